What follows belongs to an exercise in optimizing a design on an open flow for small area, a short achievable clock period and few clock cycles per item; a production flow would make more cautious choices.
In this exercise RTL edits were held to simulation tests only and were not proved equivalent to the original.
Order is by start time. A run may have started before the one above it ended, and the first run may already hold edits.
The series may have gaps, and a smaller design here may also do less where the tests do not look.
No activity file was given, so power comes from the tool's default toggle rates.

--- design/flow/design.v ---
`default_nettype none
package cpu_pkg;
    typedef logic [32-1:0] word_t;
    typedef logic [12-1:0] addr_t;
    typedef logic [4-1:0] reg_idx_t;
    typedef enum logic [3:0] {
        op_nop = 4'd0,
        op_ld  = 4'd1,
        op_str = 4'd2,
        op_bra = 4'd3,
        op_xor = 4'd4,
        op_add = 4'd5,
        op_rot = 4'd6,
        op_shf = 4'd7,
        op_hlt = 4'd8,
        op_cmp = 4'd9
    } opcode_e;
    typedef enum logic [3:0] {
        cond_always   = 4'd0,
        cond_parity   = 4'd1,
        cond_even     = 4'd2,
        cond_carry    = 4'd3,
        cond_negative = 4'd4,
        cond_zero     = 4'd5,
        cond_no_carry = 4'd6,
        cond_positive = 4'd7
    } cond_e;
    typedef enum logic [2:0] {
        st_restart,
        st_fetch,
        st_decode,
        st_execute,
        st_memory,
        st_writeback,
        st_halted
    } stage_e;
    typedef struct packed {
        opcode_e opcode;
        cond_e   cond;      
        addr_t   addr_hi;   
        addr_t   addr_lo;   
    } instr_t;
    typedef struct packed {
        logic  en;
        logic  write;
        addr_t addr;
        word_t wdata;
    } mem_req_t;
    typedef struct packed {
        logic zero;
        logic negative;
        logic even;
        logic parity;
        logic carry;
    } flags_t;
    function automatic logic is_alu_op(opcode_e op);
        logic alu;
        case (op)
            4'd4, 4'd5, 4'd6, 4'd7, 4'd9: alu = 1'b1;   
            default: alu = 1'b0;
        endcase
        is_alu_op = alu;
    endfunction
endpackage
`default_nettype wire
`default_nettype none
module cpu_regfile (
    input  wire logic              clk,
    input  wire logic              wr_en,
    input  wire cpu_pkg::reg_idx_t wr_idx,
    input  wire cpu_pkg::word_t    wr_data,
    input  wire cpu_pkg::reg_idx_t rd_idx_a,
    input  wire cpu_pkg::reg_idx_t rd_idx_b,
    output cpu_pkg::word_t         rd_data_a,
    output cpu_pkg::word_t         rd_data_b
);
    cpu_pkg::word_t regs [16];
    always_ff @(posedge clk)
    begin
        if (wr_en)
        begin
            regs[wr_idx] <= wr_data;
        end
    end
    assign rd_data_a = regs[rd_idx_a];
    assign rd_data_b = regs[rd_idx_b];
endmodule
`default_nettype wire
`default_nettype none
module cpu_alu (
    input  wire logic             clk,
    input  wire logic             reset,
    input  wire logic             exec_strobe,
    input  wire cpu_pkg::opcode_e opcode,
    input  wire cpu_pkg::word_t   op1,
    input  wire cpu_pkg::word_t   op2,
    output cpu_pkg::word_t        result,
    output logic                  carry
);
    logic [3:0]              amt;
    logic                    left;
    logic [32:0]    sum;
    logic [32:0]    shl;
    logic [2*32-1:0] rot_l;
    logic [2*32-1:0] rot_r;
    cpu_pkg::word_t          res_next;
    logic                    carry_next;
    always_comb
    begin
        amt   = op1[3:0];
        left  = op1[4];
        sum   = {1'b0, op1} + {1'b0, op2};
        shl   = {1'b0, op2} << amt;          
        rot_l = {op2, op2} << amt;
        rot_r = {op2, op2} >> amt;
        res_next   = '0;
        carry_next = 1'b0;
        case (opcode)
            cpu_pkg::op_xor: res_next = op1 ^ op2;
            cpu_pkg::op_add: {carry_next, res_next} = sum;
            cpu_pkg::op_cmp: res_next = ~op1 + 1'b1;
            cpu_pkg::op_rot: res_next = left ? rot_l[2*32-1:32]
                                             : rot_r[32-1:0];
            cpu_pkg::op_shf:
            begin
                if (left)
                begin
                    {carry_next, res_next} = shl;
                end
                else
                begin
                    res_next = op2 >> amt;   
                end
            end
            default: ;
        endcase
    end
    always_ff @(posedge clk)
    begin
        if (reset)
        begin
            result <= '0;
            carry  <= 1'b0;
        end
        else if (exec_strobe && cpu_pkg::is_alu_op(opcode))
        begin
            result <= res_next;
            carry  <= carry_next;
        end
    end
endmodule
`default_nettype wire
`default_nettype none
module cpu_status (
    input  wire cpu_pkg::word_t result,
    input  wire logic           carry,
    input  wire cpu_pkg::cond_e cond,
    output cpu_pkg::flags_t     flags,
    output logic                branch_taken
);
    always_comb
    begin
        flags.zero     = (result == '0);
        flags.negative = result[32-1];
        flags.even     = ~result[0];
        flags.parity   = ^result;               
        flags.carry    = carry;
    end
    always_comb
    begin
        case (cond)
            cpu_pkg::cond_always:   branch_taken = 1'b1;
            cpu_pkg::cond_parity:   branch_taken = flags.parity;
            cpu_pkg::cond_even:     branch_taken = flags.even;
            cpu_pkg::cond_carry:    branch_taken = flags.carry;
            cpu_pkg::cond_negative: branch_taken = flags.negative;
            cpu_pkg::cond_zero:     branch_taken = flags.zero;
            cpu_pkg::cond_no_carry: branch_taken = ~flags.carry;
            cpu_pkg::cond_positive: branch_taken = ~(flags.negative | flags.zero);
            default:                branch_taken = 1'b0;
        endcase
    end
endmodule
`default_nettype wire
`default_nettype none
module cpu_control (
    input  wire logic              clk,
    input  wire logic              reset,
    input  wire cpu_pkg::word_t    rdata,
    output cpu_pkg::mem_req_t      mem_req,
    output cpu_pkg::reg_idx_t      rd_idx_a,
    output cpu_pkg::reg_idx_t      rd_idx_b,
    input  wire cpu_pkg::word_t    rd_data_a,
    input  wire cpu_pkg::word_t    rd_data_b,
    output logic                   wr_en,
    output cpu_pkg::reg_idx_t      wr_idx,
    output cpu_pkg::word_t         wr_data,
    output cpu_pkg::word_t         op1,
    output cpu_pkg::word_t         op2,
    output cpu_pkg::opcode_e       opcode,
    output logic                   exec_strobe,
    input  wire cpu_pkg::word_t    alu_result,
    output cpu_pkg::cond_e         cond,
    input  wire logic              branch_taken
);
    cpu_pkg::stage_e stage;
    cpu_pkg::addr_t  pc;
    cpu_pkg::instr_t ir;
    cpu_pkg::addr_t  next_pc;
    logic            req_en;
    logic            req_write;
    cpu_pkg::addr_t  req_addr;
    cpu_pkg::word_t  req_wdata;
    assign opcode      = ir.opcode;
    assign cond        = ir.cond;
    assign rd_idx_a    = ir.addr_hi[4-1:0];   
    assign rd_idx_b    = ir.addr_lo[4-1:0];   
    assign exec_strobe = (stage == cpu_pkg::st_execute);
    assign next_pc = (ir.opcode == cpu_pkg::op_bra && branch_taken) ? ir.addr_hi
                                                                    : pc + 1'b1;
    assign wr_en   = (stage == cpu_pkg::st_writeback) &&
                     (ir.opcode == cpu_pkg::op_ld || cpu_pkg::is_alu_op(ir.opcode));
    assign wr_idx  = ir.addr_lo[4-1:0];
    assign wr_data = (ir.opcode == cpu_pkg::op_ld) ? rdata : alu_result;
    assign mem_req = {req_en, req_write, req_addr, req_wdata};   
    always_ff @(posedge clk)
    begin
        if (reset)
        begin
            stage     <= cpu_pkg::st_restart;
            pc        <= cpu_pkg::addr_t'(3);
            ir        <= '0;                       
            req_en    <= 1'b0;
            req_write <= 1'b0;
        end
        else
        begin
            case (stage)
                cpu_pkg::st_restart:
                begin
                    req_en    <= 1'b1;             
                    req_write <= 1'b0;
                    stage     <= cpu_pkg::st_writeback;
                end
                cpu_pkg::st_fetch:
                begin
                    ir    <= cpu_pkg::instr_t'(rdata);
                    stage <= cpu_pkg::st_decode;
                end
                cpu_pkg::st_decode:
                begin
                    stage <= cpu_pkg::st_execute;
                end
                cpu_pkg::st_execute:
                begin
                    req_en    <= (ir.opcode == cpu_pkg::op_ld) ||
                                 (ir.opcode == cpu_pkg::op_str);
                    req_write <= (ir.opcode == cpu_pkg::op_str);
                    stage     <= (ir.opcode == cpu_pkg::op_hlt) ? cpu_pkg::st_halted
                                                                : cpu_pkg::st_memory;
                end
                cpu_pkg::st_memory:
                begin
                    pc        <= next_pc;
                    req_en    <= 1'b1;
                    req_write <= 1'b0;
                    stage     <= cpu_pkg::st_writeback;
                end
                cpu_pkg::st_writeback:
                begin
                    req_en <= 1'b0;
                    stage  <= cpu_pkg::st_fetch;
                end
                cpu_pkg::st_halted:
                begin
                    stage <= cpu_pkg::st_halted;   
                end
                default:
                begin
                    stage <= cpu_pkg::st_restart;
                end
            endcase
        end
    end
    always_ff @(posedge clk)
    begin
        if (stage == cpu_pkg::st_decode)
        begin
            op1 <= ir.cond[3] ? {{(32-12){1'b0}}, ir.addr_hi} : rd_data_a;
            op2 <= ir.cond[2] ? '0 : rd_data_b;
        end
        case (stage)
            cpu_pkg::st_restart: req_addr <= pc;
            cpu_pkg::st_memory:  req_addr <= next_pc;
            cpu_pkg::st_execute:
            begin
                req_addr  <= (ir.opcode == cpu_pkg::op_str) ? ir.addr_lo : ir.addr_hi;
                req_wdata <= op1;                   
            end
            default: ;
        endcase
    end
endmodule
`default_nettype wire
`default_nettype none
module cpu_top (
    input  wire logic              clk,
    input  wire logic              reset,
    input  wire cpu_pkg::word_t    rdata,
    output cpu_pkg::mem_req_t      mem_req
);
    cpu_pkg::reg_idx_t rd_idx_a;
    cpu_pkg::reg_idx_t rd_idx_b;
    cpu_pkg::word_t    rd_data_a;
    cpu_pkg::word_t    rd_data_b;
    logic              wr_en;
    cpu_pkg::reg_idx_t wr_idx;
    cpu_pkg::word_t    wr_data;
    cpu_pkg::word_t    op1;
    cpu_pkg::word_t    op2;
    cpu_pkg::opcode_e  opcode;
    logic              exec_strobe;
    cpu_pkg::word_t    alu_result;
    logic              alu_carry;
    cpu_pkg::cond_e    cond;
    logic              branch_taken;
    cpu_control i_cpu_control (
        .clk          (clk),
        .reset        (reset),
        .rdata        (rdata),
        .mem_req      (mem_req),
        .rd_idx_a     (rd_idx_a),
        .rd_idx_b     (rd_idx_b),
        .rd_data_a    (rd_data_a),
        .rd_data_b    (rd_data_b),
        .wr_en        (wr_en),
        .wr_idx       (wr_idx),
        .wr_data      (wr_data),
        .op1          (op1),
        .op2          (op2),
        .opcode       (opcode),
        .exec_strobe  (exec_strobe),
        .alu_result   (alu_result),
        .cond         (cond),
        .branch_taken (branch_taken)
    );
    cpu_regfile i_cpu_regfile (
        .clk       (clk),
        .wr_en     (wr_en),
        .wr_idx    (wr_idx),
        .wr_data   (wr_data),
        .rd_idx_a  (rd_idx_a),
        .rd_idx_b  (rd_idx_b),
        .rd_data_a (rd_data_a),
        .rd_data_b (rd_data_b)
    );
    cpu_alu i_cpu_alu (
        .clk         (clk),
        .reset       (reset),
        .exec_strobe (exec_strobe),
        .opcode      (opcode),
        .op1         (op1),
        .op2         (op2),
        .result      (alu_result),
        .carry       (alu_carry)
    );
    cpu_status i_cpu_status (
        .result       (alu_result),
        .carry        (alu_carry),
        .cond         (cond),
        .flags        (),               
        .branch_taken (branch_taken)
    );
endmodule
`default_nettype wire
--- design/flow/run.sh ---
#!/bin/bash
# synth_recipe.tcl (not shown) runs the flow's synth.tcl, then flattens the netlist and writes it again
# the make line also repeats each setting of config.mk as NAME=value (left out here)
make -C /OpenROAD-flow-scripts/flow DESIGN_CONFIG=/design/flow/config.mk WORK_HOME=/design/flow/orfs CLKGATE_MAP_FILE= SYNTH_SCRIPT=/design/flow/synth_recipe.tcl finish
--- design/flow/config.mk ---
export PLATFORM = sky130hd
export DESIGN_NAME = cpu_top
export DESIGN_NICKNAME = cpu_top
export VERILOG_FILES = /design/flow/design.v
export SDC_FILE = /design/flow/constraint.sdc
export NUM_CORES = 4
export LEC_CHECK = 0
export CAP_MARGIN = 20
export CORE_MARGIN = 2
export CORE_UTILIZATION = 40
export SLEW_MARGIN = 20
--- design/flow/constraint.sdc ---
create_clock -name core_clock -period 10.0 [get_ports {clk}]
set_input_delay 2.0000 -clock core_clock [delete_from_list [all_inputs] [get_ports {clk}]]
set_output_delay 2.0000 -clock core_clock [all_outputs]
set_load 0.01 [all_outputs]
==> flow_summary.ini, run 1 <==
[outcome]
status = no timing/DRC/antenna violations

[placement]
placed_area_um2 = 39900
detailed_place_hpwl_mm = 85.4
gp_congestion = 1.00
pre_cts_ws_ns = 5.44
port_buffers = 79

[die]
core_area_um2 = 93200
ios = 80
die_w_um = 311
initial_core_util_pct = 40.3
row_count = 112
die_h_um = 311
dieArea_um2 = 96400

[drt]
via_count = 25301
drcViolationCount = 0
firstDrtPassIters = 6
wl_mm = 127
wl_per_cell_um = 31.9
drt_iter0_markers = 3042
via_per_inst = 6.37
ant_nets = 0

[yosys]
synth_area_um2 = 37600
yosysUniqueCellTypes = 84
synth-seq-cells = 706
syn_avg_cell_area_um2 = 14.4
ys_warn_count = 4
syn_inst = 2610
synth_enable_flop_cells = 620
synthesis.nets = 2696
async_reset_ff_share_pct = 0
seq_area_frac_synth_pct = 54.1
synthFlopType = edfxtp_1

[power]
power_density_nw_per_um2 = 172
leakage_nw = 14.0
ir_drop_v = 0.000121

[clock_tree]
cts_root_buf = clkbuf_16
clk-insertion-delay-late_ns = 0.65
cts_buffer_depth = 3
cts_tree = done
htree_num_levels = 3
post_cts_buffers = 0
cts_buffers = 80
hold_buffers = 0
cts.sinks = 706
ctsResizeCount = 0
clk_pin_slew_worst_paths_ns = 0.07

[min_path]
hp-class = flop to flop

[timing]
final_max_slew_viol_count = 0
min_period_ns = 4.63
max_freq_mhz = 216
hold_violations = 0
relSlewSlack_pct = 20.3
fin_tns_setup_ns = 0
fin_ws_ns = 5.37
max_slew.worst_pin.slew_ns = 1.18
fin_skew_ns = 0.0387
rsz0062_at_grt = no
post-route-period-util_pct = 46.3
setup_viol_count_final = 0

[setup_path]
worst_ep_required_time_ns = 10.52
crit_fanout = 68
worstPathArrival_ns = 5.16
slowest_delay_ns = 0.88
setup.worst_path.end_class = flop
start_kind = flop
path_delay_family = compound AO/OA/AOI/OAI gates
slowest_stage = o311ai_0
crit_chain = buf_4, fa_1, a21o_1, a221oi_2, nor3_1, o311ai_0, o211ai_1, a31oi_1, o2111ai_1, and2_1
crit_buf_inv = 1
crit_type = flop to flop

[finish]
n_fill_cell = 8160
final_common_cell = edfxtp_1
drive_above_1_share_pct = 24.0
areaGrowthSynthToFinish_pct = 13.2
fin_area_um2 = 42500
num-nets-final = 2738
layout_common_cells = edfxtp_1, mux4_2, nand2_1, a21oi_1, o21ai_0

[global_route]
grt_pass1_wl_mm = 183
grt_util_all_layers_pct = 26.0
grt_pass1_vias = 25299
grt_max_degree = 110
antenna_found_initial = 4
grt_overflow = 0

[flow_run]
cap_viol_max_count = 0
[Yosys cell counts, types with 14 or more instances]
cell | instances | area share (%)
and3_1 | 18 | 0.30
nor2b_1 | 62 | 1.0
edfxtp_1 | 620 | 50
mux2_2 | 51 | 1.5
o211ai_1 | 18 | 0.36
buf_1 | 38 | 0.38
a21o_1 | 18 | 0.36
buf_2 | 17 | 0.23
mux4_2 | 335 | 20
nand2_1 | 216 | 2.2
nor3_1 | 35 | 0.47
a21oi_1 | 133 | 1.8
a211o_1 | 17 | 0.40
o21ai_0 | 124 | 1.7
a221oi_1 | 24 | 0.56
ha_1 | 51 | 1.7
mux2i_1 | 98 | 2.6
xor2_1 | 24 | 0.56
clkbuf_1 | 134 | 1.3
inv_1 | 54 | 0.54
a31oi_1 | 20 | 0.33
a211oi_1 | 24 | 0.48
nand4_1 | 14 | 0.23
xnor2_1 | 49 | 1.1
nand2b_1 | 21 | 0.35
nand3_1 | 25 | 0.33
dfxtp_1 | 86 | 4.6
nor2_1 | 119 | 1.2
[worst paths after layout]
check	start	cells after the start	endpoint	slack, ns
setup / recovery	i_cpu_control.op1[1]	10	i_cpu_alu.carry	5.37
hold / removal	i_cpu_control.ir[4]	2	i_cpu_control.ir[4]	0.46
setup reg to reg	i_cpu_control.op1[1]	10	i_cpu_alu.carry	5.37
hold reg to reg	i_cpu_control.ir[4]	2	i_cpu_control.ir[4]	0.46
[state kept, by name, summed over array words and instances (netlist names), named ones only]
| signal | count |
|---|---|
| i_cpu_regfile.regs | 512 |
| i_cpu_alu.result | 32 |
| i_cpu_control.ir | 32 |
| i_cpu_control.op1 | 32 |
| i_cpu_control.op2 | 32 |
| i_cpu_control.req_wdata | 32 |
| i_cpu_control.pc | 12 |
| i_cpu_control.req_addr | 12 |
| i_cpu_control.stage | 3 |
| i_cpu_alu.carry | 1 |
| i_cpu_control.req_en | 1 |
| i_cpu_control.req_write | 1 |
[metrics by stage]
| step | hold WS, ns | std cells | utilization (%) | total power, mW |
|---|---|---|---|---|
| 2_1_floorplan | 0.436 | 2610 | - | 4.06 |
| 3_5_place_dp | 0.452 | 3824 | 42.8 | 4.44 |
| 6_report | 0.462 | 3969 | 45.6 | 7.31 |
| 3_3_place_gp | 0.448 | 3824 | 42.8 | 4.43 |
| 4_1_cts | 0.460 | 3968 | 45.6 | 7.35 |
| 5_1_grt | 0.488 | 3969 | 45.6 | 7.54 |
[power by group]
group,internal [mW],switching (mW),total [mW]
combinational,0.423,0.579,1.00
sequential,3.27,0.119,3.39
clock,1.70,1.23,2.92
[layout make-up]
| type | count | area, um^2 | area share (%) |
|---|---|---|---|
| sequential | 706 | 20400 | 47.9 |
| timing repair buffer | 157 | 1380 | 3.25 |
| tap | 1254 | 1570 | 3.69 |
| clock buffer | 94 | 2110 | 4.95 |
| antenna | 1 | 2.50 | 0.00588 |
| inverter | 55 | 206 | 0.485 |
| multi-input combinational | 1652 | 16400 | 38.6 |
| clock inverter | 50 | 482 | 1.13 |
[routing by layer]
layer | vias up | share of wire (%) | GRT usage [%]
met3 | 251 | 8.7 | 4.54
li1 | 10570 | - | -
met2 | 1326 | 48 | 41.5
met4 | 2 | 3.4 | 8.85
met1 | 13152 | 40 | 36.1
met5 | - | 0.014 | 0
[kinds of logic after synthesis]
group / synth area share (%)
XOR/XNOR: 1.70
multiplexers: 24.2
AND/OR/NAND/NOR: 7.18
flip-flops: 54.1
adder cells (fa/ha/maj): 1.75
buffers and inverters: 2.66
AO/OA/AOI/OAI: 8.37
[worst register-to-register path, cell delays in order (launching register included)]
cell and delay (ns):
edfxtp_1 0.75, buf_4 0.56, fa_1 0.56, a21o_1 0.19, a221oi_2 0.38, nor3_1 0.18
o311ai_0 0.89, o211ai_1 0.32, a31oi_1 0.36, o2111ai_1 0.16, and2_1 0.17
Testbench counts, summed over its fixed seeds: cycles 128,503, instructions 25,803.
==> run 2, diff against run 1 <==
==> design/flow/design.v (replaced) <==
`default_nettype none
package cpu_pkg;
    typedef logic [32-1:0] word_t;
    typedef logic [12-1:0] addr_t;
    typedef logic [4-1:0] reg_idx_t;
    typedef enum logic [3:0] {
        op_nop = 4'd0,
        op_ld  = 4'd1,
        op_str = 4'd2,
        op_bra = 4'd3,
        op_xor = 4'd4,
        op_add = 4'd5,
        op_rot = 4'd6,
        op_shf = 4'd7,
        op_hlt = 4'd8,
        op_cmp = 4'd9
    } opcode_e;
    typedef enum logic [3:0] {
        cond_always   = 4'd0,
        cond_parity   = 4'd1,
        cond_even     = 4'd2,
        cond_carry    = 4'd3,
        cond_negative = 4'd4,
        cond_zero     = 4'd5,
        cond_no_carry = 4'd6,
        cond_positive = 4'd7
    } cond_e;
    typedef enum logic [2:0] {
        st_restart,
        st_fetch,
        st_decode,
        st_execute,
        st_memory,
        st_writeback,
        st_halted
    } stage_e;
    typedef struct packed {
        opcode_e opcode;
        cond_e   cond;      
        addr_t   addr_hi;   
        addr_t   addr_lo;   
    } instr_t;
    typedef struct packed {
        logic  en;
        logic  write;
        addr_t addr;
        word_t wdata;
    } mem_req_t;
    typedef struct packed {
        logic zero;
        logic negative;
        logic even;
        logic parity;
        logic carry;
    } flags_t;
    function automatic logic is_alu_op(opcode_e op);
        logic alu;
        case (op)
            4'd4, 4'd5, 4'd6, 4'd7, 4'd9: alu = 1'b1;   
            default: alu = 1'b0;
        endcase
        is_alu_op = alu;
    endfunction
endpackage
`default_nettype wire
`default_nettype none
module cpu_regfile (
    input  wire logic              clk,
    input  wire logic              wr_en,
    input  wire cpu_pkg::reg_idx_t wr_idx,
    input  wire cpu_pkg::word_t    wr_data,
    input  wire cpu_pkg::reg_idx_t rd_idx_a,
    input  wire cpu_pkg::reg_idx_t rd_idx_b,
    output cpu_pkg::word_t         rd_data_a,
    output cpu_pkg::word_t         rd_data_b
);
    cpu_pkg::word_t regs [16];
    always_ff @(posedge clk)
    begin
        if (wr_en)
        begin
            regs[wr_idx] <= wr_data;
        end
    end
    assign rd_data_a = regs[rd_idx_a];
    assign rd_data_b = regs[rd_idx_b];
endmodule
`default_nettype wire
`default_nettype none
module cpu_alu (
    input  wire cpu_pkg::word_t op1,
    input  wire cpu_pkg::word_t op2,       
    input  wire logic           s_xor,
    input  wire logic           s_add,
    input  wire logic           s_cmp,
    input  wire logic           s_rot,
    input  wire logic           s_shf,
    output cpu_pkg::word_t      result,
    output logic                carry
);
    logic [3:0]           amt;
    logic                 left;
    logic [4:0]           k;
    logic [32:0] sum;
    logic [2*32-1:0] rot2;
    cpu_pkg::word_t       rot;
    cpu_pkg::word_t       mask;
    cpu_pkg::word_t       rmask;
    logic [32:0] shl;
    always_comb
    begin
        amt  = op1[3:0];
        left = op1[4];
        sum  = {1'b0, op1 ^ {32{s_cmp}}} + {1'b0, op2} + {{32{1'b0}}, s_cmp};
        k    = left ? (5'd0 - {1'b0, amt}) : {1'b0, amt};
        rot2 = {op2, op2} >> k;
        rot  = rot2[32-1:0];
        mask = left ? ({32{1'b1}} << amt) : ({32{1'b1}} >> amt);
        rmask = s_rot ? {32{1'b1}} : (s_shf ? mask : '0);
        shl  = {1'b0, op2} << amt;           
        result = ({32{s_xor}} & (op1 ^ op2))
               | ({32{s_add | s_cmp}} & sum[32-1:0])
               | (rot & rmask);
        carry  = (s_add & sum[32]) | (s_shf & left & shl[32]);
    end
endmodule
`default_nettype wire
`default_nettype none
module cpu_status (
    input  wire cpu_pkg::flags_t flags,
    input  wire logic [7:0]      cond_hot,
    output logic                 branch_taken
);
    logic [7:0] hold;
    always_comb
    begin
        hold[0] = 1'b1;                               
        hold[1] = flags.parity;                       
        hold[2] = flags.even;                         
        hold[3] = flags.carry;                        
        hold[4] = flags.negative;                     
        hold[5] = flags.zero;                         
        hold[6] = ~flags.carry;                       
        hold[7] = ~(flags.negative | flags.zero);     
        branch_taken = |(hold & cond_hot);
    end
endmodule
`default_nettype wire
`default_nettype none
module cpu_control (
    input  wire logic              clk,
    input  wire logic              reset,
    input  wire cpu_pkg::word_t    rdata,
    output cpu_pkg::mem_req_t      mem_req,
    output cpu_pkg::reg_idx_t      rd_idx_a,
    output cpu_pkg::reg_idx_t      rd_idx_b,
    input  wire cpu_pkg::word_t    rd_data_a,
    input  wire cpu_pkg::word_t    rd_data_b,
    output logic                   wr_en,
    output cpu_pkg::reg_idx_t      wr_idx,
    output cpu_pkg::word_t         wr_data,
    output cpu_pkg::word_t         op1,
    output cpu_pkg::word_t         op2,
    output logic                   s_xor,
    output logic                   s_add,
    output logic                   s_cmp,
    output logic                   s_rot,
    output logic                   s_shf,
    input  wire cpu_pkg::word_t    alu_result,
    input  wire logic              alu_carry,
    output cpu_pkg::flags_t        flags,
    output logic [7:0]             cond_hot,
    input  wire logic              branch_taken
);
    logic            run;         
    logic            halted;
    cpu_pkg::addr_t  fpc;         
    logic            f_v;         
    logic            ir_v;
    cpu_pkg::instr_t ir;
    logic              e_v;
    logic              e_ld;
    logic              e_str;
    logic              e_bra;
    logic              e_hlt;
    logic              e_alu;
    cpu_pkg::reg_idx_t e_dest;    
    cpu_pkg::reg_idx_t e_aidx;
    logic              e_areg;    
    logic              e_breg;    
    logic              pend;
    cpu_pkg::reg_idx_t pdest;
    logic       d_ld, d_str, d_bra, d_hlt;
    logic       d_xor, d_add, d_rot, d_shf, d_cmp, d_alu;
    logic       a_imm;
    logic       b_reg;
    logic [7:0] d_cond_hot;
    logic       byp_a, byp_b;
    cpu_pkg::word_t op1_next, op2_next;
    logic       e_ok, e_wr, do_ld, do_st, do_br, do_hlt, use_e, req_en, fetch;
    cpu_pkg::addr_t req_addr;
    always_comb
    begin
        d_ld  = (ir.opcode == cpu_pkg::op_ld);
        d_str = (ir.opcode == cpu_pkg::op_str);
        d_bra = (ir.opcode == cpu_pkg::op_bra);
        d_hlt = (ir.opcode == cpu_pkg::op_hlt);
        d_xor = (ir.opcode == cpu_pkg::op_xor);
        d_add = (ir.opcode == cpu_pkg::op_add);
        d_rot = (ir.opcode == cpu_pkg::op_rot);
        d_shf = (ir.opcode == cpu_pkg::op_shf);
        d_cmp = (ir.opcode == cpu_pkg::op_cmp);
        d_alu = d_xor | d_add | d_rot | d_shf | d_cmp;
        a_imm = ir.cond[3] | d_ld | d_bra;
        b_reg = d_alu & ~d_cmp & ~ir.cond[2];
        d_cond_hot = ir.cond[3] ? 8'd0 : (8'd1 << ir.cond[2:0]);
    end
    assign rd_idx_a = ir.addr_hi[4-1:0];
    assign rd_idx_b = ir.addr_lo[4-1:0];
    always_comb
    begin
        e_ok   = e_v & ~pend & ~halted;
        e_wr   = e_ok & e_alu;
        do_ld  = e_ok & e_ld;
        do_st  = e_ok & e_str;
        do_br  = e_ok & e_bra & branch_taken;
        do_hlt = e_ok & e_hlt;
        use_e  = do_ld | do_st | do_br;
        req_en = run & ~halted & ~do_hlt;
        req_addr = use_e ? (e_str ? op2[12-1:0] : op1[12-1:0]) : fpc;
        fetch  = req_en & ~do_ld & ~do_st;
        byp_a = e_wr & (e_dest == ir.addr_hi[4-1:0]);
        byp_b = e_wr & (e_dest == ir.addr_lo[4-1:0]);
        op1_next = a_imm ? {{(32-12){1'b0}}, ir.addr_hi}
                         : (byp_a ? alu_result : rd_data_a);
        op2_next = b_reg ? (byp_b ? alu_result : rd_data_b)
                         : (d_str ? {{(32-12){1'b0}}, ir.addr_lo} : '0);
    end
    assign mem_req = {req_en, do_st, req_addr, op1};   
    assign wr_en   = e_wr | pend;
    assign wr_idx  = pend ? pdest : e_dest;
    assign wr_data = pend ? rdata : alu_result;
    logic [7:0] cond_hot_q;
    assign cond_hot = cond_hot_q;
    always_ff @(posedge clk)
    begin
        if (reset)
        begin
            run    <= 1'b0;
            halted <= 1'b0;
            fpc    <= cpu_pkg::addr_t'(3);
            f_v    <= 1'b0;
            ir_v   <= 1'b0;
            e_v    <= 1'b0;
            pend   <= 1'b0;
        end
        else
        begin
            run    <= 1'b1;
            halted <= halted | do_hlt;
            if (fetch)
            begin
                fpc <= req_addr + 1'b1;
            end
            f_v  <= fetch;
            pend <= do_ld;
            if (f_v & ~do_br)
            begin
                ir_v <= 1'b1;
            end
            else if (~pend)
            begin
                ir_v <= 1'b0;
            end
            if (~pend)
            begin
                e_v <= ir_v & ~do_br;
            end
        end
    end
    always_ff @(posedge clk)
    begin
        if (f_v & ~do_br)
        begin
            ir <= cpu_pkg::instr_t'(rdata);
        end
        if (do_ld)
        begin
            pdest <= e_dest;
        end
        if (~pend)
        begin
            e_ld   <= d_ld;
            e_str  <= d_str;
            e_bra  <= d_bra;
            e_hlt  <= d_hlt;
            e_alu  <= d_alu;
            s_xor  <= d_xor;
            s_add  <= d_add;
            s_rot  <= d_rot;
            s_shf  <= d_shf;
            s_cmp  <= d_cmp;
            cond_hot_q <= d_cond_hot;
            e_dest <= ir.addr_lo[4-1:0];
            e_aidx <= ir.addr_hi[4-1:0];
            e_areg <= ~a_imm;
            e_breg <= b_reg;
            op1    <= op1_next;
            op2    <= op2_next;
        end
        else
        begin
            if (e_areg && e_aidx == pdest)
            begin
                op1 <= rdata;
            end
            if (e_breg && e_dest == pdest)
            begin
                op2 <= rdata;
            end
        end
    end
    always_ff @(posedge clk)
    begin
        if (reset)
        begin
            flags <= 5'b10100;    
        end
        else if (e_wr)
        begin
            flags.zero     <= (alu_result == '0);
            flags.negative <= alu_result[32-1];
            flags.even     <= ~alu_result[0];
            flags.parity   <= ^alu_result;
            flags.carry    <= alu_carry;
        end
    end
endmodule
`default_nettype wire
`default_nettype none
module cpu_top (
    input  wire logic              clk,
    input  wire logic              reset,
    input  wire cpu_pkg::word_t    rdata,
    output cpu_pkg::mem_req_t      mem_req
);
    cpu_pkg::reg_idx_t rd_idx_a;
    cpu_pkg::reg_idx_t rd_idx_b;
    cpu_pkg::word_t    rd_data_a;
    cpu_pkg::word_t    rd_data_b;
    logic              wr_en;
    cpu_pkg::reg_idx_t wr_idx;
    cpu_pkg::word_t    wr_data;
    cpu_pkg::word_t    op1;
    cpu_pkg::word_t    op2;
    logic              s_xor, s_add, s_cmp, s_rot, s_shf;
    cpu_pkg::word_t    alu_result;
    logic              alu_carry;
    cpu_pkg::flags_t   flags;
    logic [7:0]        cond_hot;
    logic              branch_taken;
    cpu_control i_cpu_control (
        .clk          (clk),
        .reset        (reset),
        .rdata        (rdata),
        .mem_req      (mem_req),
        .rd_idx_a     (rd_idx_a),
        .rd_idx_b     (rd_idx_b),
        .rd_data_a    (rd_data_a),
        .rd_data_b    (rd_data_b),
        .wr_en        (wr_en),
        .wr_idx       (wr_idx),
        .wr_data      (wr_data),
        .op1          (op1),
        .op2          (op2),
        .s_xor        (s_xor),
        .s_add        (s_add),
        .s_cmp        (s_cmp),
        .s_rot        (s_rot),
        .s_shf        (s_shf),
        .alu_result   (alu_result),
        .alu_carry    (alu_carry),
        .flags        (flags),
        .cond_hot     (cond_hot),
        .branch_taken (branch_taken)
    );
    cpu_regfile i_cpu_regfile (
        .clk       (clk),
        .wr_en     (wr_en),
        .wr_idx    (wr_idx),
        .wr_data   (wr_data),
        .rd_idx_a  (rd_idx_a),
        .rd_idx_b  (rd_idx_b),
        .rd_data_a (rd_data_a),
        .rd_data_b (rd_data_b)
    );
    cpu_alu i_cpu_alu (
        .op1    (op1),
        .op2    (op2),
        .s_xor  (s_xor),
        .s_add  (s_add),
        .s_cmp  (s_cmp),
        .s_rot  (s_rot),
        .s_shf  (s_shf),
        .result (alu_result),
        .carry  (alu_carry)
    );
    cpu_status i_cpu_status (
        .flags        (flags),
        .cond_hot     (cond_hot),
        .branch_taken (branch_taken)
    );
endmodule
`default_nettype wire
==> run 2 against run 1 <==
Compared with the run above: still clean on timing, DRC and antenna; register-to-register slack worse by 1.7 ns; hold slack improved by 0.022 ns; count of clock-buffer cells in the layout shrank 6.
==> flow_summary.ini, run 2 <==
[yosys]
synthTopCellsByCount = edfxtp_1, mux4_2, nand2_1
synth_compound_area_share_pct = 7.36
synth-seq-cells = 671
seq_area_frac_synth_pct = 55.1
yosysTopAreaCell = edfxtp_1
synth_area_um2 = 36000
syn_inst = 2296
synth_simple_gate_area_share_pct = 4.47
synth.mux.area_fraction_pct = 25.5
synth_comb_area_leader = multiplexers
synth.top_cell.area_share_pct = 53.4
synthAdderAreaFrac_pct = 2.11
async_reset_ff_share_pct = 0
synth_enable_flop_cells = 640
ys_warn_count = 4
syn_avg_cell_area_um2 = 15.7
synth_most_common_cell = edfxtp_1
synth_xor_area_share_pct = 3.14
synthFlopType = edfxtp_1
synthTopCellsByArea = edfxtp_1, mux4_2, mux2i_1, xor2_1, ha_1
yosysUniqueCellTypes = 78
synthesis.nets = 2390

[die]
initial_core_util_pct = 40.2
dieArea_um2 = 92400
die_w_um = 304
core_area_um2 = 89600
die_h_um = 304
ios = 80
row_count = 110

[drt]
wl_per_cell_um = 32.8
firstDrtPassIters = 6
drcViolationCount = 0
drt_iter0_markers = 2830
via_per_inst = 6.47
via_count = 23166
ant_nets = 0
wl_mm = 117

[timing]
fin_tns_setup_ns = 0
fin_skew_ns = 0.0255
final_max_slew_viol_count = 0
relSlewSlack_pct = 12.7
post-route-period-util_pct = 62.9
max_freq_mhz = 159
rsz0062_at_grt = no
hold_violations = 0
min_period_ns = 6.29
max_slew.worst_pin.slew_ns = 1.31
setup_viol_count_final = 0

[setup_path]
cp_common_cell = xnor2_1
slowest_stage = a222oi_1
crit_chain = buf_4, inv_2, ha_1, mux2i_4, buf_4, mux4_2, mux2i_1, mux2i_1, nand2_1, o21ai_1, a222oi_1, ha_1, xnor2_1, xnor2_1, xnor2_1, xnor2_1, and4_1, o2111ai_1, o311ai_1
crit_fanout = 32
crit_start = i_cpu_control.op1[0]
crit_type = flop to flop
worst_ep_required_time_ns = 10.49
r2r-start = i_cpu_control.op1[0]
slowest_delay_ns = 1.11
setup.worst_path.end_class = flop
start_kind = flop
worstPathArrival_ns = 6.79

[power]
sequentialPowerShare_pct = 47.1
power_switching_mw = 1.81
pwr-share-clk_pct = 37.3
finalPower_mw = 6.87
power_density_nw_per_um2 = 169
leakage_nw = 13.8
switching_share_pct = 26.4
intPower_mw = 5.06
p_comb_share_pct = 15.7
ir_drop_v = 0.000118

[placement]
gp_congestion = 0.950
port_buffers = 79
detailed_place_hpwl_mm = 75.4

[finish]
layout_common_cells = edfxtp_1, mux4_2, nand2_1, nor2_1, o21ai_0
num-nets-final = 2445
areaGrowthSynthToFinish_pct = 12.8
n_fill_cell = 7698
drive_above_1_share_pct = 25.1
final_common_cell = edfxtp_1
multi_input_area_um2 = 15600
regArea_um2 = 19900
largest_register_ffs = 512
registers.top_by_ff_count = i_cpu_regfile.regs

[clock_tree]
cts_root_buf = clkbuf_16
clk_pin_slew_worst_paths_ns = 0.06
post_cts_buffers = 0
ctsResizeCount = 0
cts_buffers = 70
hold_buffers = 0
cts.sinks = 671
cts_buffer_depth = 3
clk-insertion-delay-late_ns = 0.63
htree_num_levels = 3
cts_tree = done

[global_route]
grt_pass1_wl_mm = 168
grt_pass1_vias = 23192
grt_util_all_layers_pct = 25.1
grt_max_degree = 92
grt_overflow = 0
antenna_found_initial = 0

[min_path]
hp-class = flop to flop
min-delay-start = i_cpu_control.ir_v

[outcome]
status = no timing/DRC/antenna violations

[flow_run]
cap_viol_max_count = 0
==> run 2: routing by layer <==
layer  up-vias  global-route usage [%]  part of all wire (%)
met5         -                       0                     0
met4         0                    9.63                   3.9
met3       215                    3.87                   8.1
met2      1275                    41.5                    49
met1     12155                    33.6                    39
li1       9521                       -                     -
==> run 2: worst paths after layout <==
kind,slack [ns],to,depth (start not counted)
setup / recovery,3.71,i_cpu_control.flags[1],19
hold / removal,0.48,i_cpu_control.ir_v,2
setup reg to reg,3.71,i_cpu_control.flags[1],19
hold reg to reg,0.48,i_cpu_control.ir_v,2
==> run 2: area by class of cell <==
class	instances	share of cell area (%)
clock inverters	35	0.888
repair buffers	141	3.21
clock buffers	88	4.56
well taps	1176	3.62
inverters	47	0.438
flip-flops and latches	671	48.9
multi-input cells	1420	38.3
diodes	2	0.0123
==> run 2: logic make-up (layout without fill, tap and decap cells) <==
family,count (synthesis),after routing
DFF,671,671
muxes,467,467
AOI/OAI and AO/OA,401,401
and+or+nand+nor,364,364
buffers and inverters,205,311
xor gates and xnor gates,128,128
adders and majority gates,60,60
other,0,2
==> run 2: power groups by stage <==
stage / Combinational [mW] / Clock (mW) / Sequential, mW
floorplan: 0.742 / 0 / 3.23
global placement: 1.05 / 0 / 3.30
detailed placement: 1.06 / 0 / 3.30
CTS: 1.06 / 2.60 / 3.24
global route: 1.14 / 2.70 / 3.24
finish: 1.08 / 2.56 / 3.24
==> run 2: worst max-delay path, delay by kind of cell, from the launching register on <==
kind / cells / cell delay [ns]
muxes: 4 / 0.92
AOI/OAI and AO/OA: 4 / 1.51
DFF: 1 / 0.38
adders and majority gates: 2 / 0.80
and+or+nand+nor: 2 / 0.32
xor gates and xnor gates: 4 / 0.78
buffers and inverters: 3 / 1.41
==> run 2: stage by stage <==
stage	cell area, um^2	setup WS, ns	std cells	utilization (%)	hold slack (ns)
5_1_grt	40600	3.38	3578	45.3	0.499
3_3_place_gp	38300	3.44	3452	42.7	0.449
4_1_cts	40500	3.80	3577	45.2	0.486
2_1_floorplan	36000	5.10	2296	-	0.424
3_5_place_dp	38300	3.84	3454	42.8	0.475
6_report	40600	3.71	3580	45.3	0.484
Testbench counts for the RTL of run 2, summed over its fixed seeds: cycles 37,679, instructions 25,803.
==> run 3, diff against run 2 <==
==> design/flow/design.v (replaced) <==
`default_nettype none
package cpu_pkg;
    typedef logic [32-1:0] word_t;
    typedef logic [12-1:0] addr_t;
    typedef logic [4-1:0] reg_idx_t;
    typedef enum logic [3:0] {
        op_nop = 4'd0,
        op_ld  = 4'd1,
        op_str = 4'd2,
        op_bra = 4'd3,
        op_xor = 4'd4,
        op_add = 4'd5,
        op_rot = 4'd6,
        op_shf = 4'd7,
        op_hlt = 4'd8,
        op_cmp = 4'd9
    } opcode_e;
    typedef enum logic [3:0] {
        cond_always   = 4'd0,
        cond_parity   = 4'd1,
        cond_even     = 4'd2,
        cond_carry    = 4'd3,
        cond_negative = 4'd4,
        cond_zero     = 4'd5,
        cond_no_carry = 4'd6,
        cond_positive = 4'd7
    } cond_e;
    typedef enum logic [2:0] {
        st_restart,
        st_fetch,
        st_decode,
        st_execute,
        st_memory,
        st_writeback,
        st_halted
    } stage_e;
    typedef struct packed {
        opcode_e opcode;
        cond_e   cond;      
        addr_t   addr_hi;   
        addr_t   addr_lo;   
    } instr_t;
    typedef struct packed {
        logic  en;
        logic  write;
        addr_t addr;
        word_t wdata;
    } mem_req_t;
    typedef struct packed {
        logic zero;
        logic negative;
        logic even;
        logic parity;
        logic carry;
    } flags_t;
    function automatic logic is_alu_op(opcode_e op);
        logic alu;
        case (op)
            4'd4, 4'd5, 4'd6, 4'd7, 4'd9: alu = 1'b1;   
            default: alu = 1'b0;
        endcase
        is_alu_op = alu;
    endfunction
endpackage
`default_nettype wire
`default_nettype none
module cpu_regfile (
    input  wire logic                     clk,
    input  wire logic                     wr_en,
    input  wire cpu_pkg::reg_idx_t        wr_idx,
    input  wire cpu_pkg::word_t           wr_data,
    input  wire cpu_pkg::reg_idx_t        rd_idx_a,
    input  wire cpu_pkg::reg_idx_t        rd_idx_b,
    output cpu_pkg::word_t                rd_data_a,
    output cpu_pkg::word_t                rd_data_b
);
    cpu_pkg::word_t regs [16];
    logic [16-1:0] rd_sel_a, rd_sel_b;
    always_ff @(posedge clk)
    begin
        if (wr_en)
        begin
            regs[wr_idx] <= wr_data;
        end
    end
    always_comb
    begin
        rd_sel_a  = 16'(1) << rd_idx_a;
        rd_sel_b  = 16'(1) << rd_idx_b;
        rd_data_a = '0;
        rd_data_b = '0;
        for (int i = 0; i < 16; i++)
        begin
            rd_data_a = rd_data_a | ({32{rd_sel_a[i]}} & regs[i]);
            rd_data_b = rd_data_b | ({32{rd_sel_b[i]}} & regs[i]);
        end
    end
endmodule
`default_nettype wire
`default_nettype none
module cpu_alu (
    input  wire cpu_pkg::word_t op1,
    input  wire cpu_pkg::word_t op2,       
    input  wire logic           s_xor,
    input  wire logic           s_add,
    input  wire logic           s_cmp,
    input  wire logic           s_rot,
    input  wire logic           s_shf,
    output cpu_pkg::word_t      result,
    output logic                carry,
    output logic                zero,
    output logic [7:0]          nib_par
);
    logic [3:0]           amt;
    logic                 left;
    logic [3:0]           m;
    logic [32:0] sum;
    cpu_pkg::word_t       x;
    cpu_pkg::word_t       r1, r2, r4, rot;
    cpu_pkg::word_t       mask;
    cpu_pkg::word_t       bmask;
    cpu_pkg::word_t       rmask;
    logic [32:0] shl;
    cpu_pkg::word_t       t, o;
    logic                 z_add;
    always_comb
    begin
        amt  = op1[3:0];
        left = op1[4];
        sum  = {1'b0, op1} + {1'b0, op2};
        x    = left ? {op2[16:0], op2[31:17]} : op2;
        m    = amt ^ {4{left}};
        r1   = m[0] ? {x[0], x[31:1]}     : x;
        r2   = m[1] ? {r1[1:0], r1[31:2]} : r1;
        r4   = m[2] ? {r2[3:0], r2[31:4]} : r2;
        rot  = m[3] ? {r4[7:0], r4[31:8]} : r4;
        mask  = left ? ({32{1'b1}} << amt) : ({32{1'b1}} >> amt);
        bmask = left ? ({32{1'b1}} >> amt) : ({32{1'b1}} << amt);
        rmask = s_rot ? {32{1'b1}} : (s_shf ? mask : '0);
        shl  = {1'b0, op2} << amt;           
        result = ({32{s_xor}} & (op1 ^ op2))
               | ({32{s_add}} & sum[32-1:0])
               | ({32{s_cmp}} & ~sum[32-1:0])
               | (rot & rmask);
        carry  = (s_add & sum[32]) | (s_shf & left & shl[32]);
        t     = op1 ^ op2;
        o     = op1 | op2;
        z_add = ~t[0] & (t[32-1:1] == o[32-2:0]);
        zero  = (s_xor & (t == '0))
              | (s_add & z_add)
              | (s_cmp & (op1 == '0))
              | (s_rot & (op2 == '0))
              | (s_shf & ((op2 & bmask) == '0));
        for (int i = 0; i < 8; i++)
        begin
            nib_par[i] = ^result[4*i +: 4];
        end
    end
endmodule
`default_nettype wire
`default_nettype none
module cpu_status (
    input  wire cpu_pkg::flags_t flags,
    input  wire logic [7:0]      cond_hot,
    output logic                 branch_taken
);
    logic [7:0] hold;
    always_comb
    begin
        hold[0] = 1'b1;                               
        hold[1] = flags.parity;                       
        hold[2] = flags.even;                         
        hold[3] = flags.carry;                        
        hold[4] = flags.negative;                     
        hold[5] = flags.zero;                         
        hold[6] = ~flags.carry;                       
        hold[7] = ~(flags.negative | flags.zero);     
        branch_taken = |(hold & cond_hot);
    end
endmodule
`default_nettype wire
`default_nettype none
module cpu_control (
    input  wire logic                    clk,
    input  wire logic                    reset,
    input  wire cpu_pkg::word_t          rdata,
    output cpu_pkg::mem_req_t            mem_req,
    output cpu_pkg::reg_idx_t            rd_idx_a,
    output cpu_pkg::reg_idx_t            rd_idx_b,
    input  wire cpu_pkg::word_t          rd_data_a,
    input  wire cpu_pkg::word_t          rd_data_b,
    output logic                         wr_en,
    output cpu_pkg::reg_idx_t            wr_idx,
    output cpu_pkg::word_t               wr_data,
    output cpu_pkg::word_t               op1,
    output cpu_pkg::word_t               op2,
    output logic                         s_xor,
    output logic                         s_add,
    output logic                         s_cmp,
    output logic                         s_rot,
    output logic                         s_shf,
    input  wire cpu_pkg::word_t          alu_result,
    input  wire logic                    alu_carry,
    input  wire logic                    alu_zero,
    input  wire logic [7:0]              alu_nib_par,
    output cpu_pkg::flags_t              flags,         
    output cpu_pkg::flags_t              alu_flags,     
    output logic [7:0]                   cond_hot,      
    input  wire logic                    taken_now,     
    input  wire logic                    taken_alu      
);
    logic              q_en;
    logic              q_wr;
    logic              q_ld;
    cpu_pkg::addr_t    q_addr;
    logic              halted;
    cpu_pkg::addr_t    fpc;       
    logic              f_v;       
    logic              e_v;
    logic              e_ld;
    logic              e_str;
    logic              e_bra;
    logic              e_hlt;
    logic              e_alu;
    logic              e_go;      
    logic              e_late;    
    cpu_pkg::reg_idx_t e_dest;    
    cpu_pkg::reg_idx_t e_aidx;
    logic              e_areg;    
    logic              e_breg;    
    logic [7:0]        e_cond_hot;
    logic              pend;
    cpu_pkg::reg_idx_t pdest;
    cpu_pkg::flags_t   flags_q;
    logic [7:0]        par_nib;
    cpu_pkg::instr_t d;
    logic       d_ld, d_str, d_bra, d_hlt;
    logic       d_xor, d_add, d_rot, d_shf, d_cmp, d_alu;
    logic       a_imm;
    logic       b_reg;
    logic [7:0] d_cond_hot;
    logic       byp_a, byp_b, fix_a, fix_b;
    cpu_pkg::word_t op1_d, op2_d;
    logic       e_ok, e_wr, do_hlt, late, d_v, advance, q_fetch;
    cpu_pkg::addr_t fpc_next;
    logic       n_v, n_ok, n_ld, n_str, n_bra, n_go, n_late, halted_next;
    logic [7:0] n_cond_hot;
    cpu_pkg::addr_t n_hi, n_lo;
    cpu_pkg::flags_t flags_next, flags_now;
    always_comb
    begin
        d     = cpu_pkg::instr_t'(rdata);
        d_ld  = (d.opcode == cpu_pkg::op_ld);
        d_str = (d.opcode == cpu_pkg::op_str);
        d_bra = (d.opcode == cpu_pkg::op_bra);
        d_hlt = (d.opcode == cpu_pkg::op_hlt);
        d_xor = (d.opcode == cpu_pkg::op_xor);
        d_add = (d.opcode == cpu_pkg::op_add);
        d_rot = (d.opcode == cpu_pkg::op_rot);
        d_shf = (d.opcode == cpu_pkg::op_shf);
        d_cmp = (d.opcode == cpu_pkg::op_cmp);
        d_alu = d_xor | d_add | d_rot | d_shf | d_cmp;
        a_imm = d.cond[3] | d_ld | d_bra;
        b_reg = d_alu & ~d_cmp & ~d.cond[2];
        d_cond_hot = d.cond[3] ? 8'd0 : (8'd1 << d.cond[2:0]);
        rd_idx_a = d.addr_hi[4-1:0];
        rd_idx_b = d.addr_lo[4-1:0];
    end
    always_comb
    begin
        e_ok    = e_v & ~pend & ~halted;
        e_wr    = e_ok & e_alu;
        do_hlt  = e_ok & e_hlt;
        late    = e_ok & e_late & ^par_nib;
        d_v     = f_v & ~(e_go & e_ok) & ~late;
        advance = ~pend;
        q_fetch = q_en & ~q_wr & ~q_ld;
        fpc_next = q_fetch ? q_addr + 1'b1 : fpc;
        byp_a = e_wr & (e_dest == d.addr_hi[4-1:0]);
        byp_b = e_wr & (e_dest == d.addr_lo[4-1:0]);
        fix_a = pend & e_areg & (e_aidx == pdest);
        fix_b = pend & e_breg & (e_dest == pdest);
        op1_d = ({32{advance & ~a_imm & ~byp_a}} & rd_data_a)
              | ({32{advance & byp_a & ~a_imm}} & alu_result)
              | ({32{advance & a_imm}} & {{(32-12){1'b0}}, d.addr_hi})
              | ({32{fix_a}} & rdata);
        op2_d = ({32{advance & b_reg & ~byp_b}} & rd_data_b)
              | ({32{advance & byp_b & b_reg}} & alu_result)
              | ({32{advance & d_str}} & {{(32-12){1'b0}}, d.addr_lo})
              | {32{advance & d_cmp}}
              | ({32{fix_b}} & rdata);
        halted_next = halted | do_hlt;
        n_v   = advance ? d_v : e_v;
        n_ok  = n_v & ~q_ld & ~halted_next;    
        n_ld  = n_ok & (advance ? d_ld : e_ld);
        n_str = n_ok & (advance ? d_str : e_str);
        n_bra = n_ok & (advance ? d_bra : e_bra);
        n_cond_hot = advance ? d_cond_hot : e_cond_hot;
        n_hi  = advance ? d.addr_hi : op1[12-1:0];
        n_lo  = advance ? d.addr_lo : op2[12-1:0];
        n_late = n_cond_hot[1] & e_wr;
        alu_flags.zero     = alu_zero;
        alu_flags.negative = alu_result[32-1];
        alu_flags.even     = ~alu_result[0];
        alu_flags.carry    = alu_carry;
        alu_flags.parity   = 1'b0;               
        flags_now          = flags_q;
        flags_now.parity   = ^par_nib;
        flags_next         = e_wr ? alu_flags : flags_now;
        n_go = n_bra & ~n_late & (e_wr ? taken_alu : taken_now);
    end
    assign cond_hot = n_cond_hot;
    assign flags    = flags_now;
    assign mem_req  = {q_en, q_wr, q_addr, op1};   
    assign wr_en   = e_wr | pend;
    assign wr_idx  = pend ? pdest : e_dest;
    assign wr_data = pend ? rdata : alu_result;
    always_ff @(posedge clk)
    begin
        if (reset)
        begin
            q_en   <= 1'b0;
            q_wr   <= 1'b0;
            q_ld   <= 1'b0;
            q_addr <= cpu_pkg::addr_t'(3);
            halted <= 1'b0;
            fpc    <= cpu_pkg::addr_t'(3);
            f_v    <= 1'b0;
            e_v    <= 1'b0;
            e_go   <= 1'b0;
            e_late <= 1'b0;
            pend   <= 1'b0;
        end
        else
        begin
            halted <= halted_next;
            fpc    <= fpc_next;
            f_v    <= q_fetch & ~late;
            pend   <= q_ld;
            q_en   <= ~halted_next;
            q_wr   <= ~late & n_str;
            q_ld   <= ~late & n_ld;
            if (late)
            begin
                q_addr <= op1[12-1:0];
            end
            else if (n_go | n_ld)
            begin
                q_addr <= n_hi;
            end
            else if (n_str)
            begin
                q_addr <= n_lo;
            end
            else
            begin
                q_addr <= fpc_next;
            end
            if (advance)
            begin
                e_v <= d_v;
            end
            e_go   <= n_go;
            e_late <= n_bra & n_late;
        end
    end
    always_ff @(posedge clk)
    begin
        if (q_ld)
        begin
            pdest <= e_dest;
        end
        if (advance)
        begin
            e_ld   <= d_ld;
            e_str  <= d_str;
            e_bra  <= d_bra;
            e_hlt  <= d_hlt;
            e_alu  <= d_alu;
            s_xor  <= d_xor;
            s_add  <= d_add;
            s_rot  <= d_rot;
            s_shf  <= d_shf;
            s_cmp  <= d_cmp;
            e_cond_hot <= d_cond_hot;
            e_dest <= d.addr_lo[4-1:0];
            e_aidx <= d.addr_hi[4-1:0];
            e_areg <= ~a_imm;
            e_breg <= b_reg;
        end
        if (advance | fix_a)
        begin
            op1 <= op1_d;
        end
        if (advance | fix_b)
        begin
            op2 <= op2_d;
        end
    end
    always_ff @(posedge clk)
    begin
        if (reset)
        begin
            flags_q <= 5'b10100;    
            par_nib <= '0;
        end
        else
        begin
            flags_q <= flags_next;
            if (e_wr)
            begin
                par_nib <= alu_nib_par;
            end
        end
    end
endmodule
`default_nettype wire
`default_nettype none
module cpu_top (
    input  wire logic              clk,
    input  wire logic              reset,
    input  wire cpu_pkg::word_t    rdata,
    output cpu_pkg::mem_req_t      mem_req
);
    cpu_pkg::reg_idx_t rd_idx_a;
    cpu_pkg::reg_idx_t rd_idx_b;
    cpu_pkg::word_t    rd_data_a;
    cpu_pkg::word_t    rd_data_b;
    logic              wr_en;
    cpu_pkg::reg_idx_t wr_idx;
    cpu_pkg::word_t    wr_data;
    cpu_pkg::word_t    op1;
    cpu_pkg::word_t    op2;
    logic              s_xor, s_add, s_cmp, s_rot, s_shf;
    cpu_pkg::word_t    alu_result;
    logic              alu_carry;
    logic              alu_zero;
    logic [7:0]        alu_nib_par;
    cpu_pkg::flags_t   flags;
    cpu_pkg::flags_t   alu_flags;
    logic              taken_alu;
    logic [7:0]        cond_hot;
    logic              branch_taken;
    cpu_control i_cpu_control (
        .clk          (clk),
        .reset        (reset),
        .rdata        (rdata),
        .mem_req      (mem_req),
        .rd_idx_a     (rd_idx_a),
        .rd_idx_b     (rd_idx_b),
        .rd_data_a    (rd_data_a),
        .rd_data_b    (rd_data_b),
        .wr_en        (wr_en),
        .wr_idx       (wr_idx),
        .wr_data      (wr_data),
        .op1          (op1),
        .op2          (op2),
        .s_xor        (s_xor),
        .s_add        (s_add),
        .s_cmp        (s_cmp),
        .s_rot        (s_rot),
        .s_shf        (s_shf),
        .alu_result   (alu_result),
        .alu_carry    (alu_carry),
        .alu_zero     (alu_zero),
        .alu_nib_par  (alu_nib_par),
        .flags        (flags),
        .alu_flags    (alu_flags),
        .cond_hot     (cond_hot),
        .taken_now    (branch_taken),
        .taken_alu    (taken_alu)
    );
    cpu_regfile i_cpu_regfile (
        .clk       (clk),
        .wr_en     (wr_en),
        .wr_idx    (wr_idx),
        .wr_data   (wr_data),
        .rd_idx_a  (rd_idx_a),
        .rd_idx_b  (rd_idx_b),
        .rd_data_a (rd_data_a),
        .rd_data_b (rd_data_b)
    );
    cpu_alu i_cpu_alu (
        .op1    (op1),
        .op2    (op2),
        .s_xor  (s_xor),
        .s_add  (s_add),
        .s_cmp  (s_cmp),
        .s_rot  (s_rot),
        .s_shf  (s_shf),
        .result (alu_result),
        .carry  (alu_carry),
        .zero   (alu_zero),
        .nib_par(alu_nib_par)
    );
    cpu_status i_cpu_status (
        .flags        (flags),
        .cond_hot     (cond_hot),
        .branch_taken (branch_taken)
    );
    cpu_status i_cpu_status_alu (
        .flags        (alu_flags),
        .cond_hot     (cond_hot),
        .branch_taken (taken_alu)
    );
endmodule
`default_nettype wire
==> design/flow/flow/run.sh (new file) <==
#!/bin/bash
set -euo pipefail
bash standard.sh SETUP_SLACK_MARGIN=6 finish > standard.log 2>&1
==> design/flow/standard.sh (new file) <==
#!/bin/bash
# synth_recipe.tcl (not shown) runs the flow's synth.tcl, then flattens the netlist and writes it again
# the make line also repeats each setting of config.mk as NAME=value (left out here)
make -C /OpenROAD-flow-scripts/flow DESIGN_CONFIG=/design/flow/config.mk WORK_HOME=/design/flow/orfs CLKGATE_MAP_FILE= SYNTH_SCRIPT=/design/flow/synth_recipe.tcl "${@:-finish}"
--- a/design/flow/config.mk
+++ b/design/flow/config.mk
@@ -8,4 +8,6 @@
 export CAP_MARGIN = 20
 export CORE_MARGIN = 2
-export CORE_UTILIZATION = 40
+export CORE_UTILIZATION = 65
+export CTS_BUF_LIST = sky130_fd_sc_hd__clkbuf_8 sky130_fd_sc_hd__clkbuf_4
+export PLACE_DENSITY = 0.75
 export SLEW_MARGIN = 20
removed: design/flow/run.sh
==> run 3 against run 2 <==
Compared with the run above: highest routed layer is now met5; synthesized area fell by 0.25%; worst setup slack better by 1.8 ns; first-iteration DRC count increased by 130%; sequential power down 2%; cell area increased by 2.7%; via count grew 43%; die area is 38% lower; register-to-register slack gained 1.8 ns; largest power group unchanged; combinational power up 51%; now fails the layout checks on capacitance limit, slew limit; synthesized cell count is 36% higher; sequential share of layout area decreased by 3.2 points; clock power fell by 12%.
==> flow_summary.ini, run 3 <==
[global_route]
grtUsageMet2_pct = 73.4
grt_overflow = 0
grtUsageMet3_pct = 25.9
antenna_found_initial = 9
grt_max_degree = 70
grt_pass1_vias = 31558
grt.met1_usage_pct = 62.3
grt_busiest_layer = met2
grt_util_all_layers_pct = 52.7
grt_pass1_wl_mm = 215

[finish]
registers.top_by_ff_count = i_cpu_regfile.regs
layout_common_cells = edfxtp_1, a221oi_1, a22o_1, nor2_1, buf_4
n_fill_cell = 3523
drive_above_1_share_pct = 20.4
largest_register_ffs = 512
fin_area_um2 = 41700
areaGrowthSynthToFinish_pct = 16.1
fin_util_pct = 76.0
num-nets-final = 3333
reg_top3 = i_cpu_regfile.regs: 512 flops, i_cpu_control.op1: 32 flops, i_cpu_control.op2: 32 flops
final_common_cell = edfxtp_1

[power]
power_density_nw_per_um2 = 170
finalPower_mw = 7.08
leakage_nw = 14.4
ir_drop_v = 0.000203

[drt]
firstDrtPassIters = 12
wl_per_cell_um = 37.7
ant_nets = 0
drcViolationCount = 0
drt_iter0_markers = 6384
via_count = 33049
via_per_inst = 8.23
wl_mm = 151

[timing]
setup_viol_count_final = 0
post-route-period-util_pct = 44.9
hold_violations = 0
max_slew.worst_pin.slew_ns = 1.51
fin_ws_ns = 5.51
rsz0062_at_grt = yes
final_max_slew_viol_count = 2
relSlewSlack_pct = -3.71
fin_tns_setup_ns = 0
min_period_ns = 4.49
max_freq_mhz = 223
fin_skew_ns = 0.0691

[die]
row_count = 86
initial_core_util_pct = 65.4
ios = 80
die_h_um = 239
die_w_um = 239
core_area_um2 = 54900
dieArea_um2 = 57100

[yosys]
synth.top_cell.area_share_pct = 49.9
syn_inst = 3132
syn_avg_cell_area_um2 = 11.5
synth_area_um2 = 35900
seq_area_frac_synth_pct = 53.1
ys_warn_count = 4
yosysTopAreaCell = edfxtp_1
synthTopCellsByCount = edfxtp_1, a221oi_1, clkbuf_1
async_reset_ff_share_pct = 0
synth-seq-cells = 653
yosysUniqueCellTypes = 89
synth_most_common_cell = edfxtp_1
synth_enable_flop_cells = 597
synthFlopType = edfxtp_1
synthTopCellsByArea = edfxtp_1, a221oi_1, a22o_1, dfxtp_1, mux4_2
synthesis.nets = 3233

[setup_path]
worst-r2r-setup-slack_ns = 5.51
slowest_delay_ns = 1.19
path_delay_family = multiplexers
crit_fanout = 23
start_kind = flop
crit_buf_inv = 4
worstPathArrival_ns = 4.91
crit_type = flop to flop
worst_ep_required_time_ns = 10.42
setup.worst_path.end_class = flop
crit_chain = buf_12, buf_4, buf_12, xnor2_1, buf_4, nor2_1, a21oi_1, mux2i_1, mux2i_1, a22oi_2, a21oi_2
slowest_stage = mux2i_1

[clock_tree]
clk_pin_slew_worst_paths_ns = 0.07
cts_root_buf = clkbuf_8
cts_buffers = 99
clk-insertion-delay-late_ns = 0.75
cts_buffer_depth = 3
htree_num_levels = 3
cts_tree = done
cts.sinks = 653
hold_buffers = 0

[flow_run]
cap_viol_max_count = 1

[placement]
pre_cts_ws_ns = 4.52
detailed_place_hpwl_mm = 87.2
port_buffers = 79
placed_area_um2 = 37500
gp_congestion = 1.16

[outcome]
failed_checks = capacitance limit, slew limit
status = failed layout checks

[min_path]
hp-class = flop to flop
==> run 3: repair_timing <==
action | CTS | global route
endpoints found under the setup margin | 589 | 472
gates resized for setup | 189 | 119
cloned | 6 | 3
pin swaps | 13 | 36
setup buffers | 74 | 32
==> run 3: area by class of cell <==
| type | instances | area [um^2] | share of cell area, % |
|---|---|---|---|
| multi-input combinational | 2105 | 16700 | 40.1 |
| clock inverter | 40 | 352 | 0.844 |
| inverter | 97 | 403 | 0.967 |
| timing repair buffer | 276 | 2620 | 6.28 |
| clock buffer | 134 | 1640 | 3.94 |
| antenna | 5 | 12.5 | 0.0300 |
| tap | 704 | 881 | 2.11 |
| sequential | 653 | 19000 | 45.7 |
==> run 3: worst reg2reg max path, delay by kind of cell, from the launching register on <==
| kind | cells | cell delay (ns) |
|---|---|---|
| AO/OA/AOI/OAI | 3 | 1.21 |
| AND/OR/NAND/NOR | 1 | 0.09 |
| buffers and inverters | 4 | 0.85 |
| multiplexers | 2 | 1.37 |
| flip-flops | 1 | 0.48 |
| XOR/XNOR | 1 | 0.18 |
==> run 3: path summary, 6_finish.rpt <==
check | from | to | cells past startpoint
worst min-delay path | i_cpu_control.e_ld | i_cpu_control.e_ld | 2
worst max register to register | i_cpu_control.op1[1] | i_cpu_regfile.regs[3][9] | 11
worst min register to register | i_cpu_control.e_ld | i_cpu_control.e_ld | 2
worst max-delay path | i_cpu_control.op1[1] | i_cpu_regfile.regs[3][9] | 11
==> run 3: kinds of logic after synthesis <==
logic type,Yosys count,synth area share [%]
compound gates,1087,22.6
simple gates,701,9.41
flops,653,53.1
buf+inv,376,4.18
mux,164,6.29
xor+xnor,84,2.09
fa+ha+maj,67,2.36
==> run 3: layer usage <==
metal	wire length [um]	share of wire [%]
met5	62	0.041
met2	61000	40
met4	15900	10
met1	46600	31
met3	27900	18
==> run 3: stage by stage <==
stage	instances	hold WS, ns
after global routing	4010	0.511
after detailed placement	3719	0.443
after CTS	3973	0.458
final	4014	0.483
after global placement	3719	0.434
after floorplan	3132	0.414
==> run 3: where the power goes <==
| part | switching, mW | internal (mW) |
|---|---|---|
| Sequential | 0.0525 | 3.13 |
| Clock | 1.06 | 1.20 |
| Combinational | 1.06 | 0.569 |
Testbench counts for the RTL of run 3, summed over its fixed seeds: cycles 35,456, instructions 25,803.
==> run 4, diff against run 3 <==
--- a/design/flow/design.v
+++ b/design/flow/design.v
@@ -102,4 +102,6 @@
     input  wire cpu_pkg::word_t op1,
     input  wire cpu_pkg::word_t op2,       
+    input  wire logic [3:0]     rot_m,     
+    input  wire logic           rot_left,  
     input  wire logic           s_xor,
     input  wire logic           s_add,
@@ -109,6 +111,5 @@
     output cpu_pkg::word_t      result,
     output logic                carry,
-    output logic                zero,
-    output logic [7:0]          nib_par
+    output logic                zero
 );
     logic [3:0]           amt;
@@ -129,6 +130,6 @@
         left = op1[4];
         sum  = {1'b0, op1} + {1'b0, op2};
-        x    = left ? {op2[16:0], op2[31:17]} : op2;
-        m    = amt ^ {4{left}};
+        x    = rot_left ? {op2[16:0], op2[31:17]} : op2;
+        m    = rot_m;
         r1   = m[0] ? {x[0], x[31:1]}     : x;
         r2   = m[1] ? {r1[1:0], r1[31:2]} : r1;
@@ -152,8 +153,4 @@
               | (s_rot & (op2 == '0))
               | (s_shf & ((op2 & bmask) == '0));
-        for (int i = 0; i < 8; i++)
-        begin
-            nib_par[i] = ^result[4*i +: 4];
-        end
     end
 endmodule
@@ -195,4 +192,6 @@
     output cpu_pkg::word_t               op1,
     output cpu_pkg::word_t               op2,
+    output logic [3:0]                   rot_m,
+    output logic                         rot_left,
     output logic                         s_xor,
     output logic                         s_add,
@@ -203,5 +202,4 @@
     input  wire logic                    alu_carry,
     input  wire logic                    alu_zero,
-    input  wire logic [7:0]              alu_nib_par,
     output cpu_pkg::flags_t              flags,         
     output cpu_pkg::flags_t              alu_flags,     
@@ -230,8 +228,12 @@
     logic              e_breg;    
     logic [7:0]        e_cond_hot;
+    logic              wb_v;
+    cpu_pkg::reg_idx_t wb_dest;
+    cpu_pkg::word_t    wb_res;
     logic              pend;
     cpu_pkg::reg_idx_t pdest;
     cpu_pkg::flags_t   flags_q;
-    logic [7:0]        par_nib;
+    logic              par_q;
+    logic              par_now;
     cpu_pkg::instr_t d;
     logic       d_ld, d_str, d_bra, d_hlt;
@@ -240,8 +242,8 @@
     logic       b_reg;
     logic [7:0] d_cond_hot;
-    logic       byp_a, byp_b, fix_a, fix_b;
+    logic       byp_a, byp_b, wbp_a, wbp_b, fix_a, fix_b;
     cpu_pkg::word_t op1_d, op2_d;
     logic       e_ok, e_wr, do_hlt, late, d_v, advance, q_fetch;
-    cpu_pkg::addr_t fpc_next;
+    cpu_pkg::addr_t fpc_next, req_addr;
     logic       n_v, n_ok, n_ld, n_str, n_bra, n_go, n_late, halted_next;
     logic [7:0] n_cond_hot;
@@ -272,22 +274,29 @@
         e_wr    = e_ok & e_alu;
         do_hlt  = e_ok & e_hlt;
-        late    = e_ok & e_late & ^par_nib;
+        par_now = wb_v ? ^wb_res : par_q;
+        late    = e_ok & e_late & par_now;
         d_v     = f_v & ~(e_go & e_ok) & ~late;
         advance = ~pend;
         q_fetch = q_en & ~q_wr & ~q_ld;
-        fpc_next = q_fetch ? q_addr + 1'b1 : fpc;
+        fpc_next = q_fetch ? req_addr + 1'b1 : fpc;
         byp_a = e_wr & (e_dest == d.addr_hi[4-1:0]);
         byp_b = e_wr & (e_dest == d.addr_lo[4-1:0]);
+        wbp_a = wb_v & (wb_dest == d.addr_hi[4-1:0]) & ~byp_a;
+        wbp_b = wb_v & (wb_dest == d.addr_lo[4-1:0]) & ~byp_b;
         fix_a = pend & e_areg & (e_aidx == pdest);
         fix_b = pend & e_breg & (e_dest == pdest);
-        op1_d = ({32{advance & ~a_imm & ~byp_a}} & rd_data_a)
+        op1_d = ({32{advance & ~a_imm & ~byp_a & ~wbp_a}} & rd_data_a)
               | ({32{advance & byp_a & ~a_imm}} & alu_result)
+              | ({32{advance & wbp_a & ~a_imm}} & wb_res)
               | ({32{advance & a_imm}} & {{(32-12){1'b0}}, d.addr_hi})
-              | ({32{fix_a}} & rdata);
-        op2_d = ({32{advance & b_reg & ~byp_b}} & rd_data_b)
+              | ({32{fix_a}} & rdata)
+              | ({32{~advance & ~fix_a}} & op1);
+        op2_d = ({32{advance & b_reg & ~byp_b & ~wbp_b}} & rd_data_b)
               | ({32{advance & byp_b & b_reg}} & alu_result)
+              | ({32{advance & wbp_b & b_reg}} & wb_res)
               | ({32{advance & d_str}} & {{(32-12){1'b0}}, d.addr_lo})
               | {32{advance & d_cmp}}
-              | ({32{fix_b}} & rdata);
+              | ({32{fix_b}} & rdata)
+              | ({32{~advance & ~fix_b}} & op2);
         halted_next = halted | do_hlt;
         n_v   = advance ? d_v : e_v;
@@ -306,5 +315,5 @@
         alu_flags.parity   = 1'b0;               
         flags_now          = flags_q;
-        flags_now.parity   = ^par_nib;
+        flags_now.parity   = par_now;
         flags_next         = e_wr ? alu_flags : flags_now;
         n_go = n_bra & ~n_late & (e_wr ? taken_alu : taken_now);
@@ -312,8 +321,9 @@
     assign cond_hot = n_cond_hot;
     assign flags    = flags_now;
-    assign mem_req  = {q_en, q_wr, q_addr, op1};   
-    assign wr_en   = e_wr | pend;
-    assign wr_idx  = pend ? pdest : e_dest;
-    assign wr_data = pend ? rdata : alu_result;
+    assign req_addr = e_go ? op1[12-1:0] : q_addr;
+    assign mem_req  = {q_en, q_wr, req_addr, op1};   
+    assign wr_en   = wb_v | pend;
+    assign wr_idx  = pend ? pdest : wb_dest;
+    assign wr_data = pend ? rdata : wb_res;
     always_ff @(posedge clk)
     begin
@@ -331,4 +341,5 @@
             e_late <= 1'b0;
             pend   <= 1'b0;
+            wb_v   <= 1'b0;
         end
         else
@@ -338,4 +349,5 @@
             f_v    <= q_fetch & ~late;
             pend   <= q_ld;
+            wb_v   <= e_wr;
             q_en   <= ~halted_next;
             q_wr   <= ~late & n_str;
@@ -345,5 +357,5 @@
                 q_addr <= op1[12-1:0];
             end
-            else if (n_go | n_ld)
+            else if (n_ld)
             begin
                 q_addr <= n_hi;
@@ -371,4 +383,6 @@
             pdest <= e_dest;
         end
+        wb_dest <= e_dest;
+        wb_res  <= alu_result;
         if (advance)
         begin
@@ -389,12 +403,8 @@
             e_breg <= b_reg;
         end
-        if (advance | fix_a)
-        begin
-            op1 <= op1_d;
-        end
-        if (advance | fix_b)
-        begin
-            op2 <= op2_d;
-        end
+        op1 <= op1_d;
+        op2 <= op2_d;
+        rot_m    <= op1_d[3:0] ^ {4{op1_d[4]}};
+        rot_left <= op1_d[4];
     end
     always_ff @(posedge clk)
@@ -403,13 +413,10 @@
         begin
             flags_q <= 5'b10100;    
-            par_nib <= '0;
+            par_q   <= 1'b0;
         end
         else
         begin
             flags_q <= flags_next;
-            if (e_wr)
-            begin
-                par_nib <= alu_nib_par;
-            end
+            par_q   <= par_now;
         end
     end
@@ -432,9 +439,10 @@
     cpu_pkg::word_t    op1;
     cpu_pkg::word_t    op2;
+    logic [3:0]        rot_m;
+    logic              rot_left;
     logic              s_xor, s_add, s_cmp, s_rot, s_shf;
     cpu_pkg::word_t    alu_result;
     logic              alu_carry;
     logic              alu_zero;
-    logic [7:0]        alu_nib_par;
     cpu_pkg::flags_t   flags;
     cpu_pkg::flags_t   alu_flags;
@@ -456,4 +464,6 @@
         .op1          (op1),
         .op2          (op2),
+        .rot_m        (rot_m),
+        .rot_left     (rot_left),
         .s_xor        (s_xor),
         .s_add        (s_add),
@@ -464,5 +474,4 @@
         .alu_carry    (alu_carry),
         .alu_zero     (alu_zero),
-        .alu_nib_par  (alu_nib_par),
         .flags        (flags),
         .alu_flags    (alu_flags),
@@ -484,4 +493,6 @@
         .op1    (op1),
         .op2    (op2),
+        .rot_m  (rot_m),
+        .rot_left (rot_left),
         .s_xor  (s_xor),
         .s_add  (s_add),
@@ -491,6 +502,5 @@
         .result (alu_result),
         .carry  (alu_carry),
-        .zero   (alu_zero),
-        .nib_par(alu_nib_par)
+        .zero   (alu_zero)
     );
     cpu_status i_cpu_status (
==> design/flow/flow/run.sh (replaced) <==
#!/bin/bash
set -euo pipefail
bash standard.sh SETUP_SLACK_MARGIN=6 "BUFFER_PORTS_ARGS=-buffer_cell sky130_fd_sc_hd__buf_2" finish > standard.log 2>&1
==> design/flow/config.mk (replaced) <==
export PLATFORM = sky130hd
export DESIGN_NAME = cpu_top
export DESIGN_NICKNAME = cpu_top
export VERILOG_FILES = /design/flow/design.v
export SDC_FILE = /design/flow/constraint.sdc
export NUM_CORES = 4
export LEC_CHECK = 0
export CAP_MARGIN = 40
export CORE_MARGIN = 2
export CORE_UTILIZATION = 40
export CTS_BUF_LIST = sky130_fd_sc_hd__clkbuf_8 sky130_fd_sc_hd__clkbuf_16
export CTS_CLUSTER_DIAMETER = 60
export CTS_CLUSTER_SIZE = 20
export SLEW_MARGIN = 40
==> run 4 against run 3 <==
Compared with the run above: now clean on timing, DRC and antenna; worst setup slack improved by 0.42 ns; clock power rose by 7%; first-iteration DRC count fell by 23%; synthesized area rose by 1.7%; synthesized cell count rose by 4.0%; wire length rose by 4.7%; clock skew fell by 0.041 ns; flip-flop and latch count rose by 34; hold slack got worse by 0.0095 ns; largest power group unchanged.
==> flow_summary.ini, run 4 <==
[power]
ir_drop_v = 0.000127
switching_share_pct = 31.7
power_switching_mw = 2.31
finalPower_mw = 7.27
intPower_mw = 4.96
pwr-share-clk_pct = 33.1
p_comb_share_pct = 20.8
leakage_nw = 14.4
power_density_nw_per_um2 = 177
sequentialPowerShare_pct = 46.1

[die]
die_h_um = 306
initial_core_util_pct = 40.4
row_count = 110
ios = 80
dieArea_um2 = 93700
die_w_um = 306
core_area_um2 = 90300

[placement]
detailed_place_hpwl_mm = 98.8
gp_congestion = 1.08
port_buffers = 79
dp.cells = 4355

[clock_tree]
cts_buffers = 56
hold_buffers = 0
cts_root_buf = clkbuf_16
cts_tree = done
htree_num_levels = 2
clk-insertion-delay-late_ns = 0.65
cts.sinks = 687
clk_pin_slew_worst_paths_ns = 0.08
cts_buffer_depth = 3

[yosys]
synthesis.nets = 3355
yosysTopAreaCell = edfxtp_1
syn_inst = 3256
ys_warn_count = 4
synthTopCellsByArea = edfxtp_1, dfxtp_1, a221oi_1, a22o_1, a22oi_1
seq_area_frac_synth_pct = 52.3
syn_avg_cell_area_um2 = 11.2
synth_most_common_cell = edfxtp_1
synth_enable_flop_cells = 533
synth.top_cell.area_share_pct = 43.9
synth_area_um2 = 36500
yosysUniqueCellTypes = 86
async_reset_ff_share_pct = 0
synth-seq-cells = 687
synthTopCellsByCount = edfxtp_1, nor2_1, clkbuf_1
synthFlopType = edfxtp_1

[timing]
max_freq_mhz = 246
rsz0062_at_grt = yes
setup_viol_count_final = 0
final_max_slew_viol_count = 0
fin_skew_ns = 0.0279
hold_violations = 0
min_period_ns = 4.06
max_slew.worst_pin.slew_ns = 0.900
fin_tns_setup_ns = 0
relSlewSlack_pct = 39.4
post-route-period-util_pct = 40.6

[outcome]
status = no timing/DRC/antenna violations

[drt]
firstDrtPassIters = 8
drt_iter0_markers = 4909
via_count = 31430
wl_mm = 159
via_per_inst = 7.04
wl_per_cell_um = 35.5
drcViolationCount = 0
ant_nets = 0

[setup_path]
crit_fanout = 32
start_kind = primary input
slowest_stage = mux2_2
worstPathArrival_ns = 4.59
worst_ep_required_time_ns = 10.53
crit_buf_inv = 2
crit_chain = clkbuf_4, nand2_2, nor2_4, buf_4, a22o_1, a221oi_1, nand4_1, mux2_2, a221o_1
worst-r2r-setup-slack_ns = 6.07
path_delay_family = compound AO/OA/AOI/OAI gates
setup.worst_path.end_class = flop
crit_type = primary input to flop
slowest_delay_ns = 0.41

[flow_run]
cap_viol_max_count = 0

[global_route]
grt_util_all_layers_pct = 32.7
grt_overflow = 0
antenna_found_initial = 4
grt_pass1_wl_mm = 221
grt_pass1_vias = 29736
grt_max_degree = 64

[finish]
largest_register_ffs = 512
layout_common_cells = edfxtp_1, nor2_1, a221oi_1, a22oi_1, a22o_1
num-nets-final = 3343
drive_above_1_share_pct = 16.4
areaGrowthSynthToFinish_pct = 12.3
registers.top_by_ff_count = i_cpu_regfile.regs
finalNonFillerCells = 4464
fin_util_pct = 45.4
final_common_cell = edfxtp_1

[min_path]
hp-class = flop to flop
## run 4: cell count changes after synthesis, moves of 40 or more
cell,previous run,this run
a221oi_1,238,186
a22o_1,219,175
a22oi_1,100,184
dfxtp_1,56,154
edfxtp_1,597,533
mux2_2,34,77
o211ai_1,13,53
o21ai_0,145,69
## run 4: routing by layer
layer / up-vias / global-route usage, % / wire (um)
li1: 12929 / - / -
met1: 15360 / 42.6 / 59400
met2: 2531 / 47.7 / 66700
met3: 608 / 9.48 / 20600
met4: 2 / 20.6 / 11900
met5: - / 0 / 18
## run 4: metrics by stage
stage	hold WS, ns	instance area, um^2	worst slack [ns]
CTS	0.471	40700	5.95
global placement	0.443	38500	5.20
floorplan	0.421	36500	5.88
global route	0.505	41000	5.95
detailed placement	0.453	38600	5.14
finish	0.474	41000	5.94
## run 4: cell families after synthesis
group,after synthesis,synth area share (%)
fa+ha+maj,66,2.28
xor+xnor,91,2.18
flops,687,52.3
buf+inv,385,4.10
mux,213,7.34
simple gates,746,9.60
compound gates,1068,22.2
## run 4: timing repair
item,CTS,global route
gates resized for setup,31,56
cloned,0,1
setup buffers,4,1
endpoints found under the setup margin,78,53
pin swaps,2,9
hold endpoints to repair,0,0
## run 4: cell type report
type | instances | area (um^2)
Clock inverter | 42 | 544
Tap cell | 1176 | 1470
Inverter | 115 | 444
Clock buffer | 57 | 1430
Fill cell | 8280 | 49300
Antenna cell | 3 | 7.51
Sequential cell | 687 | 19100
Timing Repair Buffer | 200 | 1400
Multi-Input combinational cell | 2184 | 16600
## run 4: path summary, 6_finish.rpt
| path | startpoint | end | cells after the start |
|---|---|---|---|
| setup / recovery | rdata[1] | i_cpu_control.op2[28] | 9 |
| hold / removal | i_cpu_control.fpc[0] | i_cpu_control.fpc[0] | 1 |
| setup reg to reg | i_cpu_control.op2[6] | i_cpu_control.op2[23] | 12 |
| hold reg to reg | i_cpu_control.fpc[0] | i_cpu_control.fpc[0] | 1 |
## run 4: power by group through the flow
| stage | Sequential (mW) | Clock (mW) | Combinational (mW) |
|---|---|---|---|
| after CTS | 3.34 | 2.43 | 1.43 |
| after floorplan | 3.36 | 0 | 0.877 |
| after global placement | 3.41 | 0 | 1.42 |
| after detailed placement | 3.41 | 0 | 1.42 |
| final | 3.35 | 2.41 | 1.51 |
| after global routing | 3.35 | 2.54 | 1.57 |
## run 4: worst register-to-register path: stages (launching register included)
cell and delay (ns):
dfxtp_1 0.58, buf_4 0.27, inv_1 0.06, ha_1 0.45, nor2_1 0.16, a221o_1 0.37
a31oi_2 0.29, nor4_4 0.12, o31ai_1 0.38, a211oi_1 0.14, a2111oi_1 0.46, o21ai_2 0.20
a221o_1 0.36
Testbench counts for the RTL of run 4, summed over its fixed seeds: cycles 35,456, instructions 25,803.
==> run 5, diff against run 4 <==
--- a/design/flow/design.v
+++ b/design/flow/design.v
@@ -190,5 +190,5 @@
     output cpu_pkg::reg_idx_t            wr_idx,
     output cpu_pkg::word_t               wr_data,
-    output cpu_pkg::word_t               op1,
+    output cpu_pkg::word_t               op1,           
     output cpu_pkg::word_t               op2,
     output logic [3:0]                   rot_m,
@@ -225,4 +225,12 @@
     cpu_pkg::reg_idx_t e_dest;    
     cpu_pkg::reg_idx_t e_aidx;
+    logic              e_fwd_a;   
+    logic              e_fwd_b;   
+    cpu_pkg::word_t    op1_q;
+    cpu_pkg::word_t    op2_q;
+    logic [3:0]        rot_m_q;
+    logic              rot_left_q;
+    logic [3:0]        wb_m;      
+    logic              wb_left;
     logic              e_areg;    
     logic              e_breg;    
@@ -282,21 +290,19 @@
         byp_a = e_wr & (e_dest == d.addr_hi[4-1:0]);
         byp_b = e_wr & (e_dest == d.addr_lo[4-1:0]);
-        wbp_a = wb_v & (wb_dest == d.addr_hi[4-1:0]) & ~byp_a;
-        wbp_b = wb_v & (wb_dest == d.addr_lo[4-1:0]) & ~byp_b;
+        wbp_a = wb_v & (wb_dest == d.addr_hi[4-1:0]);
+        wbp_b = wb_v & (wb_dest == d.addr_lo[4-1:0]);
         fix_a = pend & e_areg & (e_aidx == pdest);
         fix_b = pend & e_breg & (e_dest == pdest);
-        op1_d = ({32{advance & ~a_imm & ~byp_a & ~wbp_a}} & rd_data_a)
-              | ({32{advance & byp_a & ~a_imm}} & alu_result)
+        op1_d = ({32{advance & ~a_imm & ~wbp_a}} & rd_data_a)
               | ({32{advance & wbp_a & ~a_imm}} & wb_res)
               | ({32{advance & a_imm}} & {{(32-12){1'b0}}, d.addr_hi})
               | ({32{fix_a}} & rdata)
-              | ({32{~advance & ~fix_a}} & op1);
-        op2_d = ({32{advance & b_reg & ~byp_b & ~wbp_b}} & rd_data_b)
-              | ({32{advance & byp_b & b_reg}} & alu_result)
+              | ({32{~advance & ~fix_a}} & op1_q);
+        op2_d = ({32{advance & b_reg & ~wbp_b}} & rd_data_b)
               | ({32{advance & wbp_b & b_reg}} & wb_res)
               | ({32{advance & d_str}} & {{(32-12){1'b0}}, d.addr_lo})
               | {32{advance & d_cmp}}
               | ({32{fix_b}} & rdata)
-              | ({32{~advance & ~fix_b}} & op2);
+              | ({32{~advance & ~fix_b}} & op2_q);
         halted_next = halted | do_hlt;
         n_v   = advance ? d_v : e_v;
@@ -306,6 +312,6 @@
         n_bra = n_ok & (advance ? d_bra : e_bra);
         n_cond_hot = advance ? d_cond_hot : e_cond_hot;
-        n_hi  = advance ? d.addr_hi : op1[12-1:0];
-        n_lo  = advance ? d.addr_lo : op2[12-1:0];
+        n_hi  = advance ? d.addr_hi : op1_q[12-1:0];
+        n_lo  = advance ? d.addr_lo : op2_q[12-1:0];
         n_late = n_cond_hot[1] & e_wr;
         alu_flags.zero     = alu_zero;
@@ -321,5 +327,9 @@
     assign cond_hot = n_cond_hot;
     assign flags    = flags_now;
-    assign req_addr = e_go ? op1[12-1:0] : q_addr;
+    assign op1      = e_fwd_a ? wb_res : op1_q;
+    assign op2      = e_fwd_b ? wb_res : op2_q;
+    assign rot_m    = e_fwd_a ? wb_m : rot_m_q;
+    assign rot_left = e_fwd_a ? wb_left : rot_left_q;
+    assign req_addr = e_go ? op1_q[12-1:0] : q_addr;
     assign mem_req  = {q_en, q_wr, req_addr, op1};   
     assign wr_en   = wb_v | pend;
@@ -355,5 +365,5 @@
             if (late)
             begin
-                q_addr <= op1[12-1:0];
+                q_addr <= op1_q[12-1:0];
             end
             else if (n_ld)
@@ -385,4 +395,6 @@
         wb_dest <= e_dest;
         wb_res  <= alu_result;
+        wb_m    <= alu_result[3:0] ^ {4{alu_result[4]}};
+        wb_left <= alu_result[4];
         if (advance)
         begin
@@ -403,8 +415,13 @@
             e_breg <= b_reg;
         end
-        op1 <= op1_d;
-        op2 <= op2_d;
-        rot_m    <= op1_d[3:0] ^ {4{op1_d[4]}};
-        rot_left <= op1_d[4];
+        op1_q <= op1_d;
+        op2_q <= op2_d;
+        rot_m_q    <= op1_d[3:0] ^ {4{op1_d[4]}};
+        rot_left_q <= op1_d[4];
+        if (advance)
+        begin
+            e_fwd_a <= byp_a & ~a_imm;
+            e_fwd_b <= byp_b & b_reg;
+        end
     end
     always_ff @(posedge clk)
==> design/flow/flow/run.sh (replaced) <==
#!/bin/bash
set -euo pipefail
bash standard.sh SETUP_SLACK_MARGIN=6.5 "BUFFER_PORTS_ARGS=-buffer_cell sky130_fd_sc_hd__buf_2" finish > standard.log 2>&1
==> run 5 against run 4 <==
Compared with the run above: still clean on timing, DRC and antenna; register-to-register slack worse by 0.09 ns; count of clock-buffer cells in the layout is 3 lower; wire length is 6.7% higher; maximum frequency is 0.98% lower; synthesized cell count is 1.3% higher; core utilization is 4.8 points higher; critical path type is now flop to primary output; critical endpoint is now mem_req[11]; largest cell class unchanged; largest power group unchanged; highest routed layer unchanged.
==> flow_summary.ini, run 5 <==
[drt]
drt-met1-wl_mm = 62.4
wl_per_cell_um = 35.5
via_count = 33238
firstDrtPassIters = 8
top_layer_used = met5
via_per_inst = 6.97
wl_met3_mm = 22.1
drcViolationCount = 0
wl_met2_mm = 71.6
wl_mm = 169
ant_nets = 0
drt_iter0_markers = 5362

[die]
die_w_um = 309
initial_core_util_pct = 40.5
row_count = 111
core_area_um2 = 91800
die_h_um = 309
ios = 80
dieArea_um2 = 95400

[finish]
final_common_cell = edfxtp_1
layout_common_cells = edfxtp_1, a22oi_1, buf_4, a221oi_1, a22o_1
areaGrowthSynthToFinish_pct = 23.9
num-nets-final = 3588
fin_area_um2 = 46000
drive_above_1_share_pct = 29.1
largest_register_ffs = 512
registers.top_by_ff_count = i_cpu_regfile.regs

[yosys]
syn_inst = 3299
async_reset_ff_share_pct = 0
ys_warn_count = 4
synth_most_common_cell = edfxtp_1
synthTopCellsByCount = edfxtp_1, a22oi_1, nor2_1
synthFlopType = edfxtp_1
synth_area_um2 = 37200
syn_avg_cell_area_um2 = 11.3
synth_enable_flop_cells = 535
yosysTopAreaCell = edfxtp_1
synthesis.nets = 3398
synth.top_cell.area_share_pct = 43.2
yosysUniqueCellTypes = 88
synthTopCellsByArea = edfxtp_1, dfxtp_1, a22oi_1, mux2i_1, a221oi_1
seq_area_frac_synth_pct = 51.7
synth-seq-cells = 693

[global_route]
grt_pass1_wl_mm = 229
grt_overflow = 0
grt_pass1_vias = 30472
grt_max_degree = 76
grt_util_all_layers_pct = 33.8
antenna_found_initial = 9

[timing]
final_max_slew_viol_count = 0
setup_viol_count_final = 0
fin_tns_setup_ns = 0
min_period_ns = 4.10
hold_violations = 0
fin_ws_ns = 5.90
post-route-period-util_pct = 41.0
fin_skew_ns = 0.0707
max_freq_mhz = 244
rsz0062_at_grt = yes
relSlewSlack_pct = 39.0
max_slew.worst_pin.slew_ns = 0.912

[min_path]
hp-class = flop to flop

[clock_tree]
cts_buffer_depth = 3
cts.sinks = 693
clk-insertion-delay-late_ns = 0.70
cts_root_buf = clkbuf_16
cts_tree = done
hold_buffers = 0
htree_num_levels = 2
clk_pin_slew_worst_paths_ns = 0.09
cts_buffers = 52

[setup_path]
cp_common_cell = buf_6
start_kind = flop
slowest_stage = edfxtp_1
worst_ep_required_time_ns = 8.00
crit_type = flop to primary output
crit_chain = buf_6, buf_16, buf_12, mux2i_4, inv_2, buf_6
setup.worst_path.end_class = primary output
path_delay_family = buffers and inverters
worstPathArrival_ns = 2.10
crit_buf_inv = 5
slowest_delay_ns = 0.44
crit_fanout = 8

[placement]
detailed_place_hpwl_mm = 101
gp_congestion = 1.07
placed_area_um2 = 39300
pre_cts_ws_ns = 5.02
port_buffers = 79

[power]
p_comb_share_pct = 26.4
switching_share_pct = 33.9
sequentialPowerShare_pct = 45.5
pwr-share-clk_pct = 28.1
intPower_mw = 5.06
ir_drop_v = 0.000160
leakage_nw = 16.4
power_density_nw_per_um2 = 166
power_switching_mw = 2.60

[outcome]
status = no timing/DRC/antenna violations

[flow_run]
cap_viol_max_count = 0
run 5: cell types whose count changed after synthesis, moves of 24 or more:
cell	delta
o211ai_1	-35
mux4_2	-24
nor2_1	-45
o21ai_0	+65
mux2i_1	+56
a22o_1	-26
nand3_1	+33
nand2_1	-38
clkbuf_1	-24
a22oi_1	+74
run 5: through the flow:
stage / hold WS [ns] / util [%] / cells / power [mW]
2_1_floorplan: 0.422 / - / 3299 / 4.40
3_3_place_gp: 0.461 / 42.7 / 4432 / 5.04
3_5_place_dp: 0.462 / 42.8 / 4433 / 5.04
5_1_grt: 0.501 / 50.1 / 4765 / 7.83
6_report: 0.480 / 50.2 / 4768 / 7.65
4_1_cts: 0.486 / 47.4 / 4636 / 7.34
run 5: worst reg2reg max path: stages, from the launching register on:
cell,delay [ns]
edfxtp_1,0.44
buf_6,0.19
buf_12,0.17
mux2i_4,0.32
buf_4,0.17
ha_2,0.34
a21oi_2,0.19
o21ai_1,0.14
a221o_1,0.45
a21o_1,0.24
a221oi_4,0.45
o21ai_4,0.16
mux2_1,0.34
a211oi_1,0.21
a31oi_1,0.10
run 5: worst paths after layout:
kind                                to  cells after the start  slack (ns)                   from
setup / recovery           mem_req[11]                      6        5.90  i_cpu_control.e_fwd_a
setup reg to reg    i_cpu_control.e_go                     14        5.98  i_cpu_control.e_fwd_a
hold reg to reg   i_cpu_control.fpc[0]                      2        0.48   i_cpu_control.fpc[0]
hold / removal    i_cpu_control.fpc[0]                      2        0.48   i_cpu_control.fpc[0]
run 5: power groups by stage:
stage | Clock [mW] | Combinational, mW | Sequential [mW]
detailed placement | 0 | 1.53 | 3.50
global placement | 0 | 1.54 | 3.50
CTS | 2.17 | 1.70 | 3.46
finish | 2.15 | 2.02 | 3.48
global route | 2.28 | 2.08 | 3.48
floorplan | 0 | 1.01 | 3.39
run 5: cells by family after synthesis:
family	count (synthesis)	synth area share [%]
compound gates	1050	21.0
flops	693	51.7
xor+xnor	101	2.38
buf+inv	383	4.31
fa+ha+maj	65	2.21
mux	288	8.81
simple gates	719	9.55
run 5: metal layers:
| layer | vias to the layer above | global-route usage [%] |
|---|---|---|
| li1 | 13413 | - |
| met1 | 16344 | 43.5 |
| met2 | 2748 | 50.1 |
| met3 | 723 | 9.92 |
| met4 | 10 | 20.5 |
| met5 | - | 0.910 |
run 5: timing repair:
action	in CTS	in global routing
setup buffers	106	120
gates cloned	10	9
endpoints found under the setup margin	164	149
pin swaps	23	74
gates resized for setup	358	330
run 5: area by class of cell:
cell class                      instances  area [um^2]
Fill cell                            8029        45800
Tap cell                             1243         1560
Clock inverter                         33          337
Clock buffer                           54         1340
Timing Repair Buffer                  411         4180
Timing Repair inverter                  1         8.76
Antenna cell                            3         7.51
Inverter                              106          433
Sequential cell                       693        19300
Multi-Input combinational cell       2224        18900
Testbench counts for the RTL of run 5, summed over its fixed seeds: cycles 35,456, instructions 25,803.
==> run 6, diff against run 5 <==
==> design/flow/design.v: back to that of run 4 <==
==> run 6 against run 5 <==
Compared with the run above: cell area down 2.0%; non-clock buffer count down 14; synthesized area decreased by 1.8%; highest routed layer unchanged; largest power group unchanged; critical path depth down 3; still clean on timing, DRC and antenna; sequential share of layout area up 0.65 points; worst setup slack improved by 0.45 ns; core utilization down 0.18 points; total power decreased by 4.2%.
==> flow_summary.ini, run 6 <==
[global_route]
grt_max_degree = 66
grt_pass1_vias = 30111
antenna_found_initial = 3
grt_util_all_layers_pct = 33.8
grt_overflow = 0
grt_pass1_wl_mm = 228

[timing]
hold_violations = 0
holdWs_ns = 0.470
final_max_slew_viol_count = 0
max_slew.worst_pin.slew_ns = 0.988
max_freq_mhz = 274
setup_viol_count_final = 0
fin_ws_ns = 6.35
min_period_ns = 3.65
fin_skew_ns = 0.0855
relSlewSlack_pct = 32.2
post-route-period-util_pct = 36.5
fin_tns_setup_ns = 0
rsz0062_at_grt = yes

[clock_tree]
cts_buffers = 50
cts_root_buf = clkbuf_16
cts_buffer_depth = 3
cts.sinks = 687
clk-insertion-delay-late_ns = 0.66
htree_num_levels = 2
clk_pin_slew_worst_paths_ns = 0.08
cts_tree = done

[power]
switching_share_pct = 32.1
power_density_nw_per_um2 = 163
finalPower_mw = 7.33
intPower_mw = 4.98
power_switching_mw = 2.36
pwr-share-clk_pct = 29.8
ir_drop_v = 0.000161
p_comb_share_pct = 24.3
sequentialPowerShare_pct = 45.9
leakage_nw = 16.1

[yosys]
synthFlopType = edfxtp_1
synth_enable_flop_cells = 533
synth.top_cell.area_share_pct = 43.9
yosysUniqueCellTypes = 86
synth_most_common_cell = edfxtp_1
synth_area_um2 = 36500
syn_avg_cell_area_um2 = 11.2
synthesis.nets = 3355
seq_area_frac_synth_pct = 52.3
yosysTopAreaCell = edfxtp_1
async_reset_ff_share_pct = 0
synthTopCellsByArea = edfxtp_1, dfxtp_1, a221oi_1, a22o_1, a22oi_1
ys_warn_count = 4
synthTopCellsByCount = edfxtp_1, nor2_1, clkbuf_1
synth-seq-cells = 687
syn_inst = 3256

[setup_path]
worst-r2r-setup-slack_ns = 6.46
r2r-start = i_cpu_control.op1[17]
slowest_stage = dfxtp_4
slowest_delay_ns = 0.37
crit_type = flop to primary output
setup.worst_path.end_class = primary output
crit_chain = buf_12, mux2_4, buf_6
worstPathArrival_ns = 1.65
start_kind = flop
reg2reg_depth = 11
worstReg2RegEnd = i_cpu_control.op2[28]
worst_ep_required_time_ns = 8.00
crit_fanout = 8

[drt]
drt_iter0_markers = 6417
firstDrtPassIters = 6
drcViolationCount = 0
wl_mm = 175
wl_per_cell_um = 37.7
via_count = 33518
ant_nets = 0
via_per_inst = 7.22

[finish]
num-nets-final = 3534
n_fill_cell = 7848
areaGrowthSynthToFinish_pct = 23.6
fin_util_pct = 50.0
registers.top_by_ff_count = i_cpu_regfile.regs
drive_above_1_share_pct = 26.3
layout_common_cells = edfxtp_1, buf_4, a22oi_1, nor2_1, a22o_1
largest_register_ffs = 512
final_common_cell = edfxtp_1

[die]
die_w_um = 306
ios = 80
initial_core_util_pct = 40.4
row_count = 110
die_h_um = 306
core_area_um2 = 90300
dieArea_um2 = 93700

[flow_run]
cap_viol_max_count = 0

[placement]
port_buffers = 79
gp_congestion = 1.06
pre_cts_ws_ns = 4.96
detailed_place_hpwl_mm = 97.2

[outcome]
status = no timing/DRC/antenna violations

[min_path]
hp-class = flop to flop
hold_path_end = i_cpu_control.flags_q[2]
hold_depth = 1
min-delay-start = i_cpu_control.flags_q[2]
[run 6: cell type report]
cell class	instances	area, um^2	area share, %
sequential	687	19200	42.5
multi-input combinational	2184	17900	39.7
timing repair buffer	397	4430	9.82
tap	1176	1470	3.26
clock buffer	52	1300	2.88
inverter	115	455	1.01
clock inverter	30	402	0.890
antenna	1	2.50	0.00555
[run 6: worst max-delay path: cells and delay by family, from the launching register on]
family   cells  cell delay, ns
flops        1            0.37
mux          1            0.34
buf+inv      2            0.29
[run 6: worst max-delay path by stage]
stage | from | endpoint | cells after the start
after floorplan | rdata[27] | i_cpu_control.e_go | 10
after global placement | rdata[14] | i_cpu_control.rot_m[0] | 11
after detailed placement | rdata[14] | i_cpu_control.rot_m[3] | 10
after CTS | i_cpu_control.e_go | mem_req[32] | 3
after global routing | i_cpu_control.e_go | mem_req[32] | 3
final | i_cpu_control.e_go | mem_req[32] | 3
[run 6: cell families after synthesis]
logic type | Yosys count | share of synthesized area (%)
compound gates | 1068 | 22.2
simple gates | 746 | 9.60
flops | 687 | 52.3
buf+inv | 385 | 4.10
mux | 213 | 7.34
xor+xnor | 91 | 2.18
fa+ha+maj | 66 | 2.28
[run 6: routing by layer]
metal / vias up / part of all wire [%] / wire length (um) / global-route usage [%]
met2: 3148 / 41 / 72500 / 49.7
met1: 16254 / 35 / 61900 / 43.9
li1: 13302 / - / - / -
met3: 808 / 15 / 26500 / 10.3
met4: 6 / 8.0 / 14100 / 20.1
met5: - / 0.044 / 77 / 0
[run 6: metrics by stage]
stage | instance area (um^2) | std cells
5_1_grt | 45100 | 4641
3_5_place_dp | 38900 | 4340
6_report | 45100 | 4642
2_1_floorplan | 37400 | 3256
4_1_cts | 42500 | 4500
3_3_place_gp | 38800 | 4338
[run 6: what timing repair did]
action | 4_1_cts | 5_1_grt
setup endpoints to repair | 110 | 81
hold buffers | 0 | 0
gates resized for setup | 279 | 216
pin swaps | 37 | 83
setup buffers | 70 | 110
gates cloned | 8 | 30
[run 6: power by group through the flow]
| stage | combinational, mW | clock, mW | sequential, mW |
|---|---|---|---|
| 4_1_cts | 1.57 | 2.20 | 3.35 |
| 5_1_grt | 1.82 | 2.30 | 3.36 |
| 2_1_floorplan | 0.902 | 0 | 3.36 |
| 6_report | 1.78 | 2.18 | 3.37 |
| 3_3_place_gp | 1.42 | 0 | 3.42 |
| 3_5_place_dp | 1.42 | 0 | 3.41 |
Testbench counts for the RTL of run 6, summed over its fixed seeds: cycles 35,456, instructions 25,803.
==> run 7, diff against run 6 <==
==> design/flow/config.mk (replaced) <==
export PLATFORM = sky130hd
export DESIGN_NAME = cpu_top
export DESIGN_NICKNAME = cpu_top
export VERILOG_FILES = /design/flow/design.v
export SDC_FILE = /design/flow/constraint.sdc
export NUM_CORES = 4
export LEC_CHECK = 0
export CAP_MARGIN = 30
export CORE_MARGIN = 2
export CORE_UTILIZATION = 40
export CTS_BUF_LIST = sky130_fd_sc_hd__clkbuf_16
export CTS_CLUSTER_DIAMETER = 80
export CTS_CLUSTER_SIZE = 30
export SLEW_MARGIN = 30
==> run 7 against run 6 <==
Compared with the run above: first-iteration DRC count is 12% lower; core utilization is 1.5 points lower; register-to-register slack better by 0.02 ns; combinational power is 3% lower; largest power group unchanged; largest cell class unchanged; critical endpoint unchanged.
==> flow_summary.ini, run 7 <==
[outcome]
status = no timing/DRC/antenna violations

[yosys]
synthTopCellsByCount = edfxtp_1, nor2_1, clkbuf_1
synth_comb_area_leader = compound AO/OA/AOI/OAI gates
yosysTopAreaCell = edfxtp_1
synth_area_um2 = 36500
synth.mux.area_fraction_pct = 7.34
synthAdderAreaFrac_pct = 2.28
yosysUniqueCellTypes = 86
synth_compound_area_share_pct = 22.2
synth_enable_flop_cells = 533
synthesis.nets = 3355
synthTopCellsByArea = edfxtp_1, dfxtp_1, a221oi_1, a22o_1, a22oi_1
synth-seq-cells = 687
syn_inst = 3256
synth_simple_gate_area_share_pct = 9.60
synth.top_cell.area_share_pct = 43.9
async_reset_ff_share_pct = 0
syn_avg_cell_area_um2 = 11.2
synth_xor_area_share_pct = 2.18
synth_most_common_cell = edfxtp_1
ys_warn_count = 4
synthFlopType = edfxtp_1
seq_area_frac_synth_pct = 52.3

[setup_path]
reg2reg_depth = 9
worst-r2r-setup-slack_ns = 6.48
worst_ep_required_time_ns = 8.00
crit_type = flop to primary output
worstReg2RegEnd = i_cpu_control.q_addr[5]
start_kind = flop
r2r-start = i_cpu_control.wb_res[17]
worstPathArrival_ns = 1.68
setup.worst_path.end_class = primary output
crit_fanout = 15

[power]
sequentialPowerShare_pct = 50.3
pwr-share-clk_pct = 24.0
ir_drop_v = 0.000176
switching_share_pct = 32.9
power_switching_mw = 2.20
power_density_nw_per_um2 = 153
p_comb_share_pct = 25.7
intPower_mw = 4.49
leakage_nw = 15.5

[global_route]
grt_pass1_vias = 29844
grt.met1_usage_pct = 43.2
grt_pass1_wl_mm = 225
grtUsageMet3_pct = 10.6
grt_overflow = 0
grtUsageMet2_pct = 49.1
grt_max_degree = 66
grt_busiest_layer = met2
grt_util_all_layers_pct = 33.3
antenna_found_initial = 3

[min_path]
min-delay-start = i_cpu_control.flags_q[2]
hold_path_end = i_cpu_control.flags_q[2]
hold_depth = 1
hp-class = flop to flop

[clock_tree]
cts.sinks = 687
cts_root_buf = clkbuf_16
cts_buffers = 31
cts_buffer_depth = 3
clk-insertion-delay-late_ns = 0.69
clk_pin_slew_worst_paths_ns = 0.12
htree_num_levels = 1
cts_tree = done

[drt]
wl_per_cell_um = 37.1
drt_iter0_markers = 5664
via_per_inst = 7.18
wl_mm = 170
via_count = 32866
ant_nets = 0
firstDrtPassIters = 7
drcViolationCount = 0

[timing]
holdWs_ns = 0.487
rsz0062_at_grt = yes
setup_viol_count_final = 0
post-route-period-util_pct = 36.8
final_max_slew_viol_count = 0
max_slew.worst_pin.slew_ns = 1.04
min_period_ns = 3.68
relSlewSlack_pct = 29.7
fin_skew_ns = 0.0494
fin_tns_setup_ns = 0
fin_ws_ns = 6.32
max_freq_mhz = 272
hold_violations = 0

[finish]
finalNonFillerCells = 4578
final_common_cell = edfxtp_1
registers.top_by_ff_count = i_cpu_regfile.regs
areaGrowthSynthToFinish_pct = 19.8
drive_above_1_share_pct = 24.1
num-nets-final = 3479
fin_area_um2 = 43700
layout_common_cells = edfxtp_1, buf_4, nor2_1, a22oi_1, a22o_1
largest_register_ffs = 512

[die]
core_area_um2 = 90300
ios = 80
die_h_um = 306
dieArea_um2 = 93700
initial_core_util_pct = 40.4
die_w_um = 306
row_count = 110

[flow_run]
cap_viol_max_count = 0

[placement]
detailed_place_hpwl_mm = 97.1
dp.cells = 4339
gp_congestion = 1.06
placed_area_um2 = 38800
pre_cts_ws_ns = 4.98
port_buffers = 79
[run 7: worst max-delay path, cell delays in order, from the launching register on]
cell and delay (ns):
dfxtp_2 0.37, buf_6 0.19, mux2_4 0.31, buf_6 0.13
[run 7: how the worst max path moves through the flow]
stage                              to  depth (start not counted)  slack (ns)            startpoint
2_1_floorplan      i_cpu_control.e_go                         10        6.33             rdata[27]
3_3_place_gp   i_cpu_control.rot_m[0]                         11        5.00             rdata[14]
3_5_place_dp   i_cpu_control.rot_m[3]                         10        4.98             rdata[14]
4_1_cts                   mem_req[41]                          4        6.31    i_cpu_control.e_go
5_1_grt                   mem_req[42]                          3        6.30    i_cpu_control.e_go
6_report                  mem_req[32]                          3        6.32  i_cpu_control.op1[0]
[run 7: per-stage QoR]
| stage | util, % | power [mW] |
|---|---|---|
| floorplan | - | 4.26 |
| global placement | 43.0 | 4.83 |
| detailed placement | 43.0 | 4.84 |
| CTS | 46.0 | 6.52 |
| global route | 48.4 | 6.84 |
| finish | 48.4 | 6.69 |
[run 7: power groups by stage]
stage               registers (mW)  clock network [mW]  logic (mW)
CTS                           3.35                1.61        1.55
finish                        3.36                1.61        1.72
global placement              3.42                   0        1.42
global route                  3.36                1.71        1.77
floorplan                     3.36                   0       0.902
detailed placement            3.41                   0        1.42
[run 7: layout make-up]
cell class              instances  area (um^2)
flip-flops and latches        687        19200
well taps                    1176         1470
clock buffers                  31          776
repair buffers                361         3890
fillers                      7989        46500
multi-input cells            2184        17700
clock inverters                20          250
diodes                          4         10.0
inverters                     115          457
[run 7: cells by family after synthesis]
family,count (synthesis)
AO/OA/AOI/OAI,1068
XOR/XNOR,91
adder cells (fa/ha/maj),66
buffers and inverters,385
flip-flops,687
multiplexers,213
AND/OR/NAND/NOR,746
[run 7: layer usage]
metal	part of all wire, %	wire, um	vias up
met5	0.0077	13	-
met4	7.5	12800	2
met3	15	24900	782
met2	42	70900	3002
met1	36	61300	15902
li1	-	-	13178
[run 7: timing repair]
| item | in CTS | in global routing |
|---|---|---|
| pin swaps | 32 | 64 |
| resized for setup | 280 | 174 |
| hold buffers | 0 | 0 |
| gates cloned | 5 | 21 |
| setup endpoints to repair | 117 | 83 |
| setup buffers | 48 | 110 |
==> run 8, diff against run 7 <==
--- a/design/flow/config.mk
+++ b/design/flow/config.mk
@@ -10,5 +10,5 @@
 export CORE_UTILIZATION = 40
 export CTS_BUF_LIST = sky130_fd_sc_hd__clkbuf_16
-export CTS_CLUSTER_DIAMETER = 80
-export CTS_CLUSTER_SIZE = 30
+export CTS_CLUSTER_DIAMETER = 70
+export CTS_CLUSTER_SIZE = 24
 export SLEW_MARGIN = 30
==> run 8 against run 7 <==
Compared with the run above: still clean on timing, DRC and antenna; sequential share of layout area fell by 0.43 points; final cell count rose by 0.31%; cell area rose by 0.94%; first-iteration DRC count rose by 4.8%; critical path depth did not move.
==> flow_summary.ini, run 8 <==
[outcome]
status = no timing/DRC/antenna violations

[setup_path]
start_kind = flop
r2r-start = i_cpu_control.op1[4]
crit_start = i_cpu_control.op1[0]
crit_type = flop to primary output
setup.worst_path.end_class = primary output
worst_ep_required_time_ns = 8.00
crit_fanout = 15
worstPathArrival_ns = 1.66

[drt]
wl_mm = 171
firstDrtPassIters = 7
ant_nets = 0
via_per_inst = 7.18
drcViolationCount = 0
drt_iter0_markers = 5937
wl_per_cell_um = 37.2
via_count = 32986

[placement]
placed_area_um2 = 38800
gp_congestion = 1.06
detailed_place_hpwl_mm = 97.1
port_buffers = 79

[clock_tree]
cts_root_buf = clkbuf_16
clk_pin_slew_worst_paths_ns = 0.10
cts_tree = done
htree_num_levels = 2
cts_buffer_depth = 3
cts_buffers = 41
clk-insertion-delay-late_ns = 0.64
cts.sinks = 687

[yosys]
synthFlopType = edfxtp_1
synthTopCellsByArea = edfxtp_1, dfxtp_1, a221oi_1, a22o_1, a22oi_1
yosysUniqueCellTypes = 86
synth-seq-cells = 687
seq_area_frac_synth_pct = 52.3
synthesis.nets = 3355
synth.top_cell.area_share_pct = 43.9
synth_most_common_cell = edfxtp_1
synth_area_um2 = 36500
syn_inst = 3256
syn_avg_cell_area_um2 = 11.2
ys_warn_count = 4
synth_enable_flop_cells = 533
synthTopCellsByCount = edfxtp_1, nor2_1, clkbuf_1
async_reset_ff_share_pct = 0
yosysTopAreaCell = edfxtp_1

[timing]
setup_viol_count_final = 0
max_slew.worst_pin.slew_ns = 1.03
hold_violations = 0
relSlewSlack_pct = 31.1
final_max_slew_viol_count = 0
min_period_ns = 3.66
post-route-period-util_pct = 36.6
rsz0062_at_grt = yes
max_freq_mhz = 274
fin_skew_ns = 0.0793
fin_tns_setup_ns = 0

[die]
die_w_um = 306
row_count = 110
core_area_um2 = 90300
die_h_um = 306
dieArea_um2 = 93700
initial_core_util_pct = 40.4
ios = 80

[finish]
num-nets-final = 3484
fin_util_pct = 48.9
largest_register_ffs = 512
final_common_cell = edfxtp_1
fin_area_um2 = 44200
layout_common_cells = edfxtp_1, nor2_1, a22oi_1, buf_4, a22o_1
areaGrowthSynthToFinish_pct = 21.0
drive_above_1_share_pct = 24.5
registers.top_by_ff_count = i_cpu_regfile.regs

[global_route]
grt_max_degree = 66
antenna_found_initial = 5
grt_overflow = 0
grt_pass1_wl_mm = 227
grt_pass1_vias = 30203
grt_util_all_layers_pct = 33.7

[power]
power_density_nw_per_um2 = 158
ir_drop_v = 0.000169
leakage_nw = 15.7
finalPower_mw = 6.98

[min_path]
hp-class = flop to flop
min-delay-start = i_cpu_control.flags_q[2]

[flow_run]
cap_viol_max_count = 0
## run 8: cell families after synthesis
group	Yosys count	synth area share, %
adders and majority gates	66	2.28
buffers and inverters	385	4.10
muxes	213	7.34
xor gates and xnor gates	91	2.18
DFF	687	52.3
and+or+nand+nor	746	9.60
AOI/OAI and AO/OA	1068	22.2
## run 8: routing by layer
metal | GRT usage (%) | part of all wire (%) | vias to the layer above
li1 | - | - | 13224
met1 | 43.7 | 36 | 16097
met2 | 49.8 | 42 | 2920
met3 | 10.5 | 15 | 735
met4 | 19.1 | 7.3 | 10
met5 | 0.879 | 0.14 | -
## run 8: worst paths after layout
check | to | slack (ns) | cells after the start
min reg2reg | i_cpu_control.flags_q[2] | 0.47 | 1
max reg2reg | i_cpu_control.wb_res[24] | 6.51 | 15
min | i_cpu_control.flags_q[2] | 0.47 | 1
max | mem_req[32] | 6.34 | 3
## run 8: critical path: stages, from the launching register on
cell and delay, ns:
dfxtp_2 0.37, buf_6 0.19, mux2_4 0.31, buf_6 0.13
## run 8: layout make-up
type / instances / area [um^2]
inverter: 115 / 458
clock inverter: 23 / 259
multi-input combinational: 2184 / 17800
antenna: 8 / 20.0
clock buffer: 43 / 1080
tap: 1176 / 1470
timing repair buffer: 356 / 3910
fill: 7946 / 46100
sequential: 687 / 19200
## run 8: timing repair
action                     CTS  global route
gates resized for setup    292           182
setup endpoints to repair  112            84
gates cloned                 7            21
hold buffers                 0             0
pin swaps                   32            69
setup buffers               61            90
## run 8: per-stage QoR
stage                     instances  setup slack (ns)  hold WS (ns)
after CTS                      4473              6.33         0.471
after detailed placement       4339              4.98         0.452
after global routing           4584              6.33         0.495
after global placement         4338              5.00         0.449
after floorplan                3256              6.33         0.421
final                          4592              6.34         0.470
## run 8: report_power, final
part           internal [mW]  switching (mW)
clock                  0.842            1.03
sequential              3.24           0.129
combinational          0.627            1.11
total                   4.71            2.27

-- separate check: timing with driven ports --
In the flow no input, the clock included, has a driving cell. The finished layouts below were timed again as built, in two steps.
Step 1 assumes that a clkbuf_16 drives the clock port and a buf_2 every other input.
Step 2 times the ports against the registers' clock, not the clock port: input delays grow and output delays shrink by t, the midpoint of the rising clock arrivals with the driver on.
Slacks: no drivers / after step 1 / after step 2; pairs: no drivers / after step 1.
run | t (ns) | setup slack, ns | worst data-port slew with drivers (ns)
run 1 | 0.695 | 5.367 / 5.367 / 5.367 | 0.05
run 2 | 0.682 | 3.709 / 3.709 / 3.709 | 0.05
run 3 | 0.768 | 5.513 / 5.513 / 5.166 | 0.06
run 4 | 0.695 | 5.935 / 5.974 / 5.279 | 0.07
run 5 | 0.730 | 5.895 / 5.829 / 5.735 | 0.08
run 6 | 0.682 | 6.348 / 6.282 / 5.644 | 0.09
run 7 | 0.733 | 6.323 / 6.260 / 5.631 | 0.15
run 8 | 0.666 | 6.344 / 6.280 / 5.709 | 0.19
The setup slack of run 6, which loses most, moves by -0.066 ns with the drivers and by -0.704 ns with both steps.
